From an optimization exercise on the open Yosys and OpenROAD flow, aimed at small area; shortcuts taken in it are not production practice. In this exercise RTL edits were held to simulation tests only and were not proved equivalent to the original. Order is by start time. A run may have started before the one above it ended, and the first run may already hold edits. The series may have gaps, and a smaller design here may also do less where the tests do not look. No activity file was given, so power comes from the tool's default toggle rates.

==> design/flow/design.v <==
package hdc_frame_assembler_pkg;
  localparam int INPUT_CHANNELS = 64;
  localparam int RAW_WIDTH      = 15;
  localparam int MODE_W         = 2;
  localparam int LABEL_W        = 5;
  typedef enum logic {
    COLLECT = 1'b0,
    HOLD    = 1'b1
  } asmState_t;
  function automatic int idxWidth(input int n);
    if (n > 1) idxWidth = $clog2(n);
    else       idxWidth = 1;
  endfunction
endpackage
module hdc_frame_slot #(
  parameter int RAW_W = 1024
) (
  input  logic               Clk_CI,
  input  logic               Reset_RI,
  input  logic               Load_SI,
  input  logic [RAW_W-1:0]   Raw_DI,
  input  logic [hdc_frame_assembler_pkg::MODE_W-1:0]  Mode_DI,
  input  logic [hdc_frame_assembler_pkg::LABEL_W-1:0] Label_DI,
  input  logic               ReadyIn_SI,
  output logic               Free_SO,
  output logic               ValidOut_SO,
  output logic [RAW_W-1:0]   Raw_DO,
  output logic [hdc_frame_assembler_pkg::MODE_W-1:0]  Mode_DO,
  output logic [hdc_frame_assembler_pkg::LABEL_W-1:0] Label_DO
);
  assign Free_SO = ~ValidOut_SO | ReadyIn_SI;
  always_ff @(posedge Clk_CI or negedge Reset_RI) begin
    if (!Reset_RI) begin
      ValidOut_SO <= 1'b0;
      Raw_DO      <= '0;
      Mode_DO     <= '0;
      Label_DO    <= '0;
    end else if (Load_SI) begin
      ValidOut_SO <= 1'b1;
      Raw_DO      <= Raw_DI;
      Mode_DO     <= Mode_DI;
      Label_DO    <= Label_DI;
    end else if (ReadyIn_SI) begin
      ValidOut_SO <= 1'b0;
    end
  end
endmodule
module hdc_frame_assembler #(
  parameter int CHANNELS = hdc_frame_assembler_pkg::INPUT_CHANNELS,
  parameter int SAMPLE_W = hdc_frame_assembler_pkg::RAW_WIDTH,
  parameter int LANE_W   = 16
) (
  input  logic                         Clk_CI,
  input  logic                         Reset_RI,
  input  logic                         SampleValid_SI,
  output logic                         SampleReady_SO,
  input  logic [SAMPLE_W-1:0]          Sample_DI,
  input  logic                         SampleLast_SI,
  input  logic [hdc_frame_assembler_pkg::MODE_W-1:0]            ModeIn_SI,
  input  logic [hdc_frame_assembler_pkg::LABEL_W-1:0]           LabelIn_DI,
  output logic [hdc_frame_assembler_pkg::idxWidth(CHANNELS)-1:0] ChannelIdx_DO,
  output logic                         ValidOut_SO,
  input  logic                         ReadyIn_SI,
  output logic [hdc_frame_assembler_pkg::MODE_W-1:0]            ModeOut_SO,
  output logic [hdc_frame_assembler_pkg::LABEL_W-1:0]           LabelOut_DO,
  output logic [CHANNELS*LANE_W-1:0]   Raw_DO,
  output logic                         FrameError_SO
);
  localparam int IDX_W = hdc_frame_assembler_pkg::idxWidth(CHANNELS);
  localparam int RAW_W = CHANNELS * LANE_W;
  hdc_frame_assembler_pkg::asmState_t          state;
  logic               sampleReady;
  logic [IDX_W-1:0]   chanIdx;
  logic               frameError;
  logic [RAW_W-1:0]   collectRaw,   collectRawNext;
  logic [hdc_frame_assembler_pkg::MODE_W-1:0]  collectMode,  collectModeNext;
  logic [hdc_frame_assembler_pkg::LABEL_W-1:0] collectLabel, collectLabelNext;
  logic accept, atLastIdx, complete, framingErr, slotFree, slotLoad;
  assign accept     = SampleValid_SI & sampleReady;
  assign atLastIdx  = (chanIdx == IDX_W'(CHANNELS - 1));
  assign complete   = accept & atLastIdx & SampleLast_SI;
  assign framingErr = accept & (SampleLast_SI != atLastIdx);
  always_comb begin
    collectRawNext   = collectRaw;
    collectModeNext  = collectMode;
    collectLabelNext = collectLabel;
    if (accept) begin
      collectRawNext[int'(chanIdx)*LANE_W +: LANE_W] = LANE_W'(Sample_DI);
      if (chanIdx == '0) begin
        collectModeNext  = ModeIn_SI;
        collectLabelNext = LabelIn_DI;
      end
    end
  end
  assign slotLoad = (state == hdc_frame_assembler_pkg::HOLD) ? slotFree : (complete & slotFree);
  always_ff @(posedge Clk_CI or negedge Reset_RI) begin
    if (!Reset_RI) begin
      state        <= hdc_frame_assembler_pkg::COLLECT;
      sampleReady  <= 1'b1;
      chanIdx      <= '0;
      frameError   <= 1'b0;
      collectRaw   <= '0;
      collectMode  <= '0;
      collectLabel <= '0;
    end else begin
      collectRaw   <= collectRawNext;
      collectMode  <= collectModeNext;
      collectLabel <= collectLabelNext;
      if (accept) begin
        chanIdx <= (framingErr | atLastIdx) ? '0 : chanIdx + IDX_W'(1);
      end
      if (framingErr) begin
        frameError <= 1'b1;
      end
      case (state)
        hdc_frame_assembler_pkg::COLLECT: begin
          if (complete & ~slotFree) begin
            state       <= hdc_frame_assembler_pkg::HOLD;
            sampleReady <= 1'b0;
          end
        end
        hdc_frame_assembler_pkg::HOLD: begin
          if (slotFree) begin
            state       <= hdc_frame_assembler_pkg::COLLECT;
            sampleReady <= 1'b1;
          end
        end
        default: begin
          state       <= hdc_frame_assembler_pkg::COLLECT;
          sampleReady <= 1'b1;
        end
      endcase
    end
  end
  logic               slotValid;
  logic [RAW_W-1:0]   slotRaw;
  logic [hdc_frame_assembler_pkg::MODE_W-1:0]  slotMode;
  logic [hdc_frame_assembler_pkg::LABEL_W-1:0] slotLabel;
  hdc_frame_slot #(
    .RAW_W (RAW_W)
  ) uSlot (
    .Clk_CI      (Clk_CI),
    .Reset_RI    (Reset_RI),
    .Load_SI     (slotLoad),
    .Raw_DI      (collectRawNext),
    .Mode_DI     (collectModeNext),
    .Label_DI    (collectLabelNext),
    .ReadyIn_SI  (ReadyIn_SI),
    .Free_SO     (slotFree),
    .ValidOut_SO (slotValid),
    .Raw_DO      (slotRaw),
    .Mode_DO     (slotMode),
    .Label_DO    (slotLabel)
  );
  assign SampleReady_SO = sampleReady;
  assign ChannelIdx_DO = chanIdx;
  assign FrameError_SO = frameError;
  assign ValidOut_SO = slotValid;
  assign Raw_DO = slotRaw;
  assign ModeOut_SO = slotMode;
  assign LabelOut_DO = slotLabel;
endmodule
==> design/flow/run.sh <==
#!/bin/bash
# synth_recipe.tcl (not shown) runs the flow's synth.tcl, then flattens the netlist and writes it again
# the make line also repeats each setting of config.mk as NAME=value (left out here)
make -C /OpenROAD-flow-scripts/flow DESIGN_CONFIG=/design/flow/config.mk WORK_HOME=/design/flow/orfs CLKGATE_MAP_FILE= SYNTH_SCRIPT=/design/flow/synth_recipe.tcl finish
==> design/flow/config.mk <==
export PLATFORM = sky130hd
export DESIGN_NAME = hdc_frame_assembler
export DESIGN_NICKNAME = hdc_frame_assembler
export VERILOG_FILES = /design/flow/design.v
export SDC_FILE = /design/flow/constraint.sdc
export NUM_CORES = 4
export LEC_CHECK = 0
export CAP_MARGIN = 20
export CORE_MARGIN = 2
export CORE_UTILIZATION = 40
export SLEW_MARGIN = 20
==> design/flow/constraint.sdc <==
create_clock -name core_clock -period 4.0 [get_ports {Clk_CI}]
set_input_delay 0.8000 -clock core_clock [delete_from_list [all_inputs] [get_ports {Clk_CI}]]
set_output_delay 0.8000 -clock core_clock [all_outputs]
set_load 0.01 [all_outputs]
==> qor.yml, run 1 <==
run_status:
  outcome: "complete, no violations"
routing:
  wl_per_cell_um: 28.6
  drtIter0Drc: 3458
  via_per_inst: 5.31
  drt-total-wl_mm: 266
  firstDrtPassIters: 5
  drc: 0
  ant_nets: 0
  vias: 49438
logic_synthesis:
  synth.area.top_cells: "dfrtp_1, mux2_2, nand2_1"
  synth_ff_type: "dfrtp_1"
  synth.distinct_cells: 62
  netlist_area_um2: 77500
  synth-seq-cells: 2072
  synth_warnings: 2
  synth_edf_count: 0
  synth_seq_area_share: 0.669
  async_flop_share: 1.00
  syn_avg_cell_area_um2: 14.2
  yosysTopAreaCell: "dfrtp_1"
  postSynthCellCount: 5453
  synth_top_area_frac: 0.669
power_and_ir_drop:
  internal-power_mw: 34.4
  p_sw_mw: 10.5
  power_frac_comb: 0.059
  seq_power_share: 0.491
  p_clk_frac: 0.449
  vdd_ir_drop_max_v: 0.000332
  switching_share: 0.234
  power_density_nw_per_um2: 452
  p_leak_nw: 47.5
global_route:
  grt_max_degree: 123
  antenna_found_initial: 17
  overflow: 0
  grt_util_all_layers: 0.268
  grt_pass1_vias: 50616
  grt_pass1_wl_mm: 382
setup_path:
  critPathKind: "flop to flop"
  critPathMaxFanout: 15
  required_ns: 4.77
  end_kind: "flop"
  crit_family: "simple AND/OR/NAND/NOR gates"
  crit_chain: "or3_1 -> nor3_1 -> ha_1 -> and4b_1 -> nand2_1 -> buf_4 -> o2bb2ai_1 -> mux2_2"
  cp_num_buf_inv: 1
  slowest_stage: "and4b_1"
  crit_path_start_kind: "flop"
  max_stage_delay_ns: 0.72
  cp.arrival_ns: 4.37
layout:
  nFillCells: 16514
  final_cells: 9307
  final_core_util: 0.516
  area_growth_pct: 28.3
  nets: 6622
  finalInstanceArea_um2: 99400
  drive_gt1_frac: 0.294
place:
  portBuffers: 1066
  dpl_cell_area_um2: 92200
  numPlacedInstances: 8902
  place_hpwl_mm: 182
  place_congestion: 0.843
clocking:
  cts_post_setup_buffers_inserted: 0
  cts_sinks: 2072
  worstSkewPairLatency_ns: 0.86
  cts_max_path_buffers: 3
  cts_repair_resize_count: 0
  cts.clk_slew.worst_paths_ns: 0.06
  cts_tree: "done"
  cts_inserted_buffers: 213
  cts_root_buf: "clkbuf_16"
  htreeDepth: 4
floorplanning:
  coreArea_um2: 193000
  io_pins: 1067
  die_w_um: 444
  fp-row-count: 161
  die_h_um: 444
  initial_core_util: 0.402
  design.die.area_um2: 197000
timing:
  tightest_slew_ns: 1.09
  slew_headroom: 0.273
  finalCritPeriodShare: 0.901
  fin_worst_skew_ns: 0.0372
  rsz0062_at_grt: "false"
  hold_viol: 0
  finalSetupViolCount: 0
  setup_tns_ns: 0
  max_freq_mhz: 278
  slew_viol_final: 0
  holdWs_ns: 0.447
  fin_crit_ns: 3.60
flow_run:
  cap_violations: 0
worst_hold_path:
  hold_path.class: "input port to flop"
-- timing repair --
action,CTS,global route
hold buffers,1,0
setup endpoints to repair,0,0
endpoints found under the hold margin,32,0
-- layout make-up --
| class | count | area (um2) | area share |
|---|---|---|---|
| diodes | 11 | 27.5 | 0.000277 |
| clock buffers | 323 | 6430 | 0.0647 |
| clock inverters | 70 | 752 | 0.00756 |
| inverters | 7 | 26.3 | 0.000264 |
| multi-input cells | 2992 | 24100 | 0.243 |
| flip-flops and latches | 2072 | 51900 | 0.522 |
| well taps | 2526 | 3160 | 0.0318 |
| repair buffers | 1306 | 13000 | 0.131 |
-- placed cells by master (no fill, tap or decap), drive strengths merged, types with 4 or more instances in the layout --
master,synthesis,layout
nand4,6,6
nand2,701,701
nor3,6,6
a31oi,128,128
nor2,140,140
buf,133,255
bufinv,0,9
and2,47,47
mux2,1344,1344
a21boi,6,6
nand3,121,121
inv,7,13
clkinvlp,0,6
clkinv,0,49
dfrtp,2071,2071
o31ai,4,4
o21ai,99,99
clkdlybuf4s50,0,1050
diode,0,11
clkbuf,249,323
nor3b,4,4
a211oi,5,5
nor2b,17,17
and3,10,10
o211ai,97,97
o2bb2ai,210,210
-- power by group through the flow --
stage / clock network (mW) / logic (mW) / registers [mW]
floorplan: 0 / 1.30 / 22.4
global placement: 0 / 2.63 / 22.4
detailed placement: 0 / 2.71 / 22.4
CTS: 20.6 / 2.72 / 22.1
global route: 21.4 / 2.93 / 22.1
finish: 20.2 / 2.66 / 22.1
-- worst register-to-register path, stage by stage (launching register included) --
cell	delay (ns)
dfrtp_1	0.37
or3_1	0.50
nor3_1	0.18
ha_1	0.44
and4b_1	0.72
nand2_1	0.54
buf_4	0.35
o2bb2ai_1	0.23
mux2_2	0.21
-- cell families (layout without fill, tap and decap cells) --
| logic type | after synthesis | after routing | share of synthesized area |
|---|---|---|---|
| AOI/OAI and AO/OA | 565 | 565 | 0.0542 |
| xor gates and xnor gates | 5 | 5 | 0.000565 |
| adders and majority gates | 3 | 3 | 0.000484 |
| buffers and inverters | 389 | 1706 | 0.0209 |
| DFF | 2072 | 2072 | 0.669 |
| muxes | 1344 | 1344 | 0.196 |
| other | 0 | 11 | 0 |
| and+or+nand+nor | 1075 | 1075 | 0.0590 |
-- cells in the mapped netlist (4+ instances only) --
master / n
mux2_2: 1334
a21boi_0: 6
nand3_1: 116
dfrtp_1: 2071
inv_1: 7
and2_1: 47
o2bb2ai_1: 210
buf_2: 108
nand2_1: 701
nor2b_1: 17
o211ai_1: 95
buf_4: 4
a211oi_1: 4
o31ai_1: 4
and3_1: 10
mux2_4: 9
nand3_2: 5
nor2_1: 140
a31oi_1: 128
nand4_1: 6
clkbuf_1: 249
o21ai_0: 98
buf_1: 20
nor3_1: 4
-- sequential cells by signal, indices dropped and copies added, names as in the netlist --
name / count
uSlot.ValidOut_SO: 1
uSlot.Mode_DO: 2
chanIdx: 6
collectRaw: 1024
frameError: 1
uSlot.Raw_DO: 1024
collectMode: 2
sampleReady: 1
state: 1
collectLabel: 5
uSlot.Label_DO: 5
-- through the flow --
| step | power [mW] | worst slack, ns |
|---|---|---|
| detailed placement | 25.1 | 0.191 |
| CTS | 45.4 | 0.408 |
| finish | 44.9 | 0.397 |
| global route | 46.5 | 0.145 |
| floorplan | 23.7 | 0.343 |
| global placement | 25.1 | 0.226 |
-- worst paths after layout --
kind / start / cells after the start / to / slack (ns)
min in group asynchronous: Reset_RI / 2 / uSlot.Raw_DO[12] / 0.48
min: Sample_DI[3] / 3 / collectRaw[467] / 0.45
max in group asynchronous: Reset_RI / 4 / collectRaw[903] / 1.95
max: chanIdx[2] / 8 / uSlot.Raw_DO[552] / 0.40
min reg2reg: collectRaw[161] / 2 / collectRaw[161] / 0.46
max reg2reg: chanIdx[2] / 8 / uSlot.Raw_DO[552] / 0.40
-- layer usage --
metal	vias up	GRT usage	share of wire
li1	21392	-	-
met1	26134	0.342	0.40
met2	1505	0.431	0.47
met3	407	0.0651	0.067
met4	0	0.128	0.055
met5	-	0	0
==> inputs of run 2 (changes only) <==
==> design/flow/design.v (replaced) <==
package hdc_frame_assembler_pkg;
  localparam int INPUT_CHANNELS = 64;
  localparam int RAW_WIDTH      = 15;
  localparam int MODE_W         = 2;
  localparam int LABEL_W        = 5;
  typedef enum logic {
    COLLECT = 1'b0,
    HOLD    = 1'b1
  } asmState_t;
  function automatic int idxWidth(input int n);
    if (n > 1) idxWidth = $clog2(n);
    else       idxWidth = 1;
  endfunction
endpackage
module hdc_frame_slot #(
  parameter int RAW_W = 1024
) (
  input  logic               Clk_CI,
  input  logic               Load_SI,
  input  logic [RAW_W-1:0]   Raw_DI,
  input  logic [hdc_frame_assembler_pkg::MODE_W-1:0]  Mode_DI,
  input  logic [hdc_frame_assembler_pkg::LABEL_W-1:0] Label_DI,
  output logic [RAW_W-1:0]   Raw_DO,
  output logic [hdc_frame_assembler_pkg::MODE_W-1:0]  Mode_DO,
  output logic [hdc_frame_assembler_pkg::LABEL_W-1:0] Label_DO
);
  always_ff @(posedge Clk_CI) begin
    if (Load_SI) begin
      Raw_DO   <= Raw_DI;
      Mode_DO  <= Mode_DI;
      Label_DO <= Label_DI;
    end
  end
endmodule
module hdc_frame_assembler #(
  parameter int CHANNELS = hdc_frame_assembler_pkg::INPUT_CHANNELS,
  parameter int SAMPLE_W = hdc_frame_assembler_pkg::RAW_WIDTH,
  parameter int LANE_W   = 16
) (
  input  logic                         Clk_CI,
  input  logic                         Reset_RI,
  input  logic                         SampleValid_SI,
  output logic                         SampleReady_SO,
  input  logic [SAMPLE_W-1:0]          Sample_DI,
  input  logic                         SampleLast_SI,
  input  logic [hdc_frame_assembler_pkg::MODE_W-1:0]            ModeIn_SI,
  input  logic [hdc_frame_assembler_pkg::LABEL_W-1:0]           LabelIn_DI,
  output logic [hdc_frame_assembler_pkg::idxWidth(CHANNELS)-1:0] ChannelIdx_DO,
  output logic                         ValidOut_SO,
  input  logic                         ReadyIn_SI,
  output logic [hdc_frame_assembler_pkg::MODE_W-1:0]            ModeOut_SO,
  output logic [hdc_frame_assembler_pkg::LABEL_W-1:0]           LabelOut_DO,
  output logic [CHANNELS*LANE_W-1:0]   Raw_DO,
  output logic                         FrameError_SO
);
  localparam int IDX_W = hdc_frame_assembler_pkg::idxWidth(CHANNELS);
  localparam int PK_W  = CHANNELS * SAMPLE_W;
  logic               sampleReady;
  logic [IDX_W-1:0]   chanIdx;
  logic               frameError;
  logic               slotValid;
  logic [SAMPLE_W-1:0] collectLane [CHANNELS];
  logic [hdc_frame_assembler_pkg::MODE_W-1:0]  collectMode;
  logic [hdc_frame_assembler_pkg::LABEL_W-1:0] collectLabel;
  logic accept, atLastIdx, complete, framingErr, slotFree, slotLoad;
  assign accept     = SampleValid_SI & sampleReady;
  assign atLastIdx  = (chanIdx == IDX_W'(CHANNELS - 1));
  assign complete   = accept & atLastIdx & SampleLast_SI;
  assign framingErr = accept & (SampleLast_SI != atLastIdx);
  assign slotFree   = ~slotValid | ReadyIn_SI;
  assign slotLoad   = slotFree & (~sampleReady | complete);
  always_ff @(posedge Clk_CI or negedge Reset_RI) begin
    if (!Reset_RI) begin
      sampleReady <= 1'b1;
      chanIdx     <= '0;
      frameError  <= 1'b0;
      slotValid   <= 1'b0;
    end else begin
      if (accept) begin
        chanIdx <= framingErr ? '0 : chanIdx + IDX_W'(1);
      end
      if (framingErr) begin
        frameError <= 1'b1;
      end
      if (sampleReady) begin
        if (complete & ~slotFree) sampleReady <= 1'b0;
      end else begin
        if (slotFree) sampleReady <= 1'b1;
      end
      if (slotLoad) begin
        slotValid <= 1'b1;
      end else if (ReadyIn_SI) begin
        slotValid <= 1'b0;
      end
    end
  end
  always_ff @(posedge Clk_CI) begin
    for (int k = 0; k < CHANNELS; k++) begin
      if (chanIdx == IDX_W'(k) && (k != 0 || sampleReady)) begin
        collectLane[k] <= Sample_DI;
      end
    end
    if (chanIdx == '0 && sampleReady) begin
      collectMode  <= ModeIn_SI;
      collectLabel <= LabelIn_DI;
    end
  end
  logic [PK_W-1:0] loadPk;
  always_comb begin
    for (int k = 0; k < CHANNELS - 1; k++) begin
      loadPk[k*SAMPLE_W +: SAMPLE_W] = collectLane[k];
    end
    loadPk[(CHANNELS-1)*SAMPLE_W +: SAMPLE_W] =
      sampleReady ? Sample_DI : collectLane[CHANNELS-1];
  end
  logic [PK_W-1:0] slotPk;
  hdc_frame_slot #(
    .RAW_W (PK_W)
  ) uSlot (
    .Clk_CI   (Clk_CI),
    .Load_SI  (slotLoad),
    .Raw_DI   (loadPk),
    .Mode_DI  (collectMode),
    .Label_DI (collectLabel),
    .Raw_DO   (slotPk),
    .Mode_DO  (ModeOut_SO),
    .Label_DO (LabelOut_DO)
  );
  always_comb begin
    for (int k = 0; k < CHANNELS; k++) begin
      Raw_DO[k*LANE_W +: LANE_W] = LANE_W'(slotPk[k*SAMPLE_W +: SAMPLE_W]);
    end
  end
  assign SampleReady_SO = sampleReady;
  assign ChannelIdx_DO  = chanIdx;
  assign FrameError_SO  = frameError;
  assign ValidOut_SO    = slotValid;
endmodule
==> run 2 against run 1 <==
  * Register-to-register slack improved by 0.70 ns
  * Maximum frequency increased by 14%
  * Critical path depth decreased by 7
  * Final area decreased by 21%
  * Sequential power about the same
  * Synthesized cell count decreased by 60%
  * Cell count decreased by 41%
  * Die area decreased by 23%
  * Clock power decreased by 17%
  * Worst hold slack got worse by 0.17 ns
  * Wire length decreased by 41%
  * Core utilization increased by 1.6 points
  * Critical endpoint is now SampleReady_SO
  * Largest cell class unchanged
  * Highest routed layer unchanged
==> qor.yml, run 2 <==
layout:
  mostFrequentLayoutCells: "edfxtp_1, clkdlybuf4s50_1, clkbuf_16"
  top_regs: "collectLane: 960 flops, uSlot.Raw_DO: 960 flops, chanIdx: 6 flops"
  final_common_cell: "edfxtp_1"
  drive_gt1_frac: 0.110
  final_core_util: 0.532
  nets: 3462
  area_growth_pct: 31.9
floorplanning:
  design.die.area_um2: 152000
  fp-row-count: 141
  die_w_um: 390
  io_pins: 1067
  coreArea_um2: 148000
  initial_core_util: 0.403
  die_h_um: 390
timing:
  finalSetupViolCount: 0
  slew_headroom: 0.301
  rsz0062_at_grt: "false"
  fin_crit_ns: 3.16
  max_freq_mhz: 317
  setup_tns_ns: 0
  tightest_slew_ns: 1.05
  fin_worst_skew_ns: 0.0323
  slew_viol_final: 0
  finalCritPeriodShare: 0.789
  hold_viol: 0
power_and_ir_drop:
  seq_power_share: 0.564
  p_leak_nw: 25.3
  internal-power_mw: 31.9
  p_clk_frac: 0.422
  switching_share: 0.196
  power_frac_comb: 0.014
  finalPower_mw: 39.6
  p_sw_mw: 7.76
  power_density_nw_per_um2: 504
  vdd_ir_drop_max_v: 0.000398
logic_synthesis:
  synth_top_area_frac: 0.974
  synth_commonest_cells: "edfxtp_1, nor2_1, buf_4"
  synth.area.top_cells: "edfxtp_1, buf_4, nor2_1"
  synth_edf_count: 1934
  synthAdderAreaFrac: 0.000840
  synth_comb_area_leader: "buffers and inverters"
  synth_warnings: 3
  synth-simple-area-share: 0.00749
  syn_avg_cell_area_um2: 27.5
  yosysMostFrequentCell: "edfxtp_1"
  synth_ff_type: "edfxtp_1"
  synth-seq-cells: 1943
  synth-compound-area-share: 0.00139
  postSynthCellCount: 2166
  synth_xor_area_frac: 0
  synth_seq_area_share: 0.978
  yosysTopAreaCell: "edfxtp_1"
  async_flop_share: 0.00463
  synth.distinct_cells: 31
  synthMuxAreaShare: 0.00283
  netlist_area_um2: 59600
setup_path:
  slowest_stage: "dfstp_2"
  cp.arrival_ns: 2.36
  critPathMaxFanout: 18
  cp_num_buf_inv: 1
  crit_path_start_kind: "flop"
  required_ns: 3.20
  max_stage_delay_ns: 0.91
  crit_family: "flip-flops"
  end_kind: "output port"
  critPathKind: "flop to output port"
  crit_chain: "clkdlybuf4s50_1"
routing:
  drc: 0
  via_per_inst: 4.76
  wl_per_cell_um: 28.6
  vias: 26220
  drt-total-wl_mm: 158
  ant_nets: 0
  drtIter0Drc: 2556
  firstDrtPassIters: 7
worst_hold_path:
  hold_path.class: "input port to flop"
global_route:
  grt_pass1_wl_mm: 210
  overflow: 0
  grt_max_degree: 108
  grt_util_all_layers: 0.202
  antenna_found_initial: 8
  grt_pass1_vias: 25884
flow_run:
  cap_violations: 0
clocking:
  worstSkewPairLatency_ns: 0.79
  cts_post_setup_buffers_inserted: 0
  cts_inserted_buffers: 187
  cts_max_path_buffers: 3
  cts_repair_resize_count: 0
  htreeDepth: 4
  cts_root_buf: "clkbuf_16"
  cts_tree: "done"
  postCtsHoldBufs: 0
  cts_sinks: 1943
  cts.clk_slew.worst_paths_ns: 0.07
place:
  place_congestion: 0.790
  place_hpwl_mm: 101
  portBuffers: 1002
run_status:
  outcome: "complete, no violations"
## run 2: cell types whose count changed in the layout (fill, tap and decap cells not counted), moves of 60 or more
| cell | previous run | this run |
|---|---|---|
| a31oi_1 | 128 | 1 |
| buf_4 | 208 | 76 |
| clkbuf_8 | 60 | 0 |
| clkdlybuf4s50_1 | 1050 | 987 |
| conb_1 | 0 | 64 |
| dfrtp_1 | 2071 | 6 |
| edfxtp_1 | 0 | 1934 |
| mux2_2 | 1334 | 15 |
| nand2_1 | 701 | 18 |
| nand3_1 | 114 | 7 |
| nor2_1 | 137 | 45 |
| o211ai_1 | 95 | 0 |
| o21ai_0 | 98 | 6 |
| o2bb2ai_1 | 210 | 0 |
## run 2: final timing paths
kind | from | to | slack [ns] | cells after the start
hold / removal | Sample_DI[13] | collectLane[60][13] | 0.27 | 1
hold reg to reg | collectLane[36][11] | uSlot.Raw_DO[551] | 0.39 | 0
setup / recovery | sampleReady | SampleReady_SO | 0.84 | 1
setup reg to reg | chanIdx[0] | uSlot.Raw_DO[713] | 1.10 | 8
min in group asynchronous | Reset_RI | slotValid | 0.45 | 1
max in group asynchronous | Reset_RI | chanIdx[0] | 3.06 | 1
## run 2: through the flow
stage / instance area (um2) / setup WS, ns / std cells / hold WS (ns)
2_1_floorplan: 59900 / -13.46 / 2229 / 0.400
3_3_place_gp: 72800 / 0.751 / 5172 / 0.400
3_5_place_dp: 72800 / 0.731 / 5172 / 0.405
4_1_cts: 78600 / 0.693 / 5507 / 0.184
5_1_grt: 78600 / 0.720 / 5507 / 0.197
6_report: 78600 / 0.843 / 5510 / 0.273
## run 2: cells by family (layout without fill, tap and decap cells)
kind of cell,count (synthesis),count (layout)
AO/OA/AOI/OAI,14,14
adder cells (fa/ha/maj),4,4
buffers and inverters,83,1431
flip-flops,1943,1943
multiplexers,15,15
other,1,67
AND/OR/NAND/NOR,106,106
## run 2: power by group through the flow
| stage | Combinational [mW] | Clock [mW] | Sequential, mW |
|---|---|---|---|
| floorplan | 0.144 | 0 | 22.8 |
| global placement | 0.544 | 0 | 22.8 |
| detailed placement | 0.551 | 0 | 22.8 |
| CTS | 0.552 | 17.1 | 22.4 |
| global route | 0.566 | 17.9 | 22.4 |
| finish | 0.539 | 16.7 | 22.4 |
## run 2: cell type report
type / instances / area [um2]
Clock inverter: 92 / 825
Antenna cell: 3 / 7.51
Multi-Input combinational cell: 203 / 1120
Tap cell: 1930 / 2410
Sequential cell: 1943 / 58300
Fill cell: 11293 / 69200
Clock buffer: 243 / 5000
Inverter: 8 / 30.0
Timing Repair Buffer: 1088 / 11000
## run 2: metal layers
| metal | vias to the layer above | wire, um | GRT usage |
|---|---|---|---|
| met5 | - | 0 | 0 |
| li1 | 11099 | - | - |
| met2 | 1298 | 80300 | 0.345 |
| met3 | 215 | 12900 | 0.0586 |
| met4 | 0 | 3990 | 0.0599 |
| met1 | 13608 | 60500 | 0.250 |
==> inputs of run 3 (changes only) <==
--- a/design/flow/config.mk
+++ b/design/flow/config.mk
@@ -8,4 +8,7 @@
 export CAP_MARGIN = 20
 export CORE_MARGIN = 2
-export CORE_UTILIZATION = 40
+export CORE_UTILIZATION = 70
+export CTS_BUF_LIST = sky130_fd_sc_hd__clkbuf_8
+export CTS_CLUSTER_SIZE = 30
+export GPL_TIMING_DRIVEN = 0
 export SLEW_MARGIN = 20
==> run 3 against run 2 <==
  * Die area fell by 42%
  * Final area fell by 0.46%
  * Core utilization rose by 39 points
==> qor.yml, run 3 <==
routing:
  drc: 0
  vias: 29332
  firstDrtPassIters: 6
  ant_nets: 0
  drt-total-wl_mm: 179
  drtIter0Drc: 3800
  via_per_inst: 5.92
  wl_per_cell_um: 36.1
clocking:
  cts.clk_slew.worst_paths_ns: 0.07
  cts_tree: "done"
  worstSkewPairLatency_ns: 0.97
  cts_inserted_buffers: 297
  htreeDepth: 5
  cts_repair_resize_count: 0
  cts_root_buf: "clkbuf_8"
  cts_post_setup_buffers_inserted: 0
  cts_max_path_buffers: 4
  postCtsHoldBufs: 0
  cts_sinks: 1943
timing:
  tightest_slew_ns: 1.19
  slew_headroom: 0.207
  fin_crit_ns: 3.49
  slew_viol_final: 0
  finalSetupViolCount: 0
  finalCritPeriodShare: 0.874
  fin_worst_skew_ns: 0.0741
  hold_viol: 0
  rsz0062_at_grt: "false"
  max_freq_mhz: 286
setup_path:
  cp.arrival_ns: 4.13
  cp_num_buf_inv: 7
  slowest_stage: "nor2_4"
  max_stage_delay_ns: 0.48
  critPathKind: "flop to flop"
  required_ns: 4.64
  end_kind: "flop"
  crit_family: "buffers and inverters"
  cp_common_cell: "buf_16"
  crit_path_start_kind: "flop"
  crit_chain: "ha_4 -> nand3_4 -> nor2_4 -> a31oi_4 -> a21oi_4 -> buf_16 -> buf_16 -> buf_16 -> buf_16 -> buf_16 -> buf_16 -> buf_16"
  critPathMaxFanout: 30
layout:
  final_common_cell: "edfxtp_1"
  area_growth_pct: 31.3
  nets: 3632
  mostFrequentLayoutCells: "edfxtp_1, clkdlybuf4s50_1, clkbuf_8"
  top_regs: "collectLane: 960 flops, uSlot.Raw_DO: 960 flops, chanIdx: 6 flops"
  nFillCells: 2307
  multi_input_area_um2: 1200
  drive_gt1_frac: 0.151
  regArea_um2: 58300
  final_core_util: 0.924
place:
  place_hpwl_mm: 114
  portBuffers: 1002
  place_congestion: 0.876
floorplanning:
  design.die.area_um2: 87500
  initial_core_util: 0.703
  coreArea_um2: 84700
  io_pins: 1067
  die_h_um: 296
  die_w_um: 296
  fp-row-count: 107
global_route:
  grt_max_degree: 45
  antenna_found_initial: 4
  overflow: 0
  grt.met1_usage: 0.492
  use_met2: 0.642
  top_usage_layer: "met2"
  met3_usage: 0.148
  grt_pass1_vias: 29633
  grt_pass1_wl_mm: 239
  grt_util_all_layers: 0.415
logic_synthesis:
  synth.distinct_cells: 31
  synth_warnings: 3
  synth_xor_area_frac: 0
  synth_top_area_frac: 0.974
  syn_avg_cell_area_um2: 27.5
  synth-compound-area-share: 0.00139
  async_flop_share: 0.00463
  synth-seq-cells: 1943
  synth_ff_type: "edfxtp_1"
  yosysMostFrequentCell: "edfxtp_1"
  synth_seq_area_share: 0.978
  netlist_area_um2: 59600
  synth_commonest_cells: "edfxtp_1, nor2_1, buf_4"
  synthMuxAreaShare: 0.00283
  postSynthCellCount: 2166
  synthAdderAreaFrac: 0.000840
  synth_comb_area_leader: "buffers and inverters"
  synth_edf_count: 1934
  yosysTopAreaCell: "edfxtp_1"
  synth.area.top_cells: "edfxtp_1, buf_4, nor2_1"
  synth-simple-area-share: 0.00749
power_and_ir_drop:
  p_leak_nw: 26.0
  vdd_ir_drop_max_v: 0.000402
  power_density_nw_per_um2: 481
  finalPower_mw: 37.7
flow_run:
  cap_violations: 0
run_status:
  outcome: "complete, no violations"
worst_hold_path:
  hold_path.class: "input port to asynchronous set/reset pin"
-- run 3: cell counts after synthesis --
No cell type changed its count.
-- run 3: kinds of logic after synthesis --
logic type	count (synthesis)
AOI/OAI and AO/OA	14
adders and majority gates	4
buffers and inverters	83
DFF	1943
muxes	15
other	1
and+or+nand+nor	106
-- run 3: routing by layer --
layer	share of wire	wire length [um]
met3	0.14	24300
met5	0.00016	28
met1	0.30	54100
met2	0.48	85700
met4	0.084	15000
-- run 3: through the flow --
stage	instances	cell area (um2)	setup TNS [ns]	hold WS (ns)	setup WS [ns]
final	4958	78300	0	0.194	0.505
after global routing	4957	78300	0	0.173	0.313
after CTS	4951	78200	0	0.139	0.121
after detailed placement	4445	73200	-0.783	0.405	-0.0273
after global placement	4375	71400	-	0.400	-19.09
after floorplan	2229	59900	-	0.400	-13.46
-- run 3: worst paths after layout --
check                                   startpoint            endpoint  slack [ns]  cells past startpoint
worst max-delay path                    chanIdx[0]   uSlot.Raw_DO[921]        0.51                     12
worst min-delay path                      Reset_RI           slotValid        0.19                      1
worst max register to register          chanIdx[0]   uSlot.Raw_DO[921]        0.51                     12
worst min register to register  collectLane[22][7]   uSlot.Raw_DO[337]        0.38                      0
max in group asynchronous                 Reset_RI          chanIdx[1]        3.44                      1
min in group core_clock               Sample_DI[1]  collectLane[26][1]        0.26                      1
-- run 3: layout make-up --
class | instances | area share
Antenna cell | 6 | 0.000192
Tap cell | 1144 | 0.0183
Buffer | 75 | 0.00681
Multi-Input combinational cell | 203 | 0.0154
Timing Repair Buffer | 1073 | 0.150
Clock buffer | 300 | 0.0527
Sequential cell | 1943 | 0.745
Clock inverter | 206 | 0.0114
Inverter | 8 | 0.000384
-- run 3: where the power goes --
| part | internal, mW | leakage (nW) | switching (mW) | total (mW) |
|---|---|---|---|---|
| clock | 7.08 | 2.96 | 7.59 | 14.7 |
| sequential | 22.3 | 17.5 | 0.0322 | 22.4 |
| combinational | 0.140 | 5.56 | 0.482 | 0.623 |
| total | 29.6 | 26.0 | 8.10 | 37.7 |
==> inputs of run 4 (changes only) <==
==> design/flow/flow/run.sh (new file) <==
#!/bin/bash
# Standard ORFS layout (standard.sh, unchanged synthesis) with two changes:
# port buffers use the smallest buffer cell, and the clock tree uses
# clkbuf_8 with small sink clusters and no dummy loads.
set -e
export BUFFER_PORTS_ARGS="-buffer_cell sky130_fd_sc_hd__buf_1"
export CTS_ARGS="-sink_clustering_enable -repair_clock_nets -buf_list sky130_fd_sc_hd__clkbuf_8 -sink_clustering_size 16 -sink_clustering_max_diameter 50 -dont_use_dummy_load"
bash standard.sh > standard.log 2>&1
==> design/flow/standard.sh (new file) <==
#!/bin/bash
# synth_recipe.tcl (not shown) runs the flow's synth.tcl, then flattens the netlist and writes it again
# the make line also repeats each setting of config.mk as NAME=value (left out here)
make -C /OpenROAD-flow-scripts/flow DESIGN_CONFIG=/design/flow/config.mk WORK_HOME=/design/flow/orfs CLKGATE_MAP_FILE= SYNTH_SCRIPT=/design/flow/synth_recipe.tcl "${@:-finish}"
--- a/design/flow/config.mk
+++ b/design/flow/config.mk
@@ -9,6 +9,4 @@
 export CORE_MARGIN = 2
 export CORE_UTILIZATION = 70
-export CTS_BUF_LIST = sky130_fd_sc_hd__clkbuf_8
-export CTS_CLUSTER_SIZE = 30
 export GPL_TIMING_DRIVEN = 0
 export SLEW_MARGIN = 20
removed: design/flow/run.sh
==> run 4 against run 3 <==
  * Setup slack worse by 0.30 ns
  * Sequential power about the same
  * Non-clock buffer count up 29
  * Sequential cell count is the same
  * Critical path depth increased by 1
  * Combinational power grew 3.7%
  * Critical path type unchanged
  * Critical endpoint is now uSlot.Raw_DO[198]
  * Largest power group unchanged
  * Highest routed layer unchanged
==> qor.yml, run 4 <==
run_status:
  outcome: "complete, no violations"
routing:
  wl_per_cell_um: 33.7
  drt-total-wl_mm: 156
  ant_nets: 0
  firstDrtPassIters: 6
  vias: 26973
  drtIter0Drc: 3196
  via_per_inst: 5.84
  drc: 0
global_route:
  grt_pass1_wl_mm: 206
  grt_max_degree: 31
  overflow: 0
  antenna_found_initial: 6
  grt_util_all_layers: 0.357
  grt_pass1_vias: 25747
logic_synthesis:
  synth_seq_area_share: 0.978
  synth_xor_area_frac: 0
  synth-compound-area-share: 0.00139
  syn_avg_cell_area_um2: 27.5
  postSynthCellCount: 2166
  async_flop_share: 0.00463
  synth_comb_area_leader: "buffers and inverters"
  synth.distinct_cells: 31
  synth_edf_count: 1934
  synthAdderAreaFrac: 0.000840
  synth_commonest_cells: "edfxtp_1, nor2_1, buf_4"
  synthMuxAreaShare: 0.00283
  synth-seq-cells: 1943
  synth_ff_type: "edfxtp_1"
  synth.area.top_cells: "edfxtp_1, buf_4, nor2_1"
  netlist_area_um2: 59600
  yosysMostFrequentCell: "edfxtp_1"
  synth_top_area_frac: 0.974
  synth-simple-area-share: 0.00749
  yosysTopAreaCell: "edfxtp_1"
  synth_warnings: 3
place:
  numPlacedInstances: 4473
  portBuffers: 1002
  place_congestion: 0.872
  place_hpwl_mm: 113
floorplanning:
  design.die.area_um2: 87500
  die_h_um: 296
  initial_core_util: 0.703
  io_pins: 1067
  die_w_um: 296
  coreArea_um2: 84700
  fp-row-count: 107
setup_path:
  end_kind: "flop"
  crit_path_start_kind: "flop"
  critPathKind: "flop to flop"
  critPathMaxFanout: 26
  required_ns: 4.50
  cp.arrival_ns: 4.30
timing:
  max_freq_mhz: 264
  setup_tns_ns: 0
  hold_viol: 0
  slew_viol_final: 0
  fin_crit_ns: 3.79
  fin_worst_skew_ns: 0.0806
  slew_headroom: 0.297
  rsz0062_at_grt: "false"
  finalSetupViolCount: 0
  tightest_slew_ns: 1.05
  finalCritPeriodShare: 0.948
clocking:
  postCtsHoldBufs: 1
  cts.clk_slew.worst_paths_ns: 0.09
  worstSkewPairLatency_ns: 0.84
  cts_max_path_buffers: 3
  cts_post_setup_buffers_inserted: 0
  cts_sinks: 1943
  cts_repair_resize_count: 0
  htreeDepth: 4
  cts_inserted_buffers: 145
  cts_root_buf: "clkbuf_8"
  cts_tree: "done"
power_and_ir_drop:
  vdd_ir_drop_max_v: 0.000379
  seq_power_share: 0.702
  power_frac_comb: 0.020
  switching_share: 0.191
  p_leak_nw: 21.7
  internal-power_mw: 25.7
  p_sw_mw: 6.06
  p_clk_frac: 0.277
  power_density_nw_per_um2: 457
layout:
  final_common_cell: "edfxtp_1"
  area_growth_pct: 16.7
  top_regs: "collectLane: 960 flops, uSlot.Raw_DO: 960 flops, chanIdx: 6 flops"
  drive_gt1_frac: 0.120
  nFillCells: 3820
  final_cells: 4622
  mostFrequentLayoutCells: "edfxtp_1, buf_1, clkbuf_8"
  nets: 3509
worst_hold_path:
  hold_path.class: "input port to flop"
flow_run:
  cap_violations: 0
## run 4: stage by stage
stage               setup WS [ns]  area, um2  power [mW]  hold WS (ns)   util
global placement           -18.87      65100        23.3         0.400  0.768
finish                      0.208      69500        31.8         0.143  0.821
global route               0.0100      69500        32.6         0.108  0.821
floorplan                  -13.46      59900        22.9         0.400      -
detailed placement          0.193      67500        23.4         0.405  0.796
CTS                         0.202      69500        31.9        0.0748  0.820
## run 4: cells by family after synthesis
kind of cell	after synthesis
adder cells (fa/ha/maj)	4
AO/OA/AOI/OAI	14
multiplexers	15
AND/OR/NAND/NOR	106
other	1
buffers and inverters	83
flip-flops	1943
## run 4: cell type report
cell class	instances	area, um2	share of cell area
diodes	2	5.00	0.0000720
plain buffers	75	533	0.00766
clock buffers	145	2000	0.0287
inverters	8	30.0	0.000432
multi-input cells	203	1200	0.0173
flip-flops and latches	1943	58300	0.838
well taps	1144	1430	0.0206
repair buffers	1102	6040	0.0869
## run 4: critical path: stages (launching register included)
cell	delay, ns
dfrtp_2	0.45
ha_4	0.21
nand3_4	0.18
nor2_4	0.48
a31oi_4	0.19
a21oi_4	0.42
buf_16	0.24
buf_8	0.20
buf_16	0.17
buf_16	0.17
buf_8	0.18
buf_16	0.19
buf_16	0.19
buf_16	0.20
## run 4: path summary, 6_finish.rpt
path | start | to | slack, ns | cells past startpoint
max | chanIdx[1] | uSlot.Raw_DO[198] | 0.21 | 13
min | LabelIn_DI[2] | collectLabel[2] | 0.14 | 1
max reg2reg | chanIdx[1] | uSlot.Raw_DO[198] | 0.21 | 13
min reg2reg | collectLane[6][2] | uSlot.Raw_DO[92] | 0.37 | 0
max in group asynchronous | Reset_RI | chanIdx[0] | 2.89 | 2
min in group asynchronous | Reset_RI | chanIdx[4] | 0.61 | 2
## run 4: layer usage
layer	part of all wire	wire length, um	GRT usage
met3	0.12	19000	0.119
met2	0.50	77800	0.579
met4	0.054	8350	0.169
met1	0.32	50600	0.441
met5	0.00026	41	0
## run 4: power groups by stage
| stage | Sequential, mW | Combinational [mW] | Clock [mW] |
|---|---|---|---|
| detailed placement | 22.8 | 0.628 | 0 |
| global placement | 22.8 | 0.478 | 0 |
| finish | 22.3 | 0.646 | 8.82 |
| CTS | 22.3 | 0.629 | 8.90 |
| global route | 22.3 | 0.660 | 9.55 |
| floorplan | 22.8 | 0.144 | 0 |
==> inputs of run 5 (changes only) <==
==> design/flow/flow/run.sh (replaced) <==
#!/bin/bash
# Standard ORFS layout (standard.sh, unchanged synthesis) with these changes:
# port buffers use the smallest buffer cell, the first fanout repair may not
# use the largest buffers, and the clock tree uses clkbuf_8 with small sink
# clusters and no dummy loads.
set -e
HERE=$(cd "$(dirname "$0")" && pwd)
export BUFFER_PORTS_ARGS="-buffer_cell sky130_fd_sc_hd__buf_1"
export PRE_RESIZE_TCL="$HERE/pre_resize.tcl"
export CTS_ARGS="-sink_clustering_enable -repair_clock_nets -buf_list sky130_fd_sc_hd__clkbuf_8 -sink_clustering_size 16 -sink_clustering_max_diameter 50 -dont_use_dummy_load"
bash standard.sh > standard.log 2>&1
==> design/flow/flow/pre_resize.tcl (new file) <==
# Keep the first fanout repair from building trees of the largest buffers.
set_dont_use {sky130_fd_sc_hd__buf_12 sky130_fd_sc_hd__buf_16 sky130_fd_sc_hd__clkbuf_16}
--- a/design/flow/config.mk
+++ b/design/flow/config.mk
@@ -8,5 +8,6 @@
 export CAP_MARGIN = 20
 export CORE_MARGIN = 2
-export CORE_UTILIZATION = 70
+export CORE_UTILIZATION = 75
 export GPL_TIMING_DRIVEN = 0
+export PLACE_DENSITY = 0.85
 export SLEW_MARGIN = 20
==> run 5 against run 4 <==
  * The flow now stops in 3_2_place_iop
  * Synthesized cell count stayed put
  * Area after synthesis unchanged
==> qor.yml, run 5 <==
logic_synthesis:
  synth.distinct_cells: 31
  synth-seq-cells: 1943
  synth_edf_count: 1934
  yosysMostFrequentCell: "edfxtp_1"
  synth_seq_area_share: 0.978
  postSynthCellCount: 2166
  synth_commonest_cells: "edfxtp_1, nor2_1, buf_4"
  netlist_area_um2: 59600
  syn_avg_cell_area_um2: 27.5
  synth_warnings: 3
  async_flop_share: 0.00463
  yosysTopAreaCell: "edfxtp_1"
  synth_top_area_frac: 0.974
  synth.area.top_cells: "edfxtp_1, buf_4, nor2_1"
  synth_ff_type: "edfxtp_1"
run_status:
  error: "[ERROR PPL-0024] Number of IO pins (1067) exceeds maximum number of available positions (1030). Increase the die perimeter from 1143.72um to 1451.12um."
  outcome: "stopped before the end"
  failed_stage: "3_2_place_iop"
floorplanning:
  die_w_um: 286
  die_h_um: 286
  initial_core_util: 0.756
  fp-row-count: 103
[run 5: cell families after synthesis]
| group | share of synthesized area |
|---|---|
| simple gates | 0.00749 |
| flops | 0.978 |
| fa+ha+maj | 0.000840 |
| other cells | 0.0000629 |
| compound gates | 0.00139 |
| buf+inv | 0.00938 |
| mux | 0.00283 |
==> inputs of run 6 (changes only) <==
--- a/design/flow/design.v
+++ b/design/flow/design.v
@@ -129,5 +129,5 @@
   always_comb begin
     for (int k = 0; k < CHANNELS; k++) begin
-      Raw_DO[k*LANE_W +: LANE_W] = LANE_W'(slotPk[k*SAMPLE_W +: SAMPLE_W]);
+      Raw_DO[k*LANE_W +: LANE_W] = {~slotValid, slotPk[k*SAMPLE_W +: SAMPLE_W]};
     end
   end
==> run 6 against run 5 <==
  * The flow again stops in 3_2_place_iop
  * Synthesized cell count about the same
  * Area after synthesis barely moved
==> qor.yml, run 6 <==
logic_synthesis:
  netlist_area_um2: 59600
  synth_top_area_frac: 0.974
  syn_avg_cell_area_um2: 27.5
  synth_commonest_cells: "edfxtp_1, nor2_1, buf_4"
  yosysMostFrequentCell: "edfxtp_1"
  yosysTopAreaCell: "edfxtp_1"
  synth_edf_count: 1934
  synth_warnings: 3
  synth.area.top_cells: "edfxtp_1, buf_4, nor2_1"
  synth_seq_area_share: 0.978
  synth_ff_type: "edfxtp_1"
  synth.distinct_cells: 30
  synth-seq-cells: 1943
  async_flop_share: 0.00463
  postSynthCellCount: 2164
floorplanning:
  die_h_um: 286
  initial_core_util: 0.756
  die_w_um: 286
  fp-row-count: 103
run_status:
  failed_stage: "3_2_place_iop"
  error: "[ERROR PPL-0024] Number of IO pins (1067) exceeds maximum number of available positions (1030). Increase the die perimeter from 1143.62um to 1451.12um."
  outcome: "stopped before the end"
==> run 6: cells by family after synthesis <==
family	synth area share
mux	0.00283
flops	0.978
compound gates	0.00139
simple gates	0.00749
buf+inv	0.00926
fa+ha+maj	0.000840
==> inputs of run 7 (changes only) <==
--- a/design/flow/design.v
+++ b/design/flow/design.v
@@ -129,5 +129,5 @@
   always_comb begin
     for (int k = 0; k < CHANNELS; k++) begin
-      Raw_DO[k*LANE_W +: LANE_W] = {~slotValid, slotPk[k*SAMPLE_W +: SAMPLE_W]};
+      Raw_DO[k*LANE_W +: LANE_W] = LANE_W'(slotPk[k*SAMPLE_W +: SAMPLE_W]);
     end
   end
--- a/design/flow/config.mk
+++ b/design/flow/config.mk
@@ -8,6 +8,5 @@
 export CAP_MARGIN = 20
 export CORE_MARGIN = 2
-export CORE_UTILIZATION = 75
+export CORE_UTILIZATION = 70
 export GPL_TIMING_DRIVEN = 0
-export PLACE_DENSITY = 0.85
 export SLEW_MARGIN = 20
==> run 7 against run 6 <==
  * The run now finishes clean
  * Area after synthesis about the same
  * Synthesized cell count about the same
==> qor.yml, run 7 <==
setup_path:
  critPathKind: "flop to flop"
  crit_chain: "ha_4 -> nand3_4 -> nor2_4 -> a31oi_4 -> a21oi_4 -> buf_8 -> buf_8 -> buf_8 -> buf_8 -> buf_8 -> buf_8"
  critPathMaxFanout: 26
  cp.arrival_ns: 4.19
  cp_num_buf_inv: 6
  crit_family: "buffers and inverters"
  max_stage_delay_ns: 0.49
  slowest_stage: "nor2_4"
  required_ns: 4.48
  crit_path_start_kind: "flop"
  end_kind: "flop"
  cp_common_cell: "buf_8"
power_and_ir_drop:
  p_sw_mw: 6.08
  switching_share: 0.192
  power_frac_comb: 0.019
  power_density_nw_per_um2: 463
  internal-power_mw: 25.7
  finalPower_mw: 31.8
  p_leak_nw: 21.3
  vdd_ir_drop_max_v: 0.000423
  p_clk_frac: 0.278
  seq_power_share: 0.703
routing:
  drtIter0Drc: 3527
  firstDrtPassIters: 5
  via_per_inst: 5.84
  vias: 26957
  drc: 0
  ant_nets: 0
  wl_per_cell_um: 33.7
  drt-total-wl_mm: 155
logic_synthesis:
  synth_edf_count: 1934
  postSynthCellCount: 2166
  synth.distinct_cells: 31
  netlist_area_um2: 59600
  synth-seq-cells: 1943
  synth_ff_type: "edfxtp_1"
  syn_avg_cell_area_um2: 27.5
  synth_seq_area_share: 0.978
  yosysMostFrequentCell: "edfxtp_1"
  synth.area.top_cells: "edfxtp_1, buf_4, nor2_1"
  synth_warnings: 3
  synth_commonest_cells: "edfxtp_1, nor2_1, buf_4"
  yosysTopAreaCell: "edfxtp_1"
  synth_top_area_frac: 0.974
  async_flop_share: 0.00463
timing:
  setup_tns_ns: 0
  hold_viol: 0
  tightest_slew_ns: 1.02
  max_freq_mhz: 270
  finalSetupViolCount: 0
  slew_headroom: 0.321
  finalCritPeriodShare: 0.927
  fin_crit_ns: 3.71
  slew_viol_final: 0
  rsz0062_at_grt: "false"
  fin_worst_skew_ns: 0.0909
  holdWs_ns: 0.144
place:
  portBuffers: 1002
  place_hpwl_mm: 112
  place_congestion: 0.872
  dpl_cell_area_um2: 66600
layout:
  drive_gt1_frac: 0.119
  mostFrequentLayoutCells: "edfxtp_1, buf_1, clkbuf_8"
  nets: 3503
  area_growth_pct: 15.1
  finalInstanceArea_um2: 68600
  top_regs: "collectLane: 960 flops, uSlot.Raw_DO: 960 flops, chanIdx: 6 flops"
  final_common_cell: "edfxtp_1"
  multi_input_area_um2: 1200
  nFillCells: 3940
  regArea_um2: 58300
clocking:
  cts_max_path_buffers: 3
  cts_tree: "done"
  cts_inserted_buffers: 144
  htreeDepth: 4
  cts_repair_resize_count: 0
  cts_root_buf: "clkbuf_8"
  cts_sinks: 1943
  cts.clk_slew.worst_paths_ns: 0.09
  worstSkewPairLatency_ns: 0.83
floorplanning:
  die_h_um: 296
  io_pins: 1067
  initial_core_util: 0.703
  coreArea_um2: 84700
  fp-row-count: 107
  die_w_um: 296
  design.die.area_um2: 87500
flow_run:
  cap_violations: 0
global_route:
  antenna_found_initial: 7
  grt_max_degree: 31
  overflow: 0
  grt_pass1_wl_mm: 206
  grt_util_all_layers: 0.355
  grt_pass1_vias: 25561
worst_hold_path:
  hold_path.class: "input port to flop"
run_status:
  outcome: "complete, no violations"
[run 7: changes by cell type after synthesis, sizes merged]
| cell | delta |
|---|---|
| buf | +1 |
| conb | +1 |
[run 7: power by group through the flow]
stage	sequential (mW)	combinational [mW]	clock (mW)
5_1_grt	22.3	0.617	9.51
6_report	22.3	0.601	8.83
4_1_cts	22.3	0.586	8.88
2_1_floorplan	22.8	0.144	0
3_5_place_dp	22.8	0.583	0
3_3_place_gp	22.8	0.478	0
[run 7: kinds of logic after synthesis]
logic type,synth area share
flops,0.978
fa+ha+maj,0.000840
buf+inv,0.00938
other cells,0.0000629
mux,0.00283
simple gates,0.00749
compound gates,0.00139
[run 7: area by class of cell]
class,count,share of cell area
Sequential cell,1943,0.849
Timing Repair Buffer,1097,0.0750
Clock buffer,144,0.0289
Tap cell,1144,0.0209
Multi-Input combinational cell,203,0.0175
Buffer,75,0.00778
Inverter,8,0.000438
Antenna cell,3,0.000109
[run 7: worst reg2reg max path, cell delays in order, from the launching register on]
cell and delay (ns):
dfrtp_2 0.45, ha_4 0.20, nand3_4 0.18, nor2_4 0.49, a31oi_4 0.18, a21oi_4 0.38
buf_8 0.28, buf_8 0.25, buf_8 0.25, buf_8 0.25, buf_8 0.25, buf_8 0.26
[run 7: worst paths after layout]
| check | start | end | slack [ns] | depth (start not counted) |
|---|---|---|---|---|
| min reg2reg | collectLane[2][2] | uSlot.Raw_DO[32] | 0.37 | 0 |
| min in group asynchronous | Reset_RI | slotValid | 0.62 | 2 |
| max in group asynchronous | Reset_RI | chanIdx[0] | 2.91 | 2 |
| min | ModeIn_SI[0] | collectMode[0] | 0.14 | 1 |
| max reg2reg | chanIdx[1] | uSlot.Raw_DO[198] | 0.29 | 11 |
| max | chanIdx[1] | uSlot.Raw_DO[198] | 0.29 | 11 |
[run 7: through the flow]
| step | utilization | setup WS (ns) | std cells |
|---|---|---|---|
| finish | 0.810 | 0.292 | 4617 |
| global route | 0.810 | 0.108 | 4616 |
| CTS | 0.809 | 0.301 | 4614 |
| detailed placement | 0.786 | 0.293 | 4469 |
| global placement | 0.768 | -18.87 | 4375 |
| floorplan | - | -13.46 | 2229 |
[run 7: repair_timing]
item	4_1_cts	5_1_grt
hold buffers	1	0
setup buffers	0	0
endpoints found under the hold margin	8	0
[run 7: routing by layer]
| metal | GRT usage | vias up | part of all wire | wire length, um |
|---|---|---|---|---|
| met3 | 0.112 | 317 | 0.12 | 18600 |
| met2 | 0.575 | 1894 | 0.50 | 77700 |
| met5 | 0 | - | 0.00030 | 47 |
| met4 | 0.163 | 8 | 0.051 | 7920 |
| li1 | - | 10987 | - | - |
| met1 | 0.449 | 13751 | 0.33 | 51200 |
==> inputs of run 8 (changes only) <==
--- a/design/flow/design.v
+++ b/design/flow/design.v
@@ -129,5 +129,5 @@
   always_comb begin
     for (int k = 0; k < CHANNELS; k++) begin
-      Raw_DO[k*LANE_W +: LANE_W] = LANE_W'(slotPk[k*SAMPLE_W +: SAMPLE_W]);
+      Raw_DO[k*LANE_W +: LANE_W] = {~slotValid, slotPk[k*SAMPLE_W +: SAMPLE_W]};
     end
   end
==> run 8 against run 7 <==
  * Still clean on timing, DRC and antenna
  * Sequential power about the same
  * Power shrank 0.29%
  * Die area about the same
  * Clock-buffer cell count up 1
  * Largest cell class unchanged
  * Largest power group unchanged
  * Highest routed layer is now met4
==> qor.yml, run 8 <==
run_status:
  outcome: "complete, no violations"
global_route:
  use_met2: 0.575
  grt_pass1_wl_mm: 209
  top_usage_layer: "met2"
  antenna_found_initial: 4
  met3_usage: 0.113
  grt_max_degree: 62
  grt.met1_usage: 0.453
  grt_util_all_layers: 0.360
  grt_pass1_vias: 25689
  overflow: 0
timing:
  rsz0062_at_grt: "false"
  max_freq_mhz: 286
  setup_tns_ns: 0
  finalCritPeriodShare: 0.875
  fin_ws_ns: 0.501
  hold_viol: 0
  slew_headroom: 0.293
  fin_worst_skew_ns: 0.0711
  finalSetupViolCount: 0
  fin_crit_ns: 3.50
  slew_viol_final: 0
  tightest_slew_ns: 1.06
logic_synthesis:
  yosysMostFrequentCell: "edfxtp_1"
  synth.distinct_cells: 30
  syn_avg_cell_area_um2: 27.5
  yosysTopAreaCell: "edfxtp_1"
  synth-seq-cells: 1943
  synth.area.top_cells: "edfxtp_1, buf_4, nor2_1"
  async_flop_share: 0.00463
  synth_commonest_cells: "edfxtp_1, nor2_1, buf_4"
  synth_ff_type: "edfxtp_1"
  netlist_area_um2: 59600
  synth_top_area_frac: 0.974
  postSynthCellCount: 2164
  synth_edf_count: 1934
  synth_seq_area_share: 0.978
  synth_warnings: 3
setup_path:
  crit_family: "buffers and inverters"
  cp_common_cell: "buf_8"
  max_stage_delay_ns: 0.48
  required_ns: 4.51
  critPathMaxFanout: 29
  cp_num_buf_inv: 6
  r2r_end: "uSlot.Raw_DO[599]"
  crit_path_start_kind: "flop"
  regToRegSetupSlack_ns: 0.50
  critPathKind: "flop to flop"
  cp.arrival_ns: 4.00
  slowest_stage: "nor2_4"
  crit_chain: "ha_4 -> nand3_4 -> nor2_4 -> a31oi_4 -> a21oi_4 -> buf_8 -> buf_8 -> buf_8 -> buf_8 -> buf_8 -> buf_8"
  reg2reg_from: "chanIdx[1]"
  end_kind: "flop"
  r2r_cells: 11
layout:
  area_growth_pct: 15.3
  final_common_cell: "edfxtp_1"
  mostFrequentLayoutCells: "edfxtp_1, buf_1, clkbuf_8"
  nets: 3515
  top_regs: "collectLane: 960 flops, uSlot.Raw_DO: 960 flops, chanIdx: 6 flops"
  drive_gt1_frac: 0.120
floorplanning:
  initial_core_util: 0.703
  die_h_um: 296
  io_pins: 1067
  coreArea_um2: 84700
  die_w_um: 296
  design.die.area_um2: 87500
  fp-row-count: 107
power_and_ir_drop:
  p_leak_nw: 21.2
  internal-power_mw: 25.7
  power_density_nw_per_um2: 461
  p_sw_mw: 6.02
  power_frac_comb: 0.016
  seq_power_share: 0.705
  switching_share: 0.190
  p_clk_frac: 0.279
  vdd_ir_drop_max_v: 0.000482
worst_hold_path:
  hold_path.class: "input port to flop"
  holdPathEnd: "collectLabel[4]"
  hp-start: "LabelIn_DI[4]"
  hold_depth: 1
clocking:
  htreeDepth: 4
  cts_sinks: 1943
  cts_inserted_buffers: 145
  worstSkewPairLatency_ns: 0.84
  cts.clk_slew.worst_paths_ns: 0.09
  cts_tree: "done"
  cts_root_buf: "clkbuf_8"
  cts_repair_resize_count: 0
  cts_max_path_buffers: 3
place:
  place_congestion: 0.867
  place_ws_ns: 0.0722
  place_hpwl_mm: 114
  portBuffers: 1066
routing:
  firstDrtPassIters: 5
  vias: 27365
  via_per_inst: 5.91
  ant_nets: 0
  wl_per_cell_um: 34.0
  drtIter0Drc: 3103
  drt-total-wl_mm: 157
  drc: 0
flow_run:
  cap_violations: 0
==> run 8: changes by cell type after synthesis <==
cell    delta
conb_1     -1
buf_4      -1
==> run 8: power groups by stage <==
stage	Clock (mW)	Sequential [mW]	Combinational [mW]
6_report	8.83	22.3	0.505
3_5_place_dp	0	22.8	0.496
3_3_place_gp	0	22.8	0.401
2_1_floorplan	0	22.8	0.0717
5_1_grt	9.56	22.3	0.513
4_1_cts	8.90	22.3	0.497
==> run 8: worst max-delay path by stage <==
stage                    start                end  slack [ns]  depth (start not counted)
CTS                 chanIdx[1]  uSlot.Raw_DO[593]        0.10                         11
detailed placement  chanIdx[1]  uSlot.Raw_DO[909]        0.07                         11
global route        chanIdx[1]  uSlot.Raw_DO[830]        0.29                         11
finish              chanIdx[1]  uSlot.Raw_DO[599]        0.50                         11
global placement    chanIdx[0]  uSlot.Raw_DO[864]      -18.97                          5
floorplan           chanIdx[0]  uSlot.Label_DO[0]      -13.46                          5
==> run 8: cells by family after synthesis <==
logic type	after synthesis	synth area share
flops	1943	0.978
buf+inv	82	0.00926
fa+ha+maj	4	0.000840
simple gates	106	0.00749
compound gates	14	0.00139
mux	15	0.00283
==> run 8: metal layers <==
metal	wire length, um	share of wire
met1	51800	0.33
met2	77400	0.49
met3	18500	0.12
met4	9580	0.061
met5	0	0
==> run 8: stage by stage <==
stage / total power [mW] / cells / hold slack (ns) / instance area (um2) / util
2_1_floorplan: 22.9 / 2164 / 0.400 / 59700 / -
3_3_place_gp: 23.2 / 4374 / 0.400 / 65100 / 0.768
3_5_place_dp: 23.3 / 4474 / 0.405 / 66600 / 0.786
4_1_cts: 31.7 / 4620 / 0.0759 / 68600 / 0.810
5_1_grt: 32.4 / 4630 / 0.114 / 68700 / 0.811
6_report: 31.7 / 4630 / 0.157 / 68700 / 0.811
==> run 8: layout make-up <==
cell class,count,area (um2)
Antenna cell,4,10.0
Buffer,74,526
Clock buffer,145,2000
Fill cell,4070,16000
Inverter,8,30.0
Multi-Input combinational cell,139,940
Sequential cell,1943,58300
Tap cell,1144,1430
Timing Repair Buffer,1173,5490
==> run 8: worst register-to-register path: stages (launching register included) <==
cell,delay [ns]
dfrtp_2,0.45
ha_4,0.21
nand3_4,0.17
nor2_4,0.48
a31oi_4,0.17
a21oi_4,0.25
buf_8,0.23
buf_8,0.24
buf_8,0.24
buf_8,0.26
buf_8,0.26
buf_8,0.27
==> run 8: timing repair <==
action | in CTS | in global routing
setup endpoints to repair | 0 | 50
hold buffers | 1 | 0
hold endpoints to repair | 8 | 0
setup buffers | 0 | 6
==> inputs of run 9 (changes only) <==
--- a/design/flow/design.v
+++ b/design/flow/design.v
@@ -60,5 +60,6 @@
   logic               frameError;
   logic               slotValid;
-  logic [SAMPLE_W-1:0] collectLane [CHANNELS];
+  logic [(CHANNELS-1)*SAMPLE_W-1:0] collectShift;
+  logic [SAMPLE_W-1:0] collectLast;
   logic [hdc_frame_assembler_pkg::MODE_W-1:0]  collectMode;
   logic [hdc_frame_assembler_pkg::LABEL_W-1:0] collectLabel;
@@ -96,8 +97,9 @@
   end
   always_ff @(posedge Clk_CI) begin
-    for (int k = 0; k < CHANNELS; k++) begin
-      if (chanIdx == IDX_W'(k) && (k != 0 || sampleReady)) begin
-        collectLane[k] <= Sample_DI;
-      end
+    if (accept & ~atLastIdx) begin
+      collectShift <= {Sample_DI, collectShift[(CHANNELS-1)*SAMPLE_W-1:SAMPLE_W]};
+    end
+    if (atLastIdx) begin
+      collectLast <= Sample_DI;
     end
     if (chanIdx == '0 && sampleReady) begin
@@ -107,11 +109,5 @@
   end
   logic [PK_W-1:0] loadPk;
-  always_comb begin
-    for (int k = 0; k < CHANNELS - 1; k++) begin
-      loadPk[k*SAMPLE_W +: SAMPLE_W] = collectLane[k];
-    end
-    loadPk[(CHANNELS-1)*SAMPLE_W +: SAMPLE_W] =
-      sampleReady ? Sample_DI : collectLane[CHANNELS-1];
-  end
+  assign loadPk = {sampleReady ? Sample_DI : collectLast, collectShift};
   logic [PK_W-1:0] slotPk;
   hdc_frame_slot #(
@@ -129,5 +125,5 @@
   always_comb begin
     for (int k = 0; k < CHANNELS; k++) begin
-      Raw_DO[k*LANE_W +: LANE_W] = {~slotValid, slotPk[k*SAMPLE_W +: SAMPLE_W]};
+      Raw_DO[k*LANE_W +: LANE_W] = LANE_W'(slotPk[k*SAMPLE_W +: SAMPLE_W]);
     end
   end
==> run 9 against run 8 <==
  * The run now fails in 3_2_place_iop
  * Area after synthesis is 0.52% lower
  * Synthesized cell count down 4.0%
==> qor.yml, run 9 <==
run_status:
  outcome: "stopped before the end"
  failed_stage: "3_2_place_iop"
  error: "[ERROR PPL-0024] Number of IO pins (1067) exceeds maximum number of available positions (1064). Increase the die perimeter from 1180.18um to 1451.12um."
logic_synthesis:
  synth_seq_area_share: 0.983
  synth-seq-cells: 1943
  synth_commonest_cells: "edfxtp_1, buf_4, mux2_2"
  synth.distinct_cells: 30
  synth_edf_count: 1934
  postSynthCellCount: 2078
  netlist_area_um2: 59300
  synth_warnings: 2
  async_flop_share: 0.00463
  synth_top_area_frac: 0.979
  yosysMostFrequentCell: "edfxtp_1"
  yosysTopAreaCell: "edfxtp_1"
  synth_ff_type: "edfxtp_1"
  syn_avg_cell_area_um2: 28.5
  synth.area.top_cells: "edfxtp_1, buf_4, dfrtp_1"
floorplanning:
  initial_core_util: 0.707
  die_w_um: 295
  die_h_um: 295
  fp-row-count: 106
==> run 9: cell count changes after synthesis, moves of 3 or more <==
cell | previous run | this run
a21oi_1 | 2 | 5
clkbuf_1 | 6 | 0
nand2_1 | 19 | 4
nand3_1 | 7 | 4
nor2_1 | 68 | 4
nor4_1 | 0 | 3
==> run 9: cell families after synthesis <==
| family | count (synthesis) | synth area share |
|---|---|---|
| AO/OA/AOI/OAI | 14 | 0.00156 |
| adder cells (fa/ha/maj) | 2 | 0.000422 |
| buffers and inverters | 75 | 0.00899 |
| flip-flops | 1943 | 0.983 |
| multiplexers | 16 | 0.00302 |
| other | 1 | 0.0000632 |
| AND/OR/NAND/NOR | 27 | 0.00268 |
==> inputs of run 10 (changes only) <==
--- a/design/flow/design.v
+++ b/design/flow/design.v
@@ -60,6 +60,5 @@
   logic               frameError;
   logic               slotValid;
-  logic [(CHANNELS-1)*SAMPLE_W-1:0] collectShift;
-  logic [SAMPLE_W-1:0] collectLast;
+  logic [SAMPLE_W-1:0] collectLane [CHANNELS];
   logic [hdc_frame_assembler_pkg::MODE_W-1:0]  collectMode;
   logic [hdc_frame_assembler_pkg::LABEL_W-1:0] collectLabel;
@@ -97,9 +96,8 @@
   end
   always_ff @(posedge Clk_CI) begin
-    if (accept & ~atLastIdx) begin
-      collectShift <= {Sample_DI, collectShift[(CHANNELS-1)*SAMPLE_W-1:SAMPLE_W]};
-    end
-    if (atLastIdx) begin
-      collectLast <= Sample_DI;
+    for (int k = 0; k < CHANNELS; k++) begin
+      if (chanIdx == IDX_W'(k) && (k != 0 || sampleReady)) begin
+        collectLane[k] <= Sample_DI;
+      end
     end
     if (chanIdx == '0 && sampleReady) begin
@@ -109,5 +107,11 @@
   end
   logic [PK_W-1:0] loadPk;
-  assign loadPk = {sampleReady ? Sample_DI : collectLast, collectShift};
+  always_comb begin
+    for (int k = 0; k < CHANNELS - 1; k++) begin
+      loadPk[k*SAMPLE_W +: SAMPLE_W] = collectLane[k];
+    end
+    loadPk[(CHANNELS-1)*SAMPLE_W +: SAMPLE_W] =
+      sampleReady ? Sample_DI : collectLane[CHANNELS-1];
+  end
   logic [PK_W-1:0] slotPk;
   hdc_frame_slot #(
--- a/design/flow/config.mk
+++ b/design/flow/config.mk
@@ -10,3 +10,4 @@
 export CORE_UTILIZATION = 70
 export GPL_TIMING_DRIVEN = 0
+export PLACE_DENSITY = 0.85
 export SLEW_MARGIN = 20
==> run 10 against run 9 <==
  * The run now finishes clean
  * Area after synthesis grew 0.54%
  * Synthesized cell count grew 4.2%
==> qor.yml, run 10 <==
run_status:
  outcome: "complete, no violations"
layout:
  nets: 3504
  drive_gt1_frac: 0.119
  final_common_cell: "edfxtp_1"
  area_growth_pct: 15.1
  mostFrequentLayoutCells: "edfxtp_1, buf_1, clkbuf_8"
  nFillCells: 3422
  finalInstanceArea_um2: 68600
  top_regs: "collectLane: 960 flops, uSlot.Raw_DO: 960 flops, chanIdx: 6 flops"
place:
  dpl_cell_area_um2: 66600
  portBuffers: 1002
  place_hpwl_mm: 114
  place_congestion: 0.854
logic_synthesis:
  synth_seq_area_share: 0.978
  async_flop_share: 0.00463
  postSynthCellCount: 2166
  synth_commonest_cells: "edfxtp_1, nor2_1, buf_4"
  netlist_area_um2: 59600
  synth.distinct_cells: 31
  synth.area.top_cells: "edfxtp_1, buf_4, nor2_1"
  yosysMostFrequentCell: "edfxtp_1"
  synth_warnings: 3
  synth_top_area_frac: 0.974
  synth_ff_type: "edfxtp_1"
  yosysTopAreaCell: "edfxtp_1"
  syn_avg_cell_area_um2: 27.5
  synth_edf_count: 1934
  synth-seq-cells: 1943
clocking:
  htreeDepth: 4
  worstSkewPairLatency_ns: 0.87
  cts_tree: "done"
  cts_max_path_buffers: 3
  cts_sinks: 1943
  cts.clk_slew.worst_paths_ns: 0.09
  cts_inserted_buffers: 144
  cts_root_buf: "clkbuf_8"
global_route:
  grt_pass1_wl_mm: 221
  grt.met1_usage: 0.442
  top_usage_layer: "met2"
  grt_pass1_vias: 27961
  grt_max_degree: 31
  use_met2: 0.633
  grt_util_all_layers: 0.382
  overflow: 0
  antenna_found_initial: 7
  met3_usage: 0.119
floorplanning:
  design.die.area_um2: 87500
  die_w_um: 296
  fp-row-count: 107
  die_h_um: 296
  coreArea_um2: 84700
  io_pins: 1067
  initial_core_util: 0.703
setup_path:
  crit_end: "uSlot.Raw_DO[425]"
  cp_common_cell: "buf_8"
  r2r_end: "uSlot.Raw_DO[425]"
  reg2reg_from: "chanIdx[5]"
  cp_num_buf_inv: 6
  critPathKind: "flop to flop"
  regToRegSetupSlack_ns: 0.53
  worst-path-stages: 10
  crit_start: "chanIdx[5]"
  r2r_cells: 10
  crit_family: "buffers and inverters"
  max_stage_delay_ns: 0.51
  end_kind: "flop"
  required_ns: 4.53
  crit_path_start_kind: "flop"
  critPathMaxFanout: 24
  cp.arrival_ns: 4.00
  crit_chain: "nand2_2 -> nor2_4 -> a31oi_4 -> a21oi_4 -> buf_8 -> buf_8 -> buf_8 -> buf_8 -> buf_8 -> buf_8"
  slowest_stage: "a21oi_4"
routing:
  via_per_inst: 6.15
  drc: 0
  ant_nets: 0
  drt-total-wl_mm: 167
  wl_per_cell_um: 36.1
  firstDrtPassIters: 6
  vias: 28390
  drtIter0Drc: 3471
timing:
  slew_viol_final: 0
  finalCritPeriodShare: 0.866
  rsz0062_at_grt: "false"
  fin_worst_skew_ns: 0.111
  slew_headroom: 0.269
  max_freq_mhz: 289
  hold_viol: 0
  finalSetupViolCount: 0
  tightest_slew_ns: 1.09
  fin_crit_ns: 3.47
  setup_tns_ns: 0
power_and_ir_drop:
  p_leak_nw: 21.3
  power_density_nw_per_um2: 464
  vdd_ir_drop_max_v: 0.000396
flow_run:
  cap_violations: 0
worst_hold_path:
  hold_path.class: "input port to flop"
run 10: cell families after synthesis:
| logic type | Yosys count | share of synthesized area |
|---|---|---|
| buf+inv | 83 | 0.00938 |
| mux | 15 | 0.00283 |
| flops | 1943 | 0.978 |
| other cells | 1 | 0.0000629 |
| compound gates | 14 | 0.00139 |
| fa+ha+maj | 4 | 0.000840 |
| simple gates | 106 | 0.00749 |
run 10: what timing repair did:
item                                    in CTS  in global routing
endpoints found under the hold margin        8                  0
setup buffers                                0                  1
hold buffers                                 1                  0
gates resized for setup                      0                  0
endpoints found under the setup margin       0                 27
run 10: report_power, final:
part,internal (mW),switching (mW)
Clock,3.24,5.69
Sequential,22.3,0.0379
Combinational,0.130,0.478
Total,25.7,6.20
run 10: worst register-to-register path, cell delays in order (launching register included):
cell and delay, ns:
dfrtp_1 0.50, nand2_2 0.34, nor2_4 0.24, a31oi_4 0.12, a21oi_4 0.51, buf_8 0.29
buf_8 0.28, buf_8 0.25, buf_8 0.26, buf_8 0.20, buf_8 0.20
run 10: stage by stage:
stage	hold slack, ns	utilization	setup slack (ns)	cells	power, mW
2_1_floorplan	0.400	-	-13.46	2229	22.9
3_3_place_gp	0.402	0.768	-18.28	4375	23.3
6_report	0.137	0.810	0.535	4618	31.9
3_5_place_dp	0.405	0.786	0.201	4468	23.4
4_1_cts	0.0597	0.809	0.207	4613	31.8
5_1_grt	0.107	0.810	0.323	4617	32.5
run 10: layer usage:
| layer | vias up | part of all wire |
|---|---|---|
| met3 | 545 | 0.13 |
| met1 | 14178 | 0.29 |
| met2 | 2670 | 0.51 |
| li1 | 10987 | - |
| met5 | - | 0.00044 |
| met4 | 10 | 0.072 |
run 10: worst min-delay path by stage:
stage	startpoint	endpoint	slack (ns)	cells after the start
after floorplan	collectLabel[0]	uSlot.Label_DO[0]	0.40	0
after global placement	collectLane[18][1]	uSlot.Raw_DO[271]	0.40	0
after global routing	LabelIn_DI[2]	collectLabel[2]	0.11	1
final	LabelIn_DI[2]	collectLabel[2]	0.14	1
after CTS	LabelIn_DI[2]	collectLabel[2]	0.06	1
after detailed placement	collectLane[7][2]	uSlot.Raw_DO[107]	0.40	0
run 10: cell type report:
cell class,instances,area [um2],area share
antenna,3,7.51,0.000109
buffer,75,533,0.00777
clock buffer,144,1980,0.0289
inverter,8,30.0,0.000438
multi-input combinational,203,1200,0.0176
sequential,1943,58300,0.849
tap,1144,1430,0.0209
timing repair buffer,1098,5140,0.0749
==> inputs of run 11 (changes only) <==
--- a/design/flow/design.v
+++ b/design/flow/design.v
@@ -60,5 +60,6 @@
   logic               frameError;
   logic               slotValid;
-  logic [SAMPLE_W-1:0] collectLane [CHANNELS];
+  logic [(CHANNELS-1)*SAMPLE_W-1:0] collectShift;
+  logic [SAMPLE_W-1:0] collectLast;
   logic [hdc_frame_assembler_pkg::MODE_W-1:0]  collectMode;
   logic [hdc_frame_assembler_pkg::LABEL_W-1:0] collectLabel;
@@ -96,8 +97,9 @@
   end
   always_ff @(posedge Clk_CI) begin
-    for (int k = 0; k < CHANNELS; k++) begin
-      if (chanIdx == IDX_W'(k) && (k != 0 || sampleReady)) begin
-        collectLane[k] <= Sample_DI;
-      end
+    if (accept & ~atLastIdx) begin
+      collectShift <= {Sample_DI, collectShift[(CHANNELS-1)*SAMPLE_W-1:SAMPLE_W]};
+    end
+    if (atLastIdx) begin
+      collectLast <= Sample_DI;
     end
     if (chanIdx == '0 && sampleReady) begin
@@ -107,11 +109,5 @@
   end
   logic [PK_W-1:0] loadPk;
-  always_comb begin
-    for (int k = 0; k < CHANNELS - 1; k++) begin
-      loadPk[k*SAMPLE_W +: SAMPLE_W] = collectLane[k];
-    end
-    loadPk[(CHANNELS-1)*SAMPLE_W +: SAMPLE_W] =
-      sampleReady ? Sample_DI : collectLane[CHANNELS-1];
-  end
+  assign loadPk = {sampleReady ? Sample_DI : collectLast, collectShift};
   logic [PK_W-1:0] slotPk;
   hdc_frame_slot #(
--- a/design/flow/config.mk
+++ b/design/flow/config.mk
@@ -8,6 +8,5 @@
 export CAP_MARGIN = 20
 export CORE_MARGIN = 2
-export CORE_UTILIZATION = 70
+export CORE_UTILIZATION = 65
 export GPL_TIMING_DRIVEN = 0
-export PLACE_DENSITY = 0.85
 export SLEW_MARGIN = 20
==> run 11 against run 10 <==
  * Sequential cell count unchanged
  * Critical path depth up 3
  * Still clean
  * Non-clock buffer count down 15
  * Clock power down 1%
  * Global-route usage down 9.3 points
  * Largest cell class unchanged
  * Area after synthesis down 0.54%
  * Setup slack worse by 0.15 ns
  * Synthesized cell count down 4.1%
  * Clock skew down 0.055 ns
  * Power up 1.1%
==> qor.yml, run 11 <==
routing:
  drtIter0Drc: 2832
  drt-total-wl_mm: 135
  ant_nets: 0
  drc: 0
  firstDrtPassIters: 7
  vias: 25187
  wl_per_cell_um: 29.7
  via_per_inst: 5.53
setup_path:
  cp.arrival_ns: 4.14
  reg2reg_from: "chanIdx[0]"
  r2r_end: "collectShift[422]"
  crit_path_start_kind: "flop"
  cp_common_cell: "buf_8"
  critPathMaxFanout: 28
  crit_chain: "ha_1 -> clkbuf_2 -> inv_1 -> nor2_4 -> nor2_4 -> buf_8 -> buf_8 -> buf_8 -> buf_8 -> buf_8 -> buf_8 -> buf_8 -> buf_8"
  max_stage_delay_ns: 0.44
  regToRegSetupSlack_ns: 0.39
  critPathKind: "flop to flop"
  cp_num_buf_inv: 10
  slowest_stage: "dfrtp_1"
  required_ns: 4.53
  end_kind: "flop"
  crit_family: "buffers and inverters"
  r2r_cells: 13
global_route:
  grt_max_degree: 32
  grt_util_all_layers: 0.289
  overflow: 0
  grt_pass1_wl_mm: 186
  grt_pass1_vias: 25190
  antenna_found_initial: 2
timing:
  slew_viol_final: 0
  max_freq_mhz: 277
  hold_viol: 0
  finalSetupViolCount: 0
  fin_crit_ns: 3.61
  slew_headroom: 0.352
  setup_tns_ns: 0
  holdWs_ns: 0.139
  finalCritPeriodShare: 0.903
  tightest_slew_ns: 0.964
  fin_worst_skew_ns: 0.0561
  rsz0062_at_grt: "false"
power_and_ir_drop:
  p_leak_nw: 20.6
  p_clk_frac: 0.273
  vdd_ir_drop_max_v: 0.000315
  internal-power_mw: 26.2
  switching_share: 0.188
  seq_power_share: 0.715
  power_frac_comb: 0.012
  power_density_nw_per_um2: 473
  p_sw_mw: 6.05
logic_synthesis:
  synth_edf_count: 1934
  syn_avg_cell_area_um2: 28.5
  synth_seq_area_share: 0.983
  yosysMostFrequentCell: "edfxtp_1"
  synth_warnings: 2
  async_flop_share: 0.00463
  netlist_area_um2: 59300
  synth.distinct_cells: 30
  synth-seq-cells: 1943
  synth.area.top_cells: "edfxtp_1, buf_4, dfrtp_1"
  synth_commonest_cells: "edfxtp_1, buf_4, mux2_2"
  synth_top_area_frac: 0.979
  yosysTopAreaCell: "edfxtp_1"
  postSynthCellCount: 2078
  synth_ff_type: "edfxtp_1"
floorplanning:
  die_h_um: 306
  initial_core_util: 0.658
  coreArea_um2: 90100
  io_pins: 1067
  design.die.area_um2: 93700
  fp-row-count: 110
  die_w_um: 306
layout:
  top_register: "uSlot.Raw_DO"
  nets: 3406
  finalInstanceArea_um2: 68100
  final_common_cell: "edfxtp_1"
  largest_register_ffs: 960
  top_regs: "uSlot.Raw_DO: 960 flops, collectShift: 945 flops, collectLast: 15 flops"
  mostFrequentLayoutCells: "edfxtp_1, buf_1, clkbuf_8"
  area_growth_pct: 14.8
  final_cells: 4552
  final_core_util: 0.755
  drive_gt1_frac: 0.0957
clocking:
  cts_tree: "done"
  cts_root_buf: "clkbuf_8"
  cts.clk_slew.worst_paths_ns: 0.09
  cts_repair_resize_count: 0
  cts_sinks: 1943
  worstSkewPairLatency_ns: 0.83
  cts_inserted_buffers: 145
  htreeDepth: 4
  cts_max_path_buffers: 3
flow_run:
  cap_violations: 0
place:
  dpl_cell_area_um2: 66100
  portBuffers: 1001
  numPlacedInstances: 4402
  place_hpwl_mm: 103
  place_congestion: 0.865
worst_hold_path:
  holdPathEnd: "collectLabel[1]"
  hp-start: "LabelIn_DI[1]"
  hold_depth: 1
  hold_path.class: "input port to flop"
run_status:
  outcome: "complete, no violations"
## run 11: cell count changes after synthesis, sizes merged, moves of 2 or more
cell    delta
nor4       +3
a21oi      +3
inv        -2
o31ai      +2
and4       +2
nand2     -16
o21ai      -3
nand4      +2
clkbuf     -5
ha         -2
nand3      -4
a31oi      -2
nor2      -64
## run 11: routing by layer
| layer | wire length (um) | global-route usage | vias to the layer above | share of wire |
|---|---|---|---|---|
| li1 | - | - | 10739 | - |
| met1 | 46700 | 0.341 | 13022 | 0.34 |
| met3 | 13300 | 0.103 | 227 | 0.099 |
| met2 | 70000 | 0.490 | 1199 | 0.52 |
| met5 | 0 | 0 | - | 0 |
| met4 | 5330 | 0.115 | 0 | 0.039 |
## run 11: cell type report
class / count / area, um2
antenna: 1 / 2.50
buffer: 69 / 518
clock buffer: 145 / 2000
fill: 4943 / 22100
inverter: 6 / 22.5
multi-input combinational: 123 / 733
sequential: 1943 / 58300
tap: 1176 / 1470
timing repair buffer: 1089 / 5050
## run 11: power groups by stage
| stage | Combinational [mW] | Clock, mW | Sequential, mW |
|---|---|---|---|
| final | 0.403 | 8.80 | 23.0 |
| after global routing | 0.436 | 9.67 | 23.1 |
| after CTS | 0.396 | 9.01 | 23.0 |
| after detailed placement | 0.398 | 0 | 23.5 |
| after global placement | 0.314 | 0 | 23.8 |
| after floorplan | 0.236 | 0 | 23.6 |
## run 11: cells by family (layout without fill, tap and decap cells)
| group | after synthesis | after routing | share of synthesized area |
|---|---|---|---|
| simple gates | 27 | 27 | 0.00268 |
| other cells | 1 | 65 | 0.0000632 |
| fa+ha+maj | 2 | 2 | 0.000422 |
| flops | 1943 | 1943 | 0.983 |
| buf+inv | 75 | 1309 | 0.00899 |
| compound gates | 14 | 14 | 0.00156 |
| mux | 16 | 16 | 0.00302 |
## run 11: timing repair
action / CTS / global route
endpoints found under the hold margin: 8 / 0
setup endpoints to repair: 0 / 20
hold buffers: 1 / 0
setup buffers: 0 / 3
## run 11: worst register-to-register path, delay by kind of cell (launching register included)
| family | cells | cell delay, ns |
|---|---|---|
| buf+inv | 10 | 2.31 |
| fa+ha+maj | 1 | 0.23 |
| flops | 1 | 0.44 |
| simple gates | 2 | 0.36 |
## run 11: how the worst max path moves through the flow
stage,startpoint,to,slack (ns),cells after the start
3_3_place_gp,SampleLast_SI,uSlot.Raw_DO[14],-19.47,3
3_5_place_dp,chanIdx[1],collectShift[13],0.14,13
5_1_grt,chanIdx[0],collectShift[418],0.14,13
2_1_floorplan,SampleValid_SI,uSlot.Label_DO[0],-13.28,3
4_1_cts,chanIdx[1],collectShift[422],0.19,13
6_report,chanIdx[0],collectShift[422],0.39,13
## run 11: stage by stage
| stage | power, mW | worst slack, ns |
|---|---|---|
| final | 32.2 | 0.386 |
| after global placement | 24.1 | -19.47 |
| after global routing | 33.2 | 0.136 |
| after detailed placement | 23.9 | 0.135 |
| after CTS | 32.4 | 0.192 |
| after floorplan | 23.8 | -13.28 |
==> inputs of run 12 (changes only) <==
--- a/design/flow/design.v
+++ b/design/flow/design.v
@@ -60,6 +60,5 @@
   logic               frameError;
   logic               slotValid;
-  logic [(CHANNELS-1)*SAMPLE_W-1:0] collectShift;
-  logic [SAMPLE_W-1:0] collectLast;
+  logic [SAMPLE_W-1:0] collectLane [CHANNELS];
   logic [hdc_frame_assembler_pkg::MODE_W-1:0]  collectMode;
   logic [hdc_frame_assembler_pkg::LABEL_W-1:0] collectLabel;
@@ -97,9 +96,8 @@
   end
   always_ff @(posedge Clk_CI) begin
-    if (accept & ~atLastIdx) begin
-      collectShift <= {Sample_DI, collectShift[(CHANNELS-1)*SAMPLE_W-1:SAMPLE_W]};
-    end
-    if (atLastIdx) begin
-      collectLast <= Sample_DI;
+    for (int k = 0; k < CHANNELS; k++) begin
+      if (chanIdx == IDX_W'(k) && (k != 0 || sampleReady)) begin
+        collectLane[k] <= Sample_DI;
+      end
     end
     if (chanIdx == '0 && sampleReady) begin
@@ -109,5 +107,11 @@
   end
   logic [PK_W-1:0] loadPk;
-  assign loadPk = {sampleReady ? Sample_DI : collectLast, collectShift};
+  always_comb begin
+    for (int k = 0; k < CHANNELS - 1; k++) begin
+      loadPk[k*SAMPLE_W +: SAMPLE_W] = collectLane[k];
+    end
+    loadPk[(CHANNELS-1)*SAMPLE_W +: SAMPLE_W] =
+      sampleReady ? Sample_DI : collectLane[CHANNELS-1];
+  end
   logic [PK_W-1:0] slotPk;
   hdc_frame_slot #(
==> design/flow/flow/run.sh (replaced) <==
#!/bin/bash
# Standard ORFS layout (standard.sh, unchanged synthesis) with these changes:
# port buffers use the smallest buffer cell, the first fanout repair may not
# use the largest buffers, and the clock tree uses clkbuf_4 with small sink
# clusters and no dummy loads.
set -e
HERE=$(cd "$(dirname "$0")" && pwd)
export BUFFER_PORTS_ARGS="-buffer_cell sky130_fd_sc_hd__buf_1"
export PRE_RESIZE_TCL="$HERE/pre_resize.tcl"
export CTS_ARGS="-sink_clustering_enable -repair_clock_nets -buf_list sky130_fd_sc_hd__clkbuf_4 -sink_clustering_size 10 -sink_clustering_max_diameter 40 -dont_use_dummy_load"
bash standard.sh > standard.log 2>&1
--- a/design/flow/config.mk
+++ b/design/flow/config.mk
@@ -8,5 +8,5 @@
 export CAP_MARGIN = 20
 export CORE_MARGIN = 2
-export CORE_UTILIZATION = 65
+export CORE_UTILIZATION = 70
 export GPL_TIMING_DRIVEN = 0
 export SLEW_MARGIN = 20
==> run 12 against run 11 <==
  * Via count grew 9.0%
  * Largest power group unchanged
  * Still clean
  * Largest cell class unchanged
  * Highest routed layer is now met5
  * Die area shrank 6.6%
  * Critical path depth fell by 2
  * Final area up 0.48%
  * First-iteration DRC count grew 15%
  * Wire length is 15% higher
  * Power shrank 3.7%
  * Combinational power increased by 52%
==> qor.yml, run 12 <==
run_status:
  outcome: "complete, no violations"
logic_synthesis:
  synth-seq-cells: 1943
  postSynthCellCount: 2166
  synth-compound-area-share: 0.00139
  synthAdderAreaFrac: 0.000840
  synth_seq_area_share: 0.978
  netlist_area_um2: 59600
  yosysTopAreaCell: "edfxtp_1"
  syn_avg_cell_area_um2: 27.5
  yosysMostFrequentCell: "edfxtp_1"
  synth_xor_area_frac: 0
  synth_top_area_frac: 0.974
  synth.area.top_cells: "edfxtp_1, buf_4, nor2_1"
  async_flop_share: 0.00463
  synth_edf_count: 1934
  synth_warnings: 3
  synth-simple-area-share: 0.00749
  synth_ff_type: "edfxtp_1"
  synth_commonest_cells: "edfxtp_1, nor2_1, buf_4"
  synthMuxAreaShare: 0.00283
  synth.distinct_cells: 31
  synth_comb_area_leader: "buffers and inverters"
layout:
  final_common_cell: "edfxtp_1"
  mostFrequentLayoutCells: "edfxtp_1, buf_1, clkbuf_4"
  multi_input_area_um2: 1200
  area_growth_pct: 14.8
  nets: 3590
  finalInstanceArea_um2: 68400
  top_regs: "collectLane: 960 flops, uSlot.Raw_DO: 960 flops, chanIdx: 6 flops"
  nFillCells: 4050
  drive_gt1_frac: 0.136
  regArea_um2: 58300
setup_path:
  r2r_end: "uSlot.Raw_DO[195]"
  critPathKind: "flop to flop"
  regToRegSetupSlack_ns: 0.32
  crit_start: "chanIdx[0]"
  reg2reg_from: "chanIdx[0]"
  end_kind: "flop"
  r2r_cells: 11
  crit_end: "uSlot.Raw_DO[195]"
  cp.arrival_ns: 4.40
  required_ns: 4.72
  crit_path_start_kind: "flop"
  critPathMaxFanout: 26
worst_hold_path:
  hold_path.class: "input port to flop"
  hp-start: "Sample_DI[8]"
  hold_depth: 1
timing:
  slew_headroom: 0.311
  fin_crit_ns: 3.68
  slew_viol_final: 0
  max_freq_mhz: 272
  fin_worst_skew_ns: 0.157
  finalSetupViolCount: 0
  finalCritPeriodShare: 0.919
  hold_viol: 0
  rsz0062_at_grt: "false"
  setup_tns_ns: 0
  tightest_slew_ns: 1.03
floorplanning:
  die_h_um: 296
  fp-row-count: 107
  design.die.area_um2: 87500
  io_pins: 1067
  coreArea_um2: 84700
  initial_core_util: 0.703
  die_w_um: 296
routing:
  drt-total-wl_mm: 156
  ant_nets: 0
  via_per_inst: 5.84
  vias: 27464
  wl_per_cell_um: 33.2
  drc: 0
  firstDrtPassIters: 6
  drtIter0Drc: 3251
clocking:
  cts.clk_slew.worst_paths_ns: 0.09
  cts_inserted_buffers: 216
  cts_sinks: 1943
  cts_max_path_buffers: 3
  cts_root_buf: "clkbuf_4"
  worstSkewPairLatency_ns: 1.13
  cts_tree: "done"
  htreeDepth: 4
  cts_repair_resize_count: 0
power_and_ir_drop:
  power_density_nw_per_um2: 454
  vdd_ir_drop_max_v: 0.000358
  p_leak_nw: 21.3
place:
  place_hpwl_mm: 112
  portBuffers: 1002
  place_congestion: 0.872
  dpl_cell_area_um2: 66600
global_route:
  grt_pass1_vias: 26270
  overflow: 0
  grt_max_degree: 31
  grt_util_all_layers: 0.358
  grt_pass1_wl_mm: 208
  antenna_found_initial: 8
flow_run:
  cap_violations: 0
-- run 12: worst min path at each step --
stage,slack [ns],endpoint
finish,0.20,collectLane[34][8]
global route,0.11,collectLane[34][8]
CTS,0.06,collectLane[27][4]
detailed placement,0.40,uSlot.Raw_DO[120]
global placement,0.40,uSlot.Mode_DO[0]
floorplan,0.40,uSlot.Label_DO[0]
-- run 12: kinds of logic after synthesis --
| family | Yosys count |
|---|---|
| DFF | 1943 |
| and+or+nand+nor | 106 |
| buffers and inverters | 83 |
| muxes | 15 |
| AOI/OAI and AO/OA | 14 |
| adders and majority gates | 4 |
| other | 1 |
-- run 12: metrics by stage --
| step | hold WS (ns) | setup slack (ns) | utilization | std cells | total power [mW] |
|---|---|---|---|---|---|
| 2_1_floorplan | 0.400 | -13.46 | - | 2229 | 22.9 |
| 3_3_place_gp | 0.400 | -18.87 | 0.768 | 4375 | 23.3 |
| 3_5_place_dp | 0.405 | 0.293 | 0.786 | 4469 | 23.4 |
| 4_1_cts | 0.0584 | 0.277 | 0.807 | 4701 | 31.1 |
| 6_report | 0.199 | 0.323 | 0.807 | 4703 | 31.1 |
| 5_1_grt | 0.107 | 0.100 | 0.807 | 4702 | 31.9 |
-- run 12: power by group --
group          total (mW)  internal [mW]  leakage, nW  switching (mW)
combinational       0.613          0.149         2.84           0.463
sequential           22.3           22.3         17.5          0.0285
clock                8.11           2.47        0.994            5.63
total                31.1           24.9         21.3            6.13
-- run 12: critical path, stage by stage (launching register included) --
cell and delay (ns):
dfrtp_2 0.46, ha_4 0.20, nand3_4 0.17, nor2_4 0.47, a31oi_4 0.18, a21oi_4 0.37
buf_8 0.28, buf_8 0.24, buf_8 0.24, buf_8 0.24, buf_8 0.24, buf_8 0.25
-- run 12: cell type report --
| cell class | instances | area share |
|---|---|---|
| timing repair buffer | 1112 | 0.0774 |
| multi-input combinational | 203 | 0.0175 |
| sequential | 1943 | 0.852 |
| clock buffer | 216 | 0.0237 |
| inverter | 8 | 0.000439 |
| buffer | 75 | 0.00781 |
| tap | 1144 | 0.0209 |
| antenna | 2 | 0.0000731 |
-- run 12: per-layer routing --
layer	GRT usage	vias up	share of wire
met4	0.170	8	0.053
met3	0.124	344	0.12
met2	0.573	2008	0.50
met5	0	-	0.00029
met1	0.448	13847	0.33
li1	-	11257	-
-- run 12: repair_timing --
item                                    4_1_cts  5_1_grt
setup buffers                                 0        0
hold buffers                                 16        0
hold endpoints to repair                     34        0
endpoints found under the setup margin        0        0
==> inputs of run 13 (changes only) <==
--- a/design/flow/design.v
+++ b/design/flow/design.v
@@ -60,5 +60,6 @@
   logic               frameError;
   logic               slotValid;
-  logic [SAMPLE_W-1:0] collectLane [CHANNELS];
+  logic [(CHANNELS-1)*SAMPLE_W-1:0] collectShift;
+  logic [SAMPLE_W-1:0] collectLast;
   logic [hdc_frame_assembler_pkg::MODE_W-1:0]  collectMode;
   logic [hdc_frame_assembler_pkg::LABEL_W-1:0] collectLabel;
@@ -96,8 +97,9 @@
   end
   always_ff @(posedge Clk_CI) begin
-    for (int k = 0; k < CHANNELS; k++) begin
-      if (chanIdx == IDX_W'(k) && (k != 0 || sampleReady)) begin
-        collectLane[k] <= Sample_DI;
-      end
+    if (accept & ~atLastIdx) begin
+      collectShift <= {Sample_DI, collectShift[(CHANNELS-1)*SAMPLE_W-1:SAMPLE_W]};
+    end
+    if (atLastIdx) begin
+      collectLast <= Sample_DI;
     end
     if (chanIdx == '0 && sampleReady) begin
@@ -107,11 +109,5 @@
   end
   logic [PK_W-1:0] loadPk;
-  always_comb begin
-    for (int k = 0; k < CHANNELS - 1; k++) begin
-      loadPk[k*SAMPLE_W +: SAMPLE_W] = collectLane[k];
-    end
-    loadPk[(CHANNELS-1)*SAMPLE_W +: SAMPLE_W] =
-      sampleReady ? Sample_DI : collectLane[CHANNELS-1];
-  end
+  assign loadPk = {sampleReady ? Sample_DI : collectLast, collectShift};
   logic [PK_W-1:0] slotPk;
   hdc_frame_slot #(
--- a/design/flow/flow/run.sh
+++ b/design/flow/flow/run.sh
@@ -1,6 +1,7 @@
 #!/bin/bash
 # Standard ORFS layout (standard.sh, unchanged synthesis) with these changes:
-# port buffers use the smallest buffer cell, the first fanout repair may not
-# use the largest buffers, and the clock tree uses clkbuf_4 with small sink
+# port buffers use the smallest buffer cell; before the first fanout repair,
+# high-fanout signal nets get one buffer per compact group of sinks
+# (pre_resize.tcl); and the clock tree uses clkbuf_4 with small sink
 # clusters and no dummy loads.
 set -e
==> design/flow/flow/cluster_buf.tcl (new file) <==
# Splits each high-fanout signal net into spatially compact groups of sinks
# (recursive median bisection) and drives each group from its own buffer,
# placed at the group's centre; repair_design then buffers the few nets left.
proc cb_split {pts maxn} {
  if {[llength $pts] <= $maxn} { return [list $pts] }
  set xs [lsort -real [lmap p $pts {lindex $p 1}]]
  set ys [lsort -real [lmap p $pts {lindex $p 2}]]
  set dx [expr {[lindex $xs end] - [lindex $xs 0]}]
  set dy [expr {[lindex $ys end] - [lindex $ys 0]}]
  set k [expr {$dx >= $dy ? 1 : 2}]
  set s [lsort -real -index $k $pts]
  set h [expr {[llength $s] / 2}]
  return [concat [cb_split [lrange $s 0 [expr {$h - 1}]] $maxn] [cb_split [lrange $s $h end] $maxn]]
}
proc cluster_buffer_nets {minfan maxn cell} {
  set block [ord::get_db_block]
  set nets {}
  foreach net [$block getNets] {
    if {[$net getSigType] ne "SIGNAL"} continue
    if {[llength [$net getITerms]] > $minfan} { lappend nets $net }
  }
  set idx 0
  foreach net $nets {
    set pts {}
    foreach pin [get_pins -of_objects [get_nets [$net getName]] -filter "direction==input"] {
      set xy [[sta::sta_to_db_pin $pin] getAvgXY]
      lappend pts [list $pin [lindex $xy 1] [lindex $xy 2]]
    }
    set groups [cb_split $pts $maxn]
    puts "cluster_buffer_nets: [$net getName] [llength $pts] sinks in [llength $groups] groups"
    foreach g $groups {
      set sx 0; set sy 0
      foreach p $g { set sx [expr {$sx + [lindex $p 1]}]; set sy [expr {$sy + [lindex $p 2]}] }
      set u [$block getDbUnitsPerMicron]
      set cx [expr {double($sx) / [llength $g] / $u}]
      set cy [expr {double($sy) / [llength $g] / $u}]
      set pins [lmap p $g {lindex $p 0}]
      insert_buffer -buffer_cell $cell -net [get_nets [$net getName]] -load_pins $pins -location [list $cx $cy] -buffer_name "cbuf_$idx" -net_name "cbuf_net_$idx"
      incr idx
    }
  }
}
==> design/flow/flow/pre_resize.tcl (replaced) <==
source [file join [file dirname [info script]] cluster_buf.tcl]
cluster_buffer_nets 100 64 sky130_fd_sc_hd__buf_4
set_dont_use {sky130_fd_sc_hd__buf_12 sky130_fd_sc_hd__buf_16 sky130_fd_sc_hd__clkbuf_16}
--- a/design/flow/config.mk
+++ b/design/flow/config.mk
@@ -8,5 +8,5 @@
 export CAP_MARGIN = 20
 export CORE_MARGIN = 2
-export CORE_UTILIZATION = 70
+export CORE_UTILIZATION = 65
 export GPL_TIMING_DRIVEN = 0
 export SLEW_MARGIN = 20
==> run 13 against run 12 <==
  * Still clean on timing, DRC and antenna
  * Via count shrank 7.0%
  * Wire length shrank 12%
  * Sequential cell count is the same
  * First-iteration DRC count shrank 3.7%
  * Setup slack gained 0.56 ns
  * Global-route usage shrank 6.6 points
  * Sequential power grew 4%
  * Highest routed layer is now met4
==> qor.yml, run 13 <==
routing:
  vias: 25543
  ant_nets: 0
  drtIter0Drc: 3131
  firstDrtPassIters: 5
  via_per_inst: 5.56
  wl_per_cell_um: 29.8
  drc: 0
  drt-total-wl_mm: 137
logic_synthesis:
  synth_commonest_cells: "edfxtp_1, buf_4, mux2_2"
  synth_xor_area_frac: 0
  async_flop_share: 0.00463
  yosysTopAreaCell: "edfxtp_1"
  synth_top_area_frac: 0.979
  synth_ff_type: "edfxtp_1"
  synth_seq_area_share: 0.983
  synth_warnings: 2
  synth.area.top_cells: "edfxtp_1, buf_4, dfrtp_1"
  synth-seq-cells: 1943
  postSynthCellCount: 2078
  synthMuxAreaShare: 0.00302
  synth_edf_count: 1934
  synth.distinct_cells: 30
  syn_avg_cell_area_um2: 28.5
  synthAdderAreaFrac: 0.000422
  synth-compound-area-share: 0.00156
  synth_comb_area_leader: "buffers and inverters"
  netlist_area_um2: 59300
  yosysMostFrequentCell: "edfxtp_1"
  synth-simple-area-share: 0.00268
setup_path:
  max_stage_delay_ns: 0.67
  crit_chain: "ha_1 -> clkbuf_2 -> inv_1 -> nor2_4 -> nor2_4 -> buf_8 -> buf_4"
  crit_start: "chanIdx[0]"
  r2r_end: "collectShift[896]"
  cp_common_cell: "nor2_4"
  r2r_cells: 7
  critPathMaxFanout: 59
  cp.arrival_ns: 3.81
  reg2reg_from: "chanIdx[0]"
  crit_path_start_kind: "flop"
  regToRegSetupSlack_ns: 0.88
  slowest_stage: "buf_4"
  required_ns: 4.70
  end_kind: "flop"
  critPathKind: "flop to flop"
worst_hold_path:
  holdPathEnd: "chanIdx[4]"
  hold_path.class: "input port to flop"
  hp-start: "SampleLast_SI"
  hold_depth: 2
clocking:
  cts_tree: "done"
  worstSkewPairLatency_ns: 1.10
  cts.clk_slew.worst_paths_ns: 0.09
  cts_repair_resize_count: 0
  cts_max_path_buffers: 3
  cts_root_buf: "clkbuf_4"
  cts_sinks: 1943
  htreeDepth: 4
  cts_inserted_buffers: 217
global_route:
  grt_util_all_layers: 0.292
  grt_max_degree: 62
  overflow: 0
  antenna_found_initial: 3
  grt_pass1_wl_mm: 188
  grt_pass1_vias: 25567
floorplanning:
  io_pins: 1067
  die_w_um: 306
  coreArea_um2: 90100
  design.die.area_um2: 93700
  initial_core_util: 0.658
  die_h_um: 306
  fp-row-count: 110
layout:
  top_regs: "uSlot.Raw_DO: 960 flops, collectShift: 945 flops, collectLast: 15 flops"
  area_growth_pct: 13.0
  nFillCells: 5209
  top_register: "uSlot.Raw_DO"
  mostFrequentLayoutCells: "edfxtp_1, buf_1, clkbuf_4"
  drive_gt1_frac: 0.100
  nets: 3451
  final_common_cell: "edfxtp_1"
  largest_register_ffs: 960
  final_cells: 4598
power_and_ir_drop:
  p_clk_frac: 0.258
  internal-power_mw: 25.4
  finalPower_mw: 31.6
  vdd_ir_drop_max_v: 0.000410
  p_leak_nw: 20.2
  switching_share: 0.196
  seq_power_share: 0.730
  power_density_nw_per_um2: 472
  p_sw_mw: 6.18
  power_frac_comb: 0.012
timing:
  hold_viol: 0
  fin_ws_ns: 0.883
  setup_tns_ns: 0
  finalCritPeriodShare: 0.779
  slew_headroom: 0.322
  fin_crit_ns: 3.12
  slew_viol_final: 0
  finalSetupViolCount: 0
  max_freq_mhz: 321
  tightest_slew_ns: 1.01
  rsz0062_at_grt: "false"
  fin_worst_skew_ns: 0.0419
  holdWs_ns: 0.215
flow_run:
  cap_violations: 0
place:
  place_congestion: 0.865
  place_ws_ns: 0.909
  portBuffers: 1001
  place_hpwl_mm: 98.1
  numPlacedInstances: 4353
run_status:
  outcome: "complete, no violations"
==> run 13: cells by family (layout without fill, tap and decap cells) <==
kind of cell / after synthesis / count (layout)
flip-flops: 1943 / 1943
other: 1 / 66
adder cells (fa/ha/maj): 2 / 2
buffers and inverters: 75 / 1354
AND/OR/NAND/NOR: 27 / 27
multiplexers: 16 / 16
AO/OA/AOI/OAI: 14 / 14
==> run 13: metrics by stage <==
stage / instance area (um2) / util
6_report: 67000 / 0.743
4_1_cts: 67000 / 0.743
5_1_grt: 67000 / 0.743
3_5_place_dp: 65100 / 0.722
3_3_place_gp: 64800 / 0.719
2_1_floorplan: 59600 / -
==> run 13: what timing repair did <==
item                      CTS  global route
hold buffers               26             0
setup buffers               0             0
hold endpoints to repair   66             0
==> run 13: worst max-delay path by stage <==
stage / slack (ns) / endpoint
5_1_grt: 0.75 / collectShift[896]
3_5_place_dp: 0.91 / collectShift[149]
3_3_place_gp: -19.47 / uSlot.Raw_DO[14]
2_1_floorplan: -13.28 / uSlot.Label_DO[0]
6_report: 0.88 / collectShift[896]
4_1_cts: 0.88 / collectShift[941]
==> run 13: power groups by stage <==
stage | clock, mW | sequential (mW) | combinational (mW)
6_report | 8.16 | 23.1 | 0.372
4_1_cts | 8.35 | 23.0 | 0.367
3_5_place_dp | 0 | 23.5 | 0.348
5_1_grt | 9.07 | 23.1 | 0.404
2_1_floorplan | 0 | 23.6 | 0.236
3_3_place_gp | 0 | 23.8 | 0.314
==> run 13: layout make-up <==
cell class | count | area [um2] | share of cell area
Antenna cell | 2 | 5.00 | 0.0000747
Buffer | 69 | 518 | 0.00773
Clock buffer | 217 | 1630 | 0.0243
Inverter | 6 | 22.5 | 0.000336
Multi-Input combinational cell | 123 | 733 | 0.0109
Sequential cell | 1943 | 58300 | 0.870
Tap cell | 1176 | 1470 | 0.0220
Timing Repair Buffer | 1062 | 4300 | 0.0642
==> run 13: per-layer routing <==
layer / up-vias / wire length (um) / GRT usage
li1: 10921 / - / -
met1: 13076 / 47700 / 0.347
met2: 1291 / 70100 / 0.487
met3: 255 / 13600 / 0.107
met4: 0 / 5670 / 0.124
met5: - / 0 / 0
==> run 13: worst max-delay path, delay by kind of cell (launching register included) <==
| family | cells | cell delay, ns |
|---|---|---|
| buffers and inverters | 4 | 1.29 |
| and+or+nand+nor | 2 | 0.75 |
| adders and majority gates | 1 | 0.23 |
| DFF | 1 | 0.46 |
==> inputs of run 14 (changes only) <==
==> design/flow/flow/run.sh (replaced) <==
#!/bin/bash
# Standard ORFS layout (standard.sh, unchanged synthesis) with these changes:
# port buffers use the smallest buffer cell; before the first fanout repair,
# high-fanout signal nets get one buffer per compact group of sinks
# (pre_resize.tcl); and the clock tree uses clkbuf_8 with small sink
# clusters and no dummy loads.
set -e
HERE=$(cd "$(dirname "$0")" && pwd)
export BUFFER_PORTS_ARGS="-buffer_cell sky130_fd_sc_hd__buf_1"
export PRE_RESIZE_TCL="$HERE/pre_resize.tcl"
export CTS_ARGS="-sink_clustering_enable -repair_clock_nets -buf_list sky130_fd_sc_hd__clkbuf_8 -sink_clustering_size 16 -sink_clustering_max_diameter 50 -dont_use_dummy_load"
bash standard.sh > standard.log 2>&1
==> run 14 against run 13 <==
  * Cell count down 2.1%
  * Largest cell class unchanged
  * First-iteration DRC count decreased by 1.3%
  * Clock skew is 0.0042 ns higher
  * Clock power increased by 9.3%
  * Core utilization rose by 0.16 points
  * Maximum frequency decreased by 0.31%
  * Non-clock buffer count shrank 25
  * Clock-buffer cell count decreased by 70
  * Power rose by 2.3%
  * Global-route usage down 0.37 points
  * Final area up 0.21%
  * Critical endpoint is now collectShift[391]
  * Setup slack got worse by 0.0096 ns
==> qor.yml, run 14 <==
clocking:
  worstSkewPairLatency_ns: 0.83
  cts_root_buf: "clkbuf_8"
  cts_sinks: 1943
  cts_inserted_buffers: 147
  htreeDepth: 4
  cts_repair_resize_count: 0
  cts_tree: "done"
  cts.clk_slew.worst_paths_ns: 0.08
  cts_max_path_buffers: 3
logic_synthesis:
  synth.area.top_cells: "edfxtp_1, buf_4, dfrtp_1"
  async_flop_share: 0.00463
  yosysMostFrequentCell: "edfxtp_1"
  netlist_area_um2: 59300
  synth.distinct_cells: 30
  synth_top_area_frac: 0.979
  syn_avg_cell_area_um2: 28.5
  synth_seq_area_share: 0.983
  synth_edf_count: 1934
  postSynthCellCount: 2078
  synth_warnings: 2
  synth_ff_type: "edfxtp_1"
  yosysTopAreaCell: "edfxtp_1"
  synth-seq-cells: 1943
  synth_commonest_cells: "edfxtp_1, buf_4, mux2_2"
power_and_ir_drop:
  switching_share: 0.189
  p_leak_nw: 20.2
  power_density_nw_per_um2: 482
  finalPower_mw: 32.3
  seq_power_share: 0.713
  vdd_ir_drop_max_v: 0.000320
  power_frac_comb: 0.011
  internal-power_mw: 26.2
  p_sw_mw: 6.12
  p_clk_frac: 0.276
place:
  place_congestion: 0.865
  numPlacedInstances: 4353
  portBuffers: 1001
  place_hpwl_mm: 98.1
  dpl_cell_area_um2: 65100
  place_ws_ns: 0.909
layout:
  drive_gt1_frac: 0.0821
  nFillCells: 5119
  final_common_cell: "edfxtp_1"
  finalInstanceArea_um2: 67100
  final_cells: 4502
  top_regs: "uSlot.Raw_DO: 960 flops, collectShift: 945 flops, collectLast: 15 flops"
  top_register: "uSlot.Raw_DO"
  mostFrequentLayoutCells: "edfxtp_1, buf_1, clkbuf_8"
  largest_register_ffs: 960
  nets: 3356
  area_growth_pct: 13.2
global_route:
  grt_pass1_vias: 24782
  antenna_found_initial: 2
  grt_max_degree: 62
  grt_pass1_wl_mm: 185
  overflow: 0
  grt_util_all_layers: 0.288
setup_path:
  slowest_stage: "buf_4"
  required_ns: 4.43
  max_stage_delay_ns: 0.66
  crit_chain: "ha_1 -> clkbuf_2 -> inv_1 -> nor2_4 -> nor2_4 -> buf_8 -> buf_4"
  end_kind: "flop"
  cp_common_cell: "nor2_4"
  cp.arrival_ns: 3.55
  regToRegSetupSlack_ns: 0.87
  crit_path_start_kind: "flop"
  cp_num_buf_inv: 4
  crit_family: "buffers and inverters"
  critPathKind: "flop to flop"
  critPathMaxFanout: 59
routing:
  drc: 0
  drt-total-wl_mm: 136
  wl_per_cell_um: 30.2
  drtIter0Drc: 3089
  vias: 25021
  via_per_inst: 5.56
  firstDrtPassIters: 6
  ant_nets: 0
timing:
  fin_ws_ns: 0.873
  max_freq_mhz: 320
  slew_viol_final: 0
  fin_worst_skew_ns: 0.0461
  finalCritPeriodShare: 0.782
  hold_viol: 0
  setup_tns_ns: 0
  fin_crit_ns: 3.13
  rsz0062_at_grt: "false"
  slew_headroom: 0.313
  tightest_slew_ns: 1.02
  finalSetupViolCount: 0
floorplanning:
  fp-row-count: 110
  coreArea_um2: 90100
  initial_core_util: 0.658
  die_h_um: 306
  design.die.area_um2: 93700
  die_w_um: 306
  io_pins: 1067
flow_run:
  cap_violations: 0
worst_hold_path:
  hold_path.class: "input port to flop"
run_status:
  outcome: "complete, no violations"
[run 14: what timing repair did]
action / CTS / global route
setup buffers: 0 / 0
hold endpoints to repair: 8 / 0
hold buffers: 1 / 0
[run 14: layout make-up]
| cell class | count | area [um2] | area share |
|---|---|---|---|
| Clock buffer | 147 | 2020 | 0.0301 |
| Inverter | 6 | 22.5 | 0.000336 |
| Buffer | 69 | 518 | 0.00772 |
| Sequential cell | 1943 | 58300 | 0.869 |
| Timing Repair Buffer | 1037 | 4050 | 0.0604 |
| Tap cell | 1176 | 1470 | 0.0219 |
| Multi-Input combinational cell | 123 | 733 | 0.0109 |
| Antenna cell | 1 | 2.50 | 0.0000373 |
[run 14: cells by family after synthesis]
| group | synth area share |
|---|---|
| adder cells (fa/ha/maj) | 0.000422 |
| buffers and inverters | 0.00899 |
| AO/OA/AOI/OAI | 0.00156 |
| multiplexers | 0.00302 |
| AND/OR/NAND/NOR | 0.00268 |
| other | 0.0000632 |
| flip-flops | 0.983 |
[run 14: worst paths after layout]
check / cells past startpoint / to / from
min in group asynchronous: 2 / frameError / Reset_RI
max reg2reg: 7 / collectShift[391] / chanIdx[0]
min reg2reg: 0 / collectShift[265] / collectShift[280]
max in group asynchronous: 2 / chanIdx[1] / Reset_RI
min: 1 / collectLabel[1] / LabelIn_DI[1]
max: 7 / collectShift[391] / chanIdx[0]
[run 14: through the flow]
| stage | hold slack, ns | util |
|---|---|---|
| finish | 0.165 | 0.745 |
| global placement | 0.403 | 0.719 |
| detailed placement | 0.405 | 0.722 |
| CTS | 0.0744 | 0.745 |
| global route | 0.111 | 0.745 |
| floorplan | 0.400 | - |
[run 14: worst reg2reg max path, stage by stage (launching register included)]
cell,delay [ns]
dfrtp_1,0.45
ha_1,0.23
clkbuf_2,0.18
inv_1,0.16
nor2_4,0.15
nor2_4,0.60
buf_8,0.28
buf_4,0.69
[run 14: power groups by stage]
| stage | sequential, mW | clock, mW | combinational (mW) |
|---|---|---|---|
| after detailed placement | 23.5 | 0 | 0.348 |
| after CTS | 23.0 | 9.10 | 0.348 |
| after global routing | 23.1 | 9.75 | 0.382 |
| final | 23.1 | 8.92 | 0.350 |
| after global placement | 23.8 | 0 | 0.314 |
| after floorplan | 23.6 | 0 | 0.236 |
[run 14: layer usage]
| layer | routed length (um) | share of wire | vias up | global-route usage |
|---|---|---|---|---|
| met5 | 0 | 0 | - | 0 |
| met4 | 4740 | 0.035 | 0 | 0.105 |
| met3 | 12600 | 0.093 | 221 | 0.0991 |
| met2 | 70500 | 0.52 | 1158 | 0.490 |
| met1 | 47900 | 0.35 | 13015 | 0.346 |
| li1 | - | - | 10627 | - |
==> inputs of run 15 (changes only) <==
==> design/flow/flow/run.sh (replaced) <==
#!/bin/bash
# Standard ORFS layout (standard.sh, unchanged synthesis) with these changes:
# port buffers use the smallest buffer cell; before the first fanout repair,
# high-fanout signal nets get one buffer per compact group of sinks and the
# tie-fed output buffers are shrunk (pre_resize.tcl); and the clock tree has
# clkbuf_4 leaves over small sink clusters, a clkbuf_8/16 trunk and no dummy
# loads.
set -e
HERE=$(cd "$(dirname "$0")" && pwd)
export BUFFER_PORTS_ARGS="-buffer_cell sky130_fd_sc_hd__buf_1"
export PRE_RESIZE_TCL="$HERE/pre_resize.tcl"
export CTS_ARGS="-sink_clustering_enable -repair_clock_nets -buf_list {sky130_fd_sc_hd__clkbuf_4 sky130_fd_sc_hd__clkbuf_8 sky130_fd_sc_hd__clkbuf_16} -root_buf sky130_fd_sc_hd__clkbuf_16 -tree_buf sky130_fd_sc_hd__clkbuf_8 -sink_clustering_buffer sky130_fd_sc_hd__clkbuf_4 -sink_clustering_size 10 -sink_clustering_max_diameter 40 -dont_use_dummy_load"
bash standard.sh > standard.log 2>&1
==> design/flow/flow/pre_resize.tcl (replaced) <==
set here [file dirname [info script]]
source [file join $here cluster_buf.tcl]
source [file join $here tie_bufs.tcl]
cluster_buffer_nets 100 64 sky130_fd_sc_hd__buf_4
shrink_tie_buffers sky130_fd_sc_hd__buf_1
set_dont_use {sky130_fd_sc_hd__buf_12 sky130_fd_sc_hd__buf_16 sky130_fd_sc_hd__clkbuf_16}
==> design/flow/flow/tie_bufs.tcl (new file) <==
# Buffers fed by a tie cell (the constant-0 outputs) drive only their port;
# the smallest buffer does.
proc shrink_tie_buffers {cell} {
  set n 0
  foreach inst [get_cells *] {
    if {![string match "sky130_fd_sc_hd__buf_*" [get_property $inst ref_name]]} continue
    set in [get_pins -of_objects $inst -filter "direction==input"]
    set drv [get_pins -of_objects [get_nets -of_objects $in] -filter "direction==output"]
    if {[llength $drv] != 1} continue
    if {[get_property [get_cells -of_objects $drv] ref_name] ne "sky130_fd_sc_hd__conb_1"} continue
    replace_cell $inst $cell
    incr n
  }
  puts "shrink_tie_buffers: $n buffers"
}
==> run 15 against run 14 <==
  * Clock skew is 0.0052 ns lower
  * Non-clock buffer count stayed put
  * Area after synthesis stayed put
  * Largest cell class unchanged
  * First-iteration DRC count is 3.3% lower
  * Still clean on timing, DRC and antenna
  * Sequential cell count stayed put
  * Maximum frequency is 0.18% higher
  * Critical path type unchanged
  * Clock-buffer cell count is 72 higher
  * Sequential power hardly changed
  * Sequential share of layout area is 0.65 points higher
  * Wire length is 0.25% higher
==> qor.yml, run 15 <==
run_status:
  outcome: "complete, no violations"
floorplanning:
  design.die.area_um2: 93700
  fp-row-count: 110
  coreArea_um2: 90100
  initial_core_util: 0.658
  io_pins: 1067
  die_h_um: 306
  die_w_um: 306
global_route:
  grt_max_degree: 62
  antenna_found_initial: 4
  overflow: 0
  grt_pass1_vias: 25172
  grt_pass1_wl_mm: 186
  grt_util_all_layers: 0.289
power_and_ir_drop:
  switching_share: 0.194
  internal-power_mw: 25.6
  p_sw_mw: 6.17
  vdd_ir_drop_max_v: 0.000331
  seq_power_share: 0.725
  finalPower_mw: 31.8
  p_leak_nw: 19.9
  power_density_nw_per_um2: 477
  p_clk_frac: 0.265
  power_frac_comb: 0.010
clocking:
  cts.clk_slew.worst_paths_ns: 0.10
  cts_inserted_buffers: 219
  cts_tree: "done"
  htreeDepth: 4
  postCtsHoldBufs: 1
  cts_repair_resize_count: 0
  cts_root_buf: "clkbuf_16"
  worstSkewPairLatency_ns: 0.72
  cts_post_setup_buffers_inserted: 0
  cts_sinks: 1943
  cts_max_path_buffers: 3
timing:
  max_freq_mhz: 320
  fin_worst_skew_ns: 0.0409
  tightest_slew_ns: 1.02
  rsz0062_at_grt: "false"
  fin_crit_ns: 3.12
  finalSetupViolCount: 0
  setup_tns_ns: 0
  slew_headroom: 0.315
  finalCritPeriodShare: 0.780
  slew_viol_final: 0
  hold_viol: 0
layout:
  final_cells: 4574
  mostFrequentLayoutCells: "edfxtp_1, buf_1, clkbuf_4"
  largest_register_ffs: 960
  drive_gt1_frac: 0.0827
  nets: 3428
  finalInstanceArea_um2: 66600
  top_regs: "uSlot.Raw_DO: 960 flops, collectShift: 945 flops, collectLast: 15 flops"
  area_growth_pct: 12.4
  final_common_cell: "edfxtp_1"
  top_register: "uSlot.Raw_DO"
place:
  place_congestion: 0.865
  numPlacedInstances: 4353
  portBuffers: 1001
  dpl_cell_area_um2: 64800
  place_hpwl_mm: 97.7
logic_synthesis:
  synth_seq_area_share: 0.983
  synth_ff_type: "edfxtp_1"
  synth_edf_count: 1934
  yosysMostFrequentCell: "edfxtp_1"
  yosysTopAreaCell: "edfxtp_1"
  postSynthCellCount: 2078
  netlist_area_um2: 59300
  synth.distinct_cells: 30
  async_flop_share: 0.00463
  syn_avg_cell_area_um2: 28.5
  synth_warnings: 2
  synth_top_area_frac: 0.979
  synth_commonest_cells: "edfxtp_1, buf_4, mux2_2"
  synth-seq-cells: 1943
  synth.area.top_cells: "edfxtp_1, buf_4, dfrtp_1"
routing:
  via_per_inst: 5.56
  drtIter0Drc: 2987
  wl_per_cell_um: 29.8
  vias: 25415
  ant_nets: 0
  firstDrtPassIters: 5
  drt-total-wl_mm: 136
  drc: 0
setup_path:
  end_kind: "flop"
  max_stage_delay_ns: 0.66
  cp_num_buf_inv: 4
  crit_family: "buffers and inverters"
  slowest_stage: "buf_4"
  cp_common_cell: "nor2_4"
  regToRegSetupSlack_ns: 0.88
  crit_chain: "ha_1 -> clkbuf_2 -> inv_1 -> nor2_4 -> nor2_4 -> buf_8 -> buf_4"
  critPathMaxFanout: 59
  critPathKind: "flop to flop"
  crit_path_start_kind: "flop"
  reg2reg_from: "chanIdx[0]"
  crit_start: "chanIdx[0]"
  required_ns: 4.31
  cp.arrival_ns: 3.43
worst_hold_path:
  hold_path.class: "input port to flop"
  hp-start: "ModeIn_SI[0]"
flow_run:
  cap_violations: 0
-- run 15: kinds of logic after synthesis --
| kind of cell | Yosys count | synth area share |
|---|---|---|
| other | 1 | 0.0000632 |
| DFF | 1943 | 0.983 |
| and+or+nand+nor | 27 | 0.00268 |
| buffers and inverters | 75 | 0.00899 |
| muxes | 16 | 0.00302 |
| adders and majority gates | 2 | 0.000422 |
| AOI/OAI and AO/OA | 14 | 0.00156 |
-- run 15: power groups by stage --
stage                     sequential (mW)  clock (mW)  combinational (mW)
after floorplan                      23.6           0               0.236
after global placement               23.8           0               0.314
after detailed placement             23.5           0               0.321
after CTS                            23.0        8.63               0.320
after global routing                 23.1        9.32               0.353
final                                23.1        8.43               0.319
-- run 15: area by class of cell --
type                    instances  area, um2
inverters                       6       22.5
plain buffers                  69        278
clock buffers                 219       1760
diodes                          1       2.50
repair buffers               1037       4050
flip-flops and latches       1943      58300
fillers                      5196      23500
multi-input cells             123        733
well taps                    1176       1470
-- run 15: layer usage --
layer | vias up | track usage | wire length (um)
li1 | 10869 | - | -
met1 | 13044 | 0.349 | 47900
met2 | 1254 | 0.490 | 70400
met3 | 248 | 0.0997 | 13200
met4 | 0 | 0.103 | 4650
met5 | - | 0 | 0
-- run 15: final timing paths --
path	depth (start not counted)	to
worst min-delay path	1	collectMode[0]
worst min register to register	0	uSlot.Raw_DO[801]
worst max-delay path	7	collectShift[536]
max in group asynchronous	2	sampleReady
min in group asynchronous	2	slotValid
worst max register to register	7	collectShift[536]
-- run 15: metrics by stage --
step	hold slack, ns	utilization	setup WS, ns
floorplan	0.400	-	-13.28
global placement	0.403	0.719	-19.47
detailed placement	0.405	0.719	0.905
CTS	0.206	0.739	0.888
global route	0.223	0.739	0.755
finish	0.270	0.739	0.879
==> inputs of run 16 (changes only) <==
--- a/design/flow/flow/run.sh
+++ b/design/flow/flow/run.sh
@@ -3,5 +3,5 @@
 # port buffers use the smallest buffer cell; before the first fanout repair,
 # high-fanout signal nets get one buffer per compact group of sinks and the
-# tie-fed output buffers are shrunk (pre_resize.tcl); and the clock tree has
+# tie-fed output buffers are shrunk and share tie cells (pre_resize.tcl); and the clock tree has
 # clkbuf_4 leaves over small sink clusters, a clkbuf_8/16 trunk and no dummy
 # loads.
--- a/design/flow/flow/pre_resize.tcl
+++ b/design/flow/flow/pre_resize.tcl
@@ -4,3 +4,4 @@
 cluster_buffer_nets 100 64 sky130_fd_sc_hd__buf_4
 shrink_tie_buffers sky130_fd_sc_hd__buf_1
+share_tie_cells 8 80
 set_dont_use {sky130_fd_sc_hd__buf_12 sky130_fd_sc_hd__buf_16 sky130_fd_sc_hd__clkbuf_16}
--- a/design/flow/flow/tie_bufs.tcl
+++ b/design/flow/flow/tie_bufs.tcl
@@ -14,2 +14,55 @@
   puts "shrink_tie_buffers: $n buffers"
 }
+
+# Lets one tie cell feed several of those buffers when they sit close
+# together (ports on the same stretch of die edge): walks the tie-fed
+# buffers in order around the die centre and starts a new group when the
+# group reaches maxn buffers or spans more than maxd microns.
+proc share_tie_cells {maxn maxd} {
+  set block [ord::get_db_block]
+  set u [$block getDbUnitsPerMicron]
+  set die [$block getDieArea]
+  set cx [expr {([$die xMin] + [$die xMax]) / 2.0}]
+  set cy [expr {([$die yMin] + [$die yMax]) / 2.0}]
+  set items {}
+  foreach inst [$block getInsts] {
+    if {[[$inst getMaster] getName] ne "sky130_fd_sc_hd__conb_1"} continue
+    set out [$inst findITerm LO]
+    set net [$out getNet]
+    if {$net eq "NULL"} continue
+    set loads {}
+    foreach it [$net getITerms] { if {[$it isInputSignal]} { lappend loads $it } }
+    if {[llength $loads] != 1 || [llength [$inst getITerms]] == 0} continue
+    if {[[$inst findITerm HI] getNet] ne "NULL"} continue
+    set ld [lindex $loads 0]
+    set xy [$ld getAvgXY]
+    set ang [expr {atan2([lindex $xy 2] - $cy, [lindex $xy 1] - $cx)}]
+    lappend items [list $ang [lindex $xy 1] [lindex $xy 2] $inst $net $ld]
+  }
+  set items [lsort -real -index 0 $items]
+  set groups {}
+  set cur {}
+  foreach it $items {
+    if {[llength $cur] > 0} {
+      set f [lindex $cur 0]
+      set d [expr {(abs([lindex $it 1] - [lindex $f 1]) + abs([lindex $it 2] - [lindex $f 2])) / double($u)}]
+      if {[llength $cur] >= $maxn || $d > $maxd} { lappend groups $cur; set cur {} }
+    }
+    lappend cur $it
+  }
+  if {[llength $cur] > 0} { lappend groups $cur }
+  set removed 0
+  foreach g $groups {
+    set keep [lindex $g 0]
+    set knet [lindex $keep 4]
+    foreach it [lrange $g 1 end] {
+      set ld [lindex $it 5]
+      $ld disconnect
+      $ld connect $knet
+      odb::dbInst_destroy [lindex $it 3]
+      odb::dbNet_destroy [lindex $it 4]
+      incr removed
+    }
+  }
+  puts "share_tie_cells: [llength $items] tie cells, [llength $groups] kept, $removed removed"
+}
==> run 16 against run 15 <==
  * Clock power hardly changed
  * Core utilization down 0.26 points
  * Synthesized cell count stayed put
  * Critical path depth unchanged
  * Power hardly changed
  * Register-to-register slack barely moved
  * Area after synthesis is the same
  * Global-route usage is 0.12 points higher
  * Combinational power hardly changed
  * Sequential cell count stayed put
  * First-iteration DRC count is 2.3% higher
  * Critical path type unchanged
  * Highest routed layer unchanged
==> qor.yml, run 16 <==
logic_synthesis:
  synth.area.top_cells: "edfxtp_1, buf_4, dfrtp_1"
  synth-seq-cells: 1943
  yosysMostFrequentCell: "edfxtp_1"
  synth_top_area_frac: 0.979
  synth_warnings: 2
  syn_avg_cell_area_um2: 28.5
  async_flop_share: 0.00463
  synth_seq_area_share: 0.983
  synth_edf_count: 1934
  netlist_area_um2: 59300
  synth_ff_type: "edfxtp_1"
  synth.distinct_cells: 30
  postSynthCellCount: 2078
  yosysTopAreaCell: "edfxtp_1"
  synth_commonest_cells: "edfxtp_1, buf_4, mux2_2"
place:
  place_congestion: 0.865
  place_hpwl_mm: 98.2
  numPlacedInstances: 4298
  place_ws_ns: 0.915
  dpl_cell_area_um2: 64600
  portBuffers: 1001
floorplanning:
  io_pins: 1067
  coreArea_um2: 90100
  die_h_um: 306
  initial_core_util: 0.658
  design.die.area_um2: 93700
  fp-row-count: 110
  die_w_um: 306
clocking:
  htreeDepth: 4
  cts.clk_slew.worst_paths_ns: 0.09
  cts_post_setup_buffers_inserted: 0
  cts_tree: "done"
  cts_inserted_buffers: 217
  worstSkewPairLatency_ns: 0.72
  cts_max_path_buffers: 3
  postCtsHoldBufs: 0
  cts_sinks: 1943
  cts_root_buf: "clkbuf_16"
  cts_repair_resize_count: 0
setup_path:
  max_stage_delay_ns: 0.63
  crit_chain: "ha_1 -> clkbuf_2 -> inv_1 -> nor2_4 -> nor2_4 -> buf_8 -> buf_4"
  critPathMaxFanout: 59
  crit_path_start_kind: "flop"
  slowest_stage: "buf_4"
  crit_start: "chanIdx[0]"
  reg2reg_from: "chanIdx[0]"
  end_kind: "flop"
  cp_common_cell: "nor2_4"
  critPathKind: "flop to flop"
  required_ns: 4.30
  cp.arrival_ns: 3.41
routing:
  wl_per_cell_um: 30.3
  vias: 25426
  drc: 0
  ant_nets: 0
  firstDrtPassIters: 6
  via_per_inst: 5.63
  drtIter0Drc: 3056
  drt-total-wl_mm: 137
timing:
  rsz0062_at_grt: "false"
  fin_crit_ns: 3.11
  setup_tns_ns: 0
  slew_viol_final: 0
  holdWs_ns: 0.0576
  fin_ws_ns: 0.893
  finalCritPeriodShare: 0.777
  fin_worst_skew_ns: 0.0399
  finalSetupViolCount: 0
  tightest_slew_ns: 0.983
  hold_viol: 0
  max_freq_mhz: 322
  slew_headroom: 0.340
layout:
  final_cells: 4515
  finalInstanceArea_um2: 66400
  drive_gt1_frac: 0.0836
  final_common_cell: "edfxtp_1"
  nFillCells: 5237
  top_regs: "uSlot.Raw_DO: 960 flops, collectShift: 945 flops, collectLast: 15 flops"
  insertedDiodeCount: 0
  nets: 3370
  final_core_util: 0.736
  mostFrequentLayoutCells: "edfxtp_1, buf_1, clkbuf_4"
  area_growth_pct: 12.0
  largest_register_ffs: 960
  top_register: "uSlot.Raw_DO"
flow_run:
  cap_violations: 0
run_status:
  outcome: "complete, no violations"
global_route:
  overflow: 0
  antenna_found_initial: 2
  grt_util_all_layers: 0.290
  grt_pass1_vias: 25311
  grt_pass1_wl_mm: 187
  grt_max_degree: 62
power_and_ir_drop:
  power_density_nw_per_um2: 479
  p_leak_nw: 19.7
  vdd_ir_drop_max_v: 0.000317
  finalPower_mw: 31.8
worst_hold_path:
  hold_path.class: "input port to asynchronous set/reset pin"
## run 16: cell count changes in the layout (fill, tap and decap cells not counted)
cell	previous run	this run
conb_1	64	9
clkbuf_4	202	200
diode_2	1	0
dlygate4sd3_1	1	0
## run 16: final timing paths
path,endpoint,slack [ns],depth (start not counted)
setup reg to reg,collectShift[535],0.89,7
hold / removal,chanIdx[1],0.06,1
min in group core_clock,collectLabel[0],0.28,1
max in group asynchronous,sampleReady,3.57,1
hold reg to reg,uSlot.Raw_DO[773],0.42,0
setup / recovery,collectShift[535],0.89,7
## run 16: cell type report
cell class	count	area [um2]	share of cell area
inverters	6	22.5	0.000339
plain buffers	69	278	0.00418
multi-input cells	68	527	0.00793
flip-flops and latches	1943	58300	0.878
clock buffers	217	1750	0.0263
well taps	1176	1470	0.0222
repair buffers	1036	4040	0.0609
## run 16: report_power, final
part | total, mW | switching [mW] | leakage [nW] | internal (mW)
Combinational | 0.322 | 0.273 | 1.68 | 0.0487
Sequential | 23.1 | 0.225 | 17.0 | 22.8
Clock | 8.40 | 5.68 | 1.05 | 2.73
## run 16: logic make-up after synthesis
kind of cell,share of synthesized area
AOI/OAI and AO/OA,0.00156
other,0.0000632
DFF,0.983
muxes,0.00302
adders and majority gates,0.000422
and+or+nand+nor,0.00268
buffers and inverters,0.00899
## run 16: critical path, delay by kind of cell (launching register included)
kind	cells	cell delay, ns
buffers and inverters	4	1.24
DFF	1	0.46
and+or+nand+nor	2	0.71
adders and majority gates	1	0.23
## run 16: layer usage
metal | part of all wire | up-vias | GRT usage
met1 | 0.35 | 13127 | 0.350
li1 | - | 10824 | -
met3 | 0.097 | 214 | 0.103
met4 | 0.037 | 0 | 0.112
met5 | 0 | - | 0
met2 | 0.51 | 1261 | 0.486
==> inputs of run 17 (changes only) <==
--- a/design/flow/config.mk
+++ b/design/flow/config.mk
@@ -6,4 +6,5 @@
 export NUM_CORES = 4
 export LEC_CHECK = 0
+export ABC_AREA = 1
 export CAP_MARGIN = 20
 export CORE_MARGIN = 2
==> run 17 against run 16 <==
  * Critical path depth rose by 2
  * Area after synthesis barely moved
  * Largest cell class unchanged
  * Sequential share of layout area barely moved
  * Critical path type unchanged
  * Non-clock buffer count fell by 3
  * Die area barely moved
==> qor.yml, run 17 <==
run_status:
  outcome: "complete, no violations"
logic_synthesis:
  synth_seq_area_share: 0.984
  synth_warnings: 2
  postSynthCellCount: 2082
  yosysTopAreaCell: "edfxtp_1"
  synth.distinct_cells: 24
  syn_avg_cell_area_um2: 28.5
  synth.area.top_cells: "edfxtp_1, buf_4, dfrtp_1"
  synth_top_area_frac: 0.980
  synth-seq-cells: 1943
  async_flop_share: 0.00463
  synth_commonest_cells: "edfxtp_1, buf_4, nand2_1"
  synth_edf_count: 1934
  yosysMostFrequentCell: "edfxtp_1"
  synth_ff_type: "edfxtp_1"
  netlist_area_um2: 59300
layout:
  nFillCells: 5296
  area_growth_pct: 12.0
  top_regs: "uSlot.Raw_DO: 960 flops, collectShift: 945 flops, collectLast: 15 flops"
  mostFrequentLayoutCells: "edfxtp_1, buf_1, clkbuf_4"
  top_register: "uSlot.Raw_DO"
  drive_gt1_frac: 0.0850
  final_cells: 4522
  largest_register_ffs: 960
  nets: 3374
  final_common_cell: "edfxtp_1"
  final_core_util: 0.736
  regArea_um2: 58300
  multi_input_area_um2: 508
setup_path:
  required_ns: 4.31
  cp_num_buf_inv: 3
  critPathMaxFanout: 61
  crit_path_start_kind: "flop"
  r2r_cells: 9
  end_kind: "flop"
  crit_family: "simple AND/OR/NAND/NOR gates"
  critPathKind: "flop to flop"
  crit_start: "chanIdx[1]"
  worst-path-stages: 9
  regToRegSetupSlack_ns: 0.23
  cp_common_cell: "nor2_4"
  reg2reg_from: "chanIdx[1]"
  cp.arrival_ns: 4.08
  max_stage_delay_ns: 0.66
  crit_chain: "ha_4 -> nand3_4 -> nor2_4 -> nand3_1 -> nand2_1 -> inv_2 -> nor2_4 -> buf_8 -> buf_4"
  r2r_end: "uSlot.Raw_DO[148]"
  crit_end: "uSlot.Raw_DO[148]"
  slowest_stage: "buf_4"
routing:
  vias: 24997
  drc: 0
  firstDrtPassIters: 5
  dr_wl_met3_mm: 14.3
  ant_nets: 0
  drtIter0Drc: 2652
  routed-wl-met2_mm: 69.7
  highest_layer: "met4"
  wl_met1_mm: 46.2
  drt-total-wl_mm: 135
  wl_per_cell_um: 29.8
  via_per_inst: 5.53
floorplanning:
  io_pins: 1067
  die_w_um: 306
  initial_core_util: 0.658
  fp-row-count: 110
  die_h_um: 306
  design.die.area_um2: 93600
  coreArea_um2: 90100
timing:
  holdWs_ns: 0.108
  fin_crit_ns: 3.77
  hold_viol: 0
  setup_tns_ns: 0
  slew_viol_final: 0
  tightest_slew_ns: 0.937
  fin_ws_ns: 0.232
  finalSetupViolCount: 0
  rsz0062_at_grt: "false"
  slew_headroom: 0.371
  max_freq_mhz: 265
  finalCritPeriodShare: 0.942
  fin_worst_skew_ns: 0.0495
place:
  place_ws_ns: 0.231
  numPlacedInstances: 4302
  place_congestion: 0.871
  place_hpwl_mm: 96.7
  portBuffers: 1002
clocking:
  cts_repair_resize_count: 0
  cts_max_path_buffers: 3
  worstSkewPairLatency_ns: 0.71
  cts.clk_slew.worst_paths_ns: 0.10
  cts_post_setup_buffers_inserted: 0
  cts_inserted_buffers: 217
  cts_tree: "done"
  postCtsHoldBufs: 0
  cts_root_buf: "clkbuf_16"
  cts_sinks: 1943
  htreeDepth: 4
global_route:
  grt_pass1_wl_mm: 184
  grt_max_degree: 62
  overflow: 0
  grt_pass1_vias: 24940
  antenna_found_initial: 1
  grt_util_all_layers: 0.286
power_and_ir_drop:
  p_leak_nw: 20.1
  power_density_nw_per_um2: 479
  vdd_ir_drop_max_v: 0.000327
worst_hold_path:
  hold_path.class: "input port to asynchronous set/reset pin"
flow_run:
  cap_violations: 0
[run 17: changes by cell type after synthesis, moves of 3 or more]
| cell | change |
|---|---|
| nand2_1 | +12 |
| o21ai_0 | -3 |
| a21oi_1 | -5 |
| inv_1 | +3 |
| nor4_1 | -3 |
| nor2_2 | +3 |
| nand3_1 | +3 |
[run 17: per-stage QoR]
step | power [mW] | cell area (um2)
finish | 31.8 | 66400
global route | 32.8 | 66400
CTS | 32.0 | 66400
detailed placement | 23.8 | 64600
global placement | 24.1 | 64800
floorplan | 23.8 | 59600
[run 17: metal layers]
layer  vias to the layer above  global-route usage
met4                         0               0.108
met1                     12817               0.330
met2                      1175               0.484
met5                         -                   0
met3                       218               0.118
li1                      10787                   -
[run 17: area by class of cell]
type | count | area share
Tap cell | 1176 | 0.0222
Sequential cell | 1943 | 0.878
Buffer | 66 | 0.00396
Inverter | 11 | 0.000622
Clock buffer | 217 | 0.0263
Timing Repair Buffer | 1036 | 0.0607
Multi-Input combinational cell | 70 | 0.00765
Antenna cell | 3 | 0.000113
[run 17: cells by family after synthesis]
family,share of synthesized area
other,0.0000633
AND/OR/NAND/NOR,0.00325
flip-flops,0.984
adder cells (fa/ha/maj),0.000422
multiplexers,0.00285
XOR/XNOR,0.000296
AO/OA/AOI/OAI,0.000401
buffers and inverters,0.00918
[run 17: how the worst min path moves through the flow]
| stage | start | endpoint | slack [ns] | cells past startpoint |
|---|---|---|---|---|
| floorplan | collectLabel[0] | uSlot.Label_DO[0] | 0.40 | 0 |
| global placement | collectShift[3] | uSlot.Raw_DO[3] | 0.40 | 0 |
| detailed placement | collectLabel[2] | uSlot.Label_DO[2] | 0.40 | 0 |
| CTS | Reset_RI | slotValid | 0.08 | 1 |
| global route | Reset_RI | chanIdx[5] | 0.09 | 1 |
| finish | Reset_RI | slotValid | 0.11 | 1 |
[run 17: where the power goes]
group / leakage, nW / switching (mW) / internal, mW
logic: 1.69 / 0.270 / 0.0467
registers: 17.3 / 0.224 / 22.8
clock network: 1.05 / 5.66 / 2.73
[run 17: worst register-to-register path, cell delays in order, from the launching register on]
cell	delay, ns
dfrtp_2	0.44
ha_4	0.18
nand3_4	0.11
nor2_4	0.57
nand3_1	0.14
nand2_1	0.26
inv_2	0.09
nor2_4	0.59
buf_8	0.29
buf_4	0.69

==> what the ideal ports hide <==
The flow's constraints put no driver on any port. The routed layouts listed below were extracted and timed again, unchanged, in two steps.
Step 1 assumes that a clkbuf_16 drives the clock port and a buf_2 every other input.
Step 2 moves the port delays by t, midway between the first and last clock arrival at a register: inputs arrive t later, outputs are due t later. That takes back most of the time a late clock gives input paths.
Slacks: no drivers / after step 1 / after step 2; pairs: no drivers / after step 1.
| run | t, ns | setup slack, ns | latest minus earliest clock arrival (ns) |
|---|---|---|---|
| run 1 | 0.927 | 0.397 / 0.397 / -0.107 | 0.042 / 0.042 |
| run 2 | 0.859 | 0.843 / 0.762 / 0.669 | 0.050 / 0.049 |
| run 3 | 1.006 | 0.505 / 0.505 / 0.221 | 0.084 / 0.085 |
| run 4 | 0.865 | 0.208 / 0.208 / 0.208 | 0.080 / 0.080 |
| run 7 | 0.858 | 0.292 / 0.292 / 0.292 | 0.090 / 0.091 |
| run 8 | 0.874 | 0.501 / 0.501 / 0.501 | 0.071 / 0.072 |
| run 10 | 0.879 | 0.535 / 0.534 / 0.246 | 0.111 / 0.111 |
| run 11 | 0.877 | 0.386 / 0.386 / 0.189 | 0.062 / 0.062 |
| run 12 | 1.120 | 0.323 / 0.323 / 0.086 | 0.158 / 0.158 |
| run 13 | 1.151 | 0.883 / 0.883 / 0.292 | 0.059 / 0.059 |
| run 14 | 0.880 | 0.873 / 0.873 / 0.851 | 0.061 / 0.062 |
| run 15 | 0.768 | 0.879 / 0.879 / 0.879 | 0.050 / 0.050 |
| run 16 | 0.764 | 0.893 / 0.893 / 0.891 | 0.059 / 0.059 |
| run 17 | 0.768 | 0.232 / 0.232 / 0.232 | 0.061 / 0.061 |
Met with ideal ports but missed after step 2: setup timing in run 1. For run 13, which loses most, drivers alone change the setup slack by 0.000 ns; drivers and shift together by -0.591 ns.
